This is an optimization exercise on Yosys and OpenROAD, whose aim is small area, not a production implementation. Only simulation tests tie the RTL to the original design; equivalence was not proved. The runs stand in the order in which they began. Some may have run side by side, so a run need not build on the results above it, and the first need not be the original design. Some runs may be left out. An edit can pass the tests and still lose a function that they never use. Power and IR drop assume default switching activity.

`flow/design.v`:
```
`default_nettype none
module regfile_sb #(
  parameter int WIDTH    = 32,
  parameter int DEPTH    = 32,
  parameter bit ZERO_REG = 1'b1,
  parameter bit BYPASS   = 1'b1,
  parameter int AW       = $clog2(DEPTH)
) (
  input  logic             clk,
  input  logic             rst,
  input  logic [AW-1:0]    rs1_addr,
  input  logic [AW-1:0]    rs2_addr,
  output logic [WIDTH-1:0] rs1_data,
  output logic [WIDTH-1:0] rs2_data,
  output logic             rs1_busy,
  output logic             rs2_busy,
  input  logic             wr_en,
  input  logic [AW-1:0]    wr_addr,
  input  logic [WIDTH-1:0] wr_data,
  input  logic             rsv_en,
  input  logic [AW-1:0]    rsv_addr,
  output logic             init_done,
  output logic [AW:0]      busy_cnt
);
  typedef enum logic [0:0] {
    ST_INIT = 1'b0,
    ST_RUN  = 1'b1
  } state_e;
  localparam logic [AW-1:0] c_last_idx = AW'(DEPTH - 1);
  state_e           state_q, state_d;
  logic [AW-1:0]    idx_q, idx_d;
  logic [DEPTH-1:0] busy_q, busy_d;
  logic [AW:0]      busy_cnt_q, busy_cnt_d;
  logic [WIDTH-1:0] regs_q [DEPTH];
  logic run;
  logic wr_ok;
  logic rsv_ok;
  logic cnt_inc;
  logic cnt_dec;
  function automatic logic addr_ok(input logic [AW-1:0] a);
    addr_ok = (int'(a) < DEPTH) && !(ZERO_REG && (a == '0));
  endfunction
  assign run    = (state_q == ST_RUN);
  assign wr_ok  = run && wr_en  && addr_ok(wr_addr);
  assign rsv_ok = run && rsv_en && addr_ok(rsv_addr);
  always_comb begin
    state_d = state_q;
    idx_d   = idx_q;
    if (state_q == ST_INIT) begin
      if (idx_q == c_last_idx) begin
        state_d = ST_RUN;
        idx_d   = '0;
      end else begin
        idx_d = idx_q + 1'b1;
      end
    end
  end
  always_comb begin
    busy_d     = busy_q;
    busy_cnt_d = busy_cnt_q;
    cnt_inc    = 1'b0;
    cnt_dec    = 1'b0;
    if (wr_ok) begin
      busy_d[wr_addr] = 1'b0;
      cnt_dec = busy_q[wr_addr] && !(rsv_ok && (rsv_addr == wr_addr));
    end
    if (rsv_ok) begin
      busy_d[rsv_addr] = 1'b1;
      cnt_inc = !busy_q[rsv_addr];
    end
    if (cnt_inc && !cnt_dec) begin
      busy_cnt_d = busy_cnt_q + 1'b1;
    end else if (cnt_dec && !cnt_inc) begin
      busy_cnt_d = busy_cnt_q - 1'b1;
    end
  end
  always_ff @(posedge clk) begin
    if (!rst) begin
      state_q    <= ST_INIT;
      idx_q      <= '0;
      busy_q     <= '0;
      busy_cnt_q <= '0;
    end else begin
      state_q    <= state_d;
      idx_q      <= idx_d;
      busy_q     <= busy_d;
      busy_cnt_q <= busy_cnt_d;
    end
  end
  always_ff @(posedge clk) begin
    if (rst) begin
      if (state_q == ST_INIT) begin
        regs_q[idx_q] <= '0;
      end else if (wr_ok) begin
        regs_q[wr_addr] <= wr_data;
      end
    end
  end
  function automatic logic [WIDTH:0] read_port(input logic [AW-1:0] a);
    read_port = '0;
    if (run && addr_ok(a)) begin
      if (BYPASS && wr_ok && (a == wr_addr)) begin
        read_port = {1'b0, wr_data};
      end else begin
        read_port = {busy_q[a], regs_q[a]};
      end
    end
  endfunction
  assign {rs1_busy, rs1_data} = read_port(rs1_addr);
  assign {rs2_busy, rs2_data} = read_port(rs2_addr);
  assign init_done            = run;
  assign busy_cnt             = busy_cnt_q;
endmodule
`default_nettype wire
```
`flow/run.sh`:
```
#!/bin/bash
# synth_recipe.tcl (not shown) runs the flow's synth.tcl, then flattens the netlist and writes it again
# the make line also repeats each setting of config.mk as NAME=value (left out here)
make -C /OpenROAD-flow-scripts/flow DESIGN_CONFIG=/design/flow/config.mk WORK_HOME=/design/flow/orfs CLKGATE_MAP_FILE= SYNTH_SCRIPT=/design/flow/synth_recipe.tcl finish
```
`flow/config.mk`:
```
export PLATFORM = sky130hd
export DESIGN_NAME = regfile_sb
export DESIGN_NICKNAME = regfile_sb
export VERILOG_FILES = /design/flow/design.v
export SDC_FILE = /design/flow/constraint.sdc
export NUM_CORES = 4
export LEC_CHECK = 0
export CAP_MARGIN = 20
export CORE_MARGIN = 2
export CORE_UTILIZATION = 40
export SLEW_MARGIN = 20
```
`flow/constraint.sdc`:
```
create_clock -name core_clock -period 10.0 [get_ports {clk}]
set_input_delay 2.0000 -clock core_clock [delete_from_list [all_inputs] [get_ports {clk}]]
set_output_delay 2.0000 -clock core_clock [all_outputs]
set_load 0.01 [all_outputs]
```
==> results of run 1 <==
-- metal layers --
| metal | track usage, % | share of wire, % |
|---|---|---|
| met1 | 34.0 | 39 |
| met2 | 39.9 | 47 |
| met3 | 5.09 | 9.6 |
| met4 | 11.0 | 4.6 |
| met5 | 0 | 0.0059 |
-- kinds of logic after synthesis --
logic type               Yosys count  share of synthesized area (%)
AO/OA/AOI/OAI                    497                           7.08
adder cells (fa/ha/maj)           18                          0.446
flip-flops                      1068                           60.6
XOR/XNOR                          25                          0.419
multiplexers                     762                           26.1
buffers and inverters            250                           2.45
AND/OR/NAND/NOR                  305                           2.96
-- critical path, cell delays in order --
cell	delay [ps]
clkdlybuf4s50_1	1040
nor2_1	160
and2_1	210
ha_1	210
nand3b_1	290
o311ai_4	890
buf_4	480
a21oi_1	90
a211o_1	330
clkdlybuf4s50_1	510
-- per-stage QoR --
stage / setup WS, ps / area (um2) / hold WS [ps] / util [%]
2_1_floorplan: 3380 / 52200 / 462 / -
3_3_place_gp: 1880 / 55600 / 455 / 42.9
3_5_place_dp: 1750 / 55700 / 475 / 43.0
4_1_cts: 1730 / 59100 / 488 / 45.7
5_1_grt: 1650 / 59200 / 519 / 45.7
6_report: 1760 / 59200 / 487 / 45.7
-- state kept, by name (all words and copies together) (netlist names) --
name,count
regs_q,1024
busy_q,32
busy_cnt_q,6
idx_q,5
state_q,1
-- synthesized netlist by cell type (all sizes together), types with 34 or more instances --
cell / n
nor2: 69
a22oi: 76
edfxtp: 1024
a21o: 34
nor2b: 49
nand2: 74
a21oi: 40
mux4: 470
mux2i: 285
a221oi: 131
clkbuf: 130
buf: 104
and2: 40
o21ai: 81
dfxtp: 44
-- where the power goes --
group          total (mW)  internal (mW)  switching, mW
sequential           4.86           4.85         0.0106
clock                4.01           2.26           1.75
combinational       0.628          0.236          0.392
total                9.50           7.35           2.16
-- cell type report --
class	count	share of cell area (%)
flip-flops and latches	1068	53.4
multi-input cells	1607	33.2
clock buffers	135	4.89
repair buffers	222	3.73
well taps	1742	3.68
clock inverters	65	0.919
inverters	16	0.110
diodes	1	0.00423
-- how the worst max path moves through the flow --
stage / to / slack (ps) / cells past startpoint
finish: rs1_data[12] / 1760 / 10
global route: rs1_data[12] / 1650 / 10
CTS: rs2_data[31] / 1730 / 9
detailed placement: rs2_data[31] / 1750 / 9
global placement: rs2_data[31] / 1880 / 11
floorplan: rs1_data[0] / 3380 / 12
==> results by group, run 1 <==
Status
  – Status: finished clean

Critical path
  – CP endpoint kind: output port
  – Critical path launch point: wr_addr[2]
  – R2r worst-path depth: 6
  – Critical Path Fanout Max: 20
  – Worst Path Arrival: 6240 ps
  – Setup slack, reg-to-reg: 5490 ps
  – Worst R2R End: regs_q[6][6]$_DFFE_PP_
  – Startpoint Class: primary input
  – WP data required: 8000 ps
  – WS Path Type: in2out
  – Reg-to-Reg Start: state_q$_SDFF_PN0_

Place
  – Final HPWL DP: 102 mm
  – Number of buffers inserted by port buffering: 128
  – Placed cells: 4653
  – Gp weighted congestion: 0.877

Layout
  – # fillers: 10978
  – Non-Filler Instances: between 4000 and 5000
  – Area taken by flip-flops and latches: 31600 um2
  – Most common library cell in the layout ignoring fill and taps: edfxtp_1
  – Post-layout net count: 3097
  – Leading cell types in the layout, fill and taps excluded: edfxtp_1 (1024), mux4_2 (444), mux2i_1 (285)
  – Share of layout cells above drive strength 1: between 20% and 30%
  – Area occupied by multi-input gates: 19700 um2
  – Area grow syn2layout: 13.4%

Logic synthesis
  – Post-synth top flop: edfxtp_1
  – Post-Syn Area: 52200 um2
  – Synth top area share: 58.9%
  – EDFF count, synth: 1024
  – Mapped Cells: 2925
  – Asr flop ratio synth: 0%
  – Top post-synthesis cells by area: edfxtp_1 (59%), mux4_2 (19%), mux2i_1 (5.5%)
  – Seq/Total Area, Yosys: approximately three fifths
  – Largest area contributor in the netlist: edfxtp_1
  – Synthesized area per cell: 17.9 um2
  – Yosys cell types: 68
  – Yosys warning count: 1
  – FF+latch count, synth: 1068

GRT
  – Global-route wire length before repair: 240 mm
  – Gr usage total: 25.2%
  – Vias in the first global route: 32409
  – Initial antenna violation count: 7
  – Grt ovf: 0
  – Largest net degree at the start of global routing: 112

Clock tree
  – Cts bufs inserted: 108
  – # hold bufs at CTS: 0
  – Root Buffer: clkbuf_16
  – Post CTS Setup Buffer Count: 0
  – Clk Latency, worst-skew pair: 700 ps
  – CTS tree: built
  – Cts repair resizes: 0
  – CTS H-Tree Depth: 3
  – Maximum buffer depth of the clock tree: 3
  – CTS sink count: 1068
  – Clk slew on worst S/H paths: about 60 ps

Worst hold path
  – Hold_sp: busy_cnt_q[5]$_SDFFE_PN0P_
  – Hold path depth: 2
  – Hold WC Path Type: reg2reg
  – Hold EP: busy_cnt_q[5]$_SDFFE_PN0P_

Power
  – Leakage: around 21 nW
  – Pwr Density: 160 nW/um2
  – Max IR drop VDD: 0.131 mV
  – Overall Power: 9.50 mW

STA
  – Final hold violation count: 0
  – Setup-failing EPs final: 0
  – Final Max Tran Viols: 0
  – Sum of negative setup slack: 0 ps
  – Final Critical Period: around 8200 ps
  – Worst-Margin Slew: 1150 ps
  – Slew margin rel.: 23.0%
  – Tcrit/Tclk final: 82.4%
  – RSZ-0062 raised after global routing: no
  – Worst Skew: ~17 ps
  – Fmax: between 100 and 150 MHz

Floorplanning
  – Die Y: 365 um
  – Core footprint: 129000 um2
  – Initial core utilization: slightly above 40%
  – IO Pins: 129
  – Full die area: 133000 um2
  – Row count: 132
  – Die width: 365 um

Routing
  – Final wirelength: 169 mm
  – Vias per inst: ~6.6
  – Pre-antenna DRT Iters: 5
  – Vias: 32152
  – Routed wire per std cell: between 30 and 40 um
  – Antenna Nets Post-Route: 0
  – DRC errors left: 0
  – Drt first-iter violations: 4215

Run
  – Maxcap violations: 0
==> run 2, diff against run 1 <==
==> flow/design.v (replaced) <==
`default_nettype none
module regfile_sb #(
  parameter int WIDTH    = 32,
  parameter int DEPTH    = 32,
  parameter bit ZERO_REG = 1'b1,
  parameter bit BYPASS   = 1'b1,
  parameter int AW       = $clog2(DEPTH)
) (
  input  logic             clk,
  input  logic             rst,
  input  logic [AW-1:0]    rs1_addr,
  input  logic [AW-1:0]    rs2_addr,
  output logic [WIDTH-1:0] rs1_data,
  output logic [WIDTH-1:0] rs2_data,
  output logic             rs1_busy,
  output logic             rs2_busy,
  input  logic             wr_en,
  input  logic [AW-1:0]    wr_addr,
  input  logic [WIDTH-1:0] wr_data,
  input  logic             rsv_en,
  input  logic [AW-1:0]    rsv_addr,
  output logic             init_done,
  output logic [AW:0]      busy_cnt
);
  localparam int NREG = 32;
  logic             run_q;
  logic             ph_q;       
  logic [AW-1:0]    idx_q;
  logic [AW:0]      cnt_q;
  logic [NREG-1:1]  busy_q;
  logic [WIDTH-1:0] mem_q [NREG-1:1];
  function automatic logic [NREG-1:1] dec(input logic [AW-1:0] a);
    for (int i = 1; i < NREG; i++) dec[i] = (a == AW'(i));
  endfunction
  logic [NREG-1:1] wr_hit, rsv_hit, rs1_sel, rs2_sel;
  logic            rs1_nz, rs2_nz, byp1, byp2, wr_ok, rsv_ok;
  assign wr_hit  = dec(wr_addr)  & {(NREG-1){run_q & wr_en}};
  assign rsv_hit = dec(rsv_addr) & {(NREG-1){run_q & rsv_en}};
  assign wr_ok   = run_q & wr_en  & (wr_addr  != '0);
  assign rsv_ok  = run_q & rsv_en & (rsv_addr != '0);
  assign rs1_nz  = run_q & (rs1_addr != '0);
  assign rs2_nz  = run_q & (rs2_addr != '0);
  assign byp1    = wr_ok & (rs1_addr == wr_addr);
  assign byp2    = wr_ok & (rs2_addr == wr_addr);
  assign rs1_sel = dec(rs1_addr) & {(NREG-1){run_q & !byp1}};
  assign rs2_sel = dec(rs2_addr) & {(NREG-1){run_q & !byp2}};
  always_ff @(posedge clk) begin
    if (!rst) begin
      run_q <= 1'b0;
      idx_q <= '0;
    end else if (!run_q) begin
      idx_q <= idx_q + 1'b1;
      if (idx_q == AW'(DEPTH - 1)) run_q <= 1'b1;
    end
  end
  always_ff @(posedge clk) begin
    if (!rst) ph_q <= 1'b0;
    else      ph_q <= !ph_q;
  end
  logic [WIDTH-1:0] dcol;
  logic [NREG-1:1]  we, we_n;
  assign dcol = (wr_data & {WIDTH{run_q}}) ^ {WIDTH{ph_q}};
  assign we   = wr_hit | {(NREG-1){!run_q}};
  assign we_n = ~we;
  for (genvar i = 1; i < NREG; i++) begin : g_row
    logic [WIDTH-1:0] d;
    for (genvar b = 0; b < WIDTH; b++) begin : g_bit
      rf_o22ai u_d (.a1(dcol[b]), .a2(we_n[i]), .b1(mem_q[i][b]), .b2(we[i]), .y(d[b]));
    end
    always_ff @(posedge clk) mem_q[i] <= d;
  end
  always_ff @(posedge clk) begin
    if (!rst) busy_q <= '0;
    else      busy_q <= (busy_q & ~wr_hit) | rsv_hit;
  end
  logic busy_at_wr, busy_at_rsv, cnt_inc, cnt_dec;
  rf_rd31 u_bzw (.v(busy_q), .s(wr_hit),  .y(busy_at_wr));
  rf_rd31 u_bzr (.v(busy_q), .s(rsv_hit), .y(busy_at_rsv));
  assign cnt_inc = rsv_ok & !busy_at_rsv;
  assign cnt_dec = busy_at_wr & !(rsv_en & (rsv_addr == wr_addr));
  always_ff @(posedge clk) begin
    if (!rst) cnt_q <= '0;
    else if (cnt_inc && !cnt_dec) cnt_q <= cnt_q + 1'b1;
    else if (cnt_dec && !cnt_inc) cnt_q <= cnt_q - 1'b1;
  end
  logic             c1, c2;
  assign c1 = ph_q & rs1_nz;
  assign c2 = ph_q & rs2_nz;
  for (genvar b = 0; b < WIDTH; b++) begin : g_rd
    logic [31:0] v;
    for (genvar i = 1; i < NREG; i++) begin : g_v
      assign v[i-1] = mem_q[i][b];
    end
    assign v[31] = dcol[b];
    rf_rd32 u_rs1 (.v(v), .s({byp1, rs1_sel}), .c(c1), .y(rs1_data[b]));
    rf_rd32 u_rs2 (.v(v), .s({byp2, rs2_sel}), .c(c2), .y(rs2_data[b]));
  end
  rf_rd31 u_bz1 (.v(busy_q), .s(rs1_sel), .y(rs1_busy));
  rf_rd31 u_bz2 (.v(busy_q), .s(rs2_sel), .y(rs2_busy));
  assign init_done = run_q;
  assign busy_cnt  = cnt_q;
endmodule
module rf_rd32 (
  input  logic [31:0] v,
  input  logic [31:0] s,
  input  logic        c,
  output logic        y
);
  logic [9:0] n;
  logic [1:0] q;
  logic [2:0] p;
  for (genvar g = 0; g < 10; g++) begin : g_t
    rf_a222oi u (.a1(v[3*g]), .a2(s[3*g]), .b1(v[3*g+1]), .b2(s[3*g+1]),
                 .c1(v[3*g+2]), .c2(s[3*g+2]), .y(n[g]));
  end
  rf_nand2 u_q0 (.a(v[30]), .b(s[30]), .y(q[0]));
  rf_nand2 u_q1 (.a(v[31]), .b(s[31]), .y(q[1]));
  rf_nand4 u_p0 (.a(n[0]), .b(n[1]), .c(n[2]), .d(n[3]), .y(p[0]));
  rf_nand4 u_p1 (.a(n[4]), .b(n[5]), .c(n[6]), .d(n[7]), .y(p[1]));
  rf_nand4 u_p2 (.a(n[8]), .b(n[9]), .c(q[0]), .d(q[1]), .y(p[2]));
  logic       o;
  rf_or3   u_o  (.a(p[0]), .b(p[1]), .c(p[2]), .y(o));
  rf_xor2  u_y  (.a(o), .b(c), .y(y));
endmodule
module rf_rd31 (
  input  logic [31:1] v,
  input  logic [31:1] s,
  output logic        y
);
  logic [9:0] n;
  logic       q;
  logic [2:0] p;
  for (genvar g = 0; g < 10; g++) begin : g_t
    rf_a222oi u (.a1(v[3*g+1]), .a2(s[3*g+1]), .b1(v[3*g+2]), .b2(s[3*g+2]),
                 .c1(v[3*g+3]), .c2(s[3*g+3]), .y(n[g]));
  end
  rf_nand2 u_q  (.a(v[31]), .b(s[31]), .y(q));
  rf_nand4 u_p0 (.a(n[0]), .b(n[1]), .c(n[2]), .d(n[3]), .y(p[0]));
  rf_nand4 u_p1 (.a(n[4]), .b(n[5]), .c(n[6]), .d(n[7]), .y(p[1]));
  rf_nand3 u_p2 (.a(n[8]), .b(n[9]), .c(q), .y(p[2]));
  rf_or3   u_y  (.a(p[0]), .b(p[1]), .c(p[2]), .y(y));
endmodule
module rf_a222oi (
  input  logic a1, a2, b1, b2, c1, c2,
  output logic y
);
  assign y = ~((a1 & a2) | (b1 & b2) | (c1 & c2));
endmodule
module rf_o22ai (
  input  logic a1, a2, b1, b2,
  output logic y
);
  assign y = ~((a1 | a2) & (b1 | b2));
endmodule
module rf_nand2 (
  input  logic a, b,
  output logic y
);
  assign y = ~(a & b);
endmodule
module rf_nand3 (
  input  logic a, b, c,
  output logic y
);
  assign y = ~(a & b & c);
endmodule
module rf_nand4 (
  input  logic a, b, c, d,
  output logic y
);
  assign y = ~(a & b & c & d);
endmodule
module rf_or3 (
  input  logic a, b, c,
  output logic y
);
  assign y = a | b | c;
endmodule
module rf_xor2 (
  input  logic a, b,
  output logic y
);
  assign y = a ^ b;
endmodule
`default_nettype wire
--- a/flow/config.mk
+++ b/flow/config.mk
@@ -10,2 +10,4 @@
 export CORE_UTILIZATION = 40
 export SLEW_MARGIN = 20
+export SYNTH_HIERARCHICAL = 1
+export SYNTH_MINIMUM_KEEP_SIZE = 0
==> run 2 against run 1 <==
Still clean on timing, DRC and antenna. Synthesized area decreased by 25%. Sequential cell count decreased by 32. Utilization increased by 2.7 points. Count of clock-buffer cells in the layout increased by 24. Sequential share of layout area decreased by 9.7 points. Routed wire length increased by 17%. Synthesized cell count increased by 27%. Combinational power decreased by 29%. Critical path depth increased by 2. Total power decreased by 3.3%. Critical endpoint is now rs1_data[11]. Largest power group unchanged.
==> results by group, run 2 <==
Routing
  – Antenna Nets Post-Route: 0
  – Vias per inst: ~7.8
  – Routed wire per std cell: 36.4 um
  – DRC errors left: 0
  – Pre-antenna DRT Iters: 14
  – Final wirelength: 198 mm
  – Drt first-iter violations: 11094
  – Vias: between 40000 and 50000

Floorplanning
  – Row count: approximately 120
  – Die width: 318 um
  – Full die area: about 100000 um2
  – Initial core utilization: 40.1%
  – Core footprint: 98000 um2
  – IO Pins: approximately 130
  – Die Y: 318 um

Layout
  – Share of layout cells above drive strength 1: a little over a tenth
  – Non-Filler Instances: between 5000 and 6000
  – Max FFs per register: 992
  – Top Registers: mem_q x992, busy_q x31, cnt_q x6
  – Post-layout net count: 4121
  – Leading cell types in the layout, fill and taps excluded: dfxtp_1 (1034), o22ai_1 (992), a222oi_1 (680)
  – Most common library cell in the layout ignoring fill and taps: dfxtp_1
  – Layout Utilization: 48.5%
  – Area grow syn2layout: 20.7%
  – Top reg by flops: mem_q
  – Fin area: 47500 um2

Critical path
  – Crit path cell chain: clkdlybuf4s50_1 > or4_1 > o211ai_2 > nor4_2 > buf_4 > or3b_1 > nor2_4 > a222oi_1 > nand4_1 > or3_1 > xor2_1 > clkdlybuf4s50_1
  – CP max stage cell: clkdlybuf4s50_1
  – CP endpoint kind: output port
  – Critical Path Fanout Max: 35
  – WP data required: 8000 ps
  – Worst Path Arrival: between 7000 and 8000 ps
  – Max incr delay on CP: 760 ps
  – CP delay by family, top: simple AND/OR/NAND/NOR gates
  – WS Path Type: in2out
  – Worst Path Buf+Inv: 3
  – Startpoint Class: primary input
  – Crit path top cell by count: clkdlybuf4s50_1

STA
  – Final Critical Period: between 9000 and 10000 ps
  – Final Max Tran Viols: 0
  – Sum of negative setup slack: 0 ps
  – Post-route worst setup slack: 341 ps
  – Hold WS: 454 ps
  – Setup-failing EPs final: 0
  – RSZ-0062 raised after global routing: no
  – Worst-Margin Slew: 1270 ps
  – Slew margin rel.: between 10% and 20%
  – Tcrit/Tclk final: between 90% and 100%
  – Worst Skew: 27.4 ps
  – Final hold violation count: 0
  – Fmax: between 100 and 150 MHz

Place
  – Cell area after placement: 43800 um2
  – Gp weighted congestion: 0.970
  – Placed cells: 5231
  – Number of buffers inserted by port buffering: 128
  – Final HPWL DP: approximately 120 mm
  – Placement Setup Slack: 716 ps

Worst hold path
  – Hold WC Path Type: reg2reg

Logic synthesis
  – Asr flop ratio synth: 0%
  – Yosys warning count: 9
  – Yosys cell types: 40
  – Synthesized area per cell: 10.6 um2
  – EDFF count, synth: 0
  – Synth top area share: 52.7%
  – Post-synth top flop: dfxtp_1
  – FF+latch count, synth: 1036
  – Post-Syn Area: 39300 um2
  – Mapped Cells: 3712
  – Largest area contributor in the netlist: dfxtp_1
  – Cell with the most instances after synthesis: dfxtp_1
  – Seq/Total Area, Yosys: 52.7%
  – Most frequent cells after synthesis: dfxtp_1 (1036), o22ai_1 (992), a222oi_1 (680)
  – Top post-synthesis cells by area: dfxtp_1 (53%), a222oi_1 (17%), o22ai_1 (16%)

Clock tree
  – Clk slew on worst S/H paths: 60 ps
  – # hold bufs at CTS: 0
  – CTS sink count: 1036
  – CTS tree: built
  – Clk Latency, worst-skew pair: 700 ps
  – Maximum buffer depth of the clock tree: 3
  – Root Buffer: clkbuf_16
  – Post CTS Setup Buffer Count: 0
  – CTS H-Tree Depth: 3
  – Cts repair resizes: 0
  – Cts bufs inserted: 108

GRT
  – Vias in the first global route: 38881
  – Grt ovf: 0
  – Initial antenna violation count: 10
  – Largest net degree at the start of global routing: 67
  – Gr usage total: 37.0%
  – Global-route wire length before repair: 278 mm

Power
  – Leakage: between 15 and 20 nW
  – Pwr Density: between 150 and 200 nW/um2
  – Max IR drop VDD: 0.129 mV
  – Overall Power: 9.18 mW

Run
  – Maxcap violations: 0

Status
  – Status: finished clean
## run 2: changes by cell type after synthesis, moves of 131 or more
cell and change:
nand4_1 +199, a222oi_1 +680, mux4_2 -444, mux2i_1 -281, dfxtp_1 +992, o22ai_1 +990, edfxtp_1 -1024, nand2_1 +163
a221oi_1 -131
## run 2: logic make-up (layout without fill, tap and decap cells)
logic type	count (synthesis)	count (layout)	synth area share, %
AO/OA/AOI/OAI	1719	1719	33.8
XOR/XNOR	117	117	2.61
adder cells (fa/ha/maj)	8	8	0.274
buffers and inverters	102	537	0.980
flip-flops	1036	1036	52.7
multiplexers	4	4	0.102
other	0	5	0
AND/OR/NAND/NOR	726	726	9.47
## run 2: path summary, 6_finish.rpt
check	start	endpoint	slack, ps	cells past startpoint
worst min register to register	mem_q[12][9]$_DFF_P_	mem_q[12][9]$_DFF_P_	450	1
worst max-delay path	wr_addr[2]	rs1_data[11]	340	12
worst max register to register	run_q$_SDFF_PN0_	cnt_q[5]$_SDFFE_PN0P_	5230	17
worst min-delay path	mem_q[12][9]$_DFF_P_	mem_q[12][9]$_DFF_P_	450	1
## run 2: power by group
| group | total, mW | internal, mW | switching [mW] |
|---|---|---|---|
| Sequential | 4.66 | 4.42 | 0.236 |
| Clock | 4.08 | 2.32 | 1.76 |
| Combinational | 0.447 | 0.182 | 0.265 |
## run 2: routing by layer
metal	part of all wire, %	up-vias	GRT usage, %
met3	17	790	15.5
met2	38	3916	49.6
met4	8.5	6	26.0
met1	36	20426	47.5
met5	0.019	-	0
li1	-	17365	-
## run 2: final cells by class
type | count | area (um2)
antenna | 5 | 12.5
clock buffer | 159 | 3200
clock inverter | 41 | 374
fill | 9103 | 50500
inverter | 63 | 236
multi-input combinational | 2574 | 18900
sequential | 1036 | 20700
tap | 1287 | 1610
timing repair buffer | 274 | 2400
## run 2: Yosys stat by module, one instance, submodules excluded, a selection
module,flops+latches,times used,cells inside
rf_nand2,0,132,1
rf_o22ai,0,992,1
rf_a222oi,0,680,1
rf_xor2,0,64,1
rf_or3,0,68,1
rf_nand3,0,4,1
regfile_sb,1036,1,1572
rf_nand4,0,200,1
==> run 3, diff against run 2 <==
--- a/flow/design.v
+++ b/flow/design.v
@@ -26,5 +26,5 @@
   logic             run_q;
   logic             ph_q;       
-  logic [AW-1:0]    idx_q;
+  logic [AW-1:1]    idx_q;
   logic [AW:0]      cnt_q;
   logic [NREG-1:1]  busy_q;
@@ -45,4 +45,6 @@
   assign rs1_sel = dec(rs1_addr) & {(NREG-1){run_q & !byp1}};
   assign rs2_sel = dec(rs2_addr) & {(NREG-1){run_q & !byp2}};
+  logic [AW-1:0] idx;
+  assign idx = {idx_q, ph_q};
   always_ff @(posedge clk) begin
     if (!rst) begin
@@ -50,6 +52,6 @@
       idx_q <= '0;
     end else if (!run_q) begin
-      idx_q <= idx_q + 1'b1;
-      if (idx_q == AW'(DEPTH - 1)) run_q <= 1'b1;
+      if (ph_q) idx_q <= idx_q + 1'b1;
+      if (idx == AW'(DEPTH - 1)) run_q <= 1'b1;
     end
   end
@@ -60,5 +62,10 @@
   logic [WIDTH-1:0] dcol;
   logic [NREG-1:1]  we, we_n;
-  assign dcol = (wr_data & {WIDTH{run_q}}) ^ {WIDTH{ph_q}};
+  logic dsel0_n, dsel1_n;
+  assign dsel0_n = !ph_q;
+  assign dsel1_n = !(ph_q ^ run_q);
+  for (genvar b = 0; b < WIDTH; b++) begin : g_dcol
+    rf_mux2i u_dc (.a0(dsel0_n), .a1(dsel1_n), .s(wr_data[b]), .y(dcol[b]));
+  end
   assign we   = wr_hit | {(NREG-1){!run_q}};
   assign we_n = ~we;
@@ -177,4 +184,10 @@
   assign y = a | b | c;
 endmodule
+module rf_mux2i (
+  input  logic a0, a1, s,
+  output logic y
+);
+  assign y = ~(s ? a1 : a0);
+endmodule
 module rf_xor2 (
   input  logic a, b,
==> flow/flow/run.sh (new file) <==
#!/bin/bash
# The standard layout (standard.sh, unchanged synthesis), with two changes:
# ports are buffered with the smallest buffer, and power recovery (which
# downsizes gates that have slack) runs after global routing.
set -euo pipefail
bash standard.sh "BUFFER_PORTS_ARGS=-buffer_cell sky130_fd_sc_hd__buf_1" RECOVER_POWER=100 finish > flow_make.log 2>&1
==> flow/standard.sh (new file) <==
#!/bin/bash
# synth_recipe.tcl (not shown) runs the flow's synth.tcl, then flattens the netlist and writes it again
# the make line also repeats each setting of config.mk as NAME=value (left out here)
make -C /OpenROAD-flow-scripts/flow DESIGN_CONFIG=/design/flow/config.mk WORK_HOME=/design/flow/orfs CLKGATE_MAP_FILE= SYNTH_SCRIPT=/design/flow/synth_recipe.tcl "${@:-finish}"
--- a/flow/config.mk
+++ b/flow/config.mk
@@ -9,4 +9,7 @@
 export CORE_MARGIN = 2
 export CORE_UTILIZATION = 40
+export CTS_BUF_LIST = sky130_fd_sc_hd__clkbuf_16
+export CTS_CLUSTER_DIAMETER = 100
+export CTS_CLUSTER_SIZE = 30
 export SLEW_MARGIN = 20
 export SYNTH_HIERARCHICAL = 1
removed: flow/run.sh
==> run 3 against run 2 <==
Now fails the layout checks on capacitance limit, slew limit. Combinational power increased by 28%. Global-route usage decreased by 0.26 points. Register-to-register slack got worse by 3500 ps. Count of clock-buffer cells in the layout decreased by 116. Non-clock buffer count decreased by 6. Clock power decreased by 47%. Synthesized cell count decreased by 0.81%. Largest cell class unchanged.
==> results by group, run 3 <==
Status
  – Status: failed layout checks
  – Failing Checks: capacitance limit, slew limit

Routing
  – Routed wire per std cell: 37.5 um
  – Drt first-iter violations: a little over 10000
  – Final wirelength: 197 mm
  – Vias per inst: 8.01
  – Antenna Nets Post-Route: 0
  – DRC errors left: 0
  – Vias: 42102
  – Pre-antenna DRT Iters: 14

Layout
  – Top Registers: mem_q x992, busy_q x31, cnt_q x6
  – Most common library cell in the layout ignoring fill and taps: dfxtp_1
  – Area occupied by multi-input gates: between 15000 and 20000 um2
  – Share of layout cells above drive strength 1: 6.20%
  – Area taken by flip-flops and latches: 20700 um2
  – Area grow syn2layout: 12.9%
  – Top reg by flops: mem_q
  – Leading cell types in the layout, fill and taps excluded: dfxtp_1 (1035), o22ai_1 (992), a222oi_1 (680)
  – Post-layout net count: approximately 4000
  – Max FFs per register: 992
  – # fillers: 9407
  – Layout Utilization: 45.3%

Clock tree
  – Cts bufs inserted: 42
  – Clk slew on worst S/H paths: approximately 100 ps
  – Cts repair resizes: 0
  – # hold bufs at CTS: 0
  – CTS sink count: just over 1000
  – Root Buffer: clkbuf_16
  – CTS H-Tree Depth: 2
  – Post CTS Setup Buffer Count: 0
  – CTS tree: built
  – Maximum buffer depth of the clock tree: 3
  – Clk Latency, worst-skew pair: around 660 ps

Logic synthesis
  – Seq/Total Area, Yosys: roughly 53%
  – Yosys warning count: 9
  – Largest area contributor in the netlist: dfxtp_1
  – Post-Syn Area: 39300 um2
  – Synth top area share: about 53%
  – EDFF count, synth: 0
  – Synthesized area per cell: 10.7 um2
  – FF+latch count, synth: 1035
  – Yosys cell types: 42
  – Most frequent cells after synthesis: dfxtp_1 (1035), o22ai_1 (992), a222oi_1 (680)
  – Top post-synthesis cells by area: dfxtp_1 (53%), a222oi_1 (17%), o22ai_1 (16%)
  – Cell with the most instances after synthesis: dfxtp_1
  – Asr flop ratio synth: 0%
  – Mapped Cells: 3682
  – Post-synth top flop: dfxtp_1

Place
  – Gp weighted congestion: 0.926
  – Number of buffers inserted by port buffering: 128
  – Placement Setup Slack: between 2000 and 2500 ps
  – Final HPWL DP: 116 mm

Critical path
  – Startpoint Class: flop
  – Setup slack, reg-to-reg: ~1700 ps
  – Critical Path Fanout Max: 46
  – Critical path launch point: run_q$_SDFF_PN0_
  – Worst Path Arrival: 6990 ps
  – R2r worst-path depth: 9
  – Reg-to-Reg Start: run_q$_SDFF_PN0_
  – CP endpoint kind: output port
  – Worst R2R End: mem_q[15][15]$_DFF_P_
  – WS Path Type: reg2out
  – WP data required: 8000 ps

STA
  – Slew margin rel.: -97.7%
  – Fmax: 111 MHz
  – Tcrit/Tclk final: 89.9%
  – Final Max Tran Viols: 1623
  – RSZ-0062 raised after global routing: no
  – Sum of negative setup slack: 0 ps
  – Setup-failing EPs final: 0
  – Worst Skew: around 44 ps
  – Final hold violation count: 0
  – Post-route worst setup slack: just over 1000 ps
  – Worst-Margin Slew: slightly below 3000 ps
  – Hold WS: around 460 ps
  – Final Critical Period: ~9000 ps

Floorplanning
  – Die width: 318 um
  – Core footprint: 98000 um2
  – Die Y: 318 um
  – IO Pins: approximately 130
  – Full die area: 101000 um2
  – Row count: 115
  – Initial core utilization: 40.2%

GRT
  – Vias in the first global route: 38707
  – Global-route wire length before repair: 277 mm
  – Initial antenna violation count: 13
  – Largest net degree at the start of global routing: 47
  – Grt ovf: 0
  – Gr usage total: 36.7%

Power
  – Pwr Density: approximately 170 nW/um2
  – Max IR drop VDD: 0.127 mV
  – Leakage: 16.0 nW
  – Overall Power: ~7.6 mW

Worst hold path
  – Hold WC Path Type: reg2reg
  – Hold path depth: 1
  – Hold EP: mem_q[24][12]$_DFF_P_
  – Hold_sp: mem_q[24][12]$_DFF_P_

Run
  – Maxcap violations: 54
==> run 3: through the flow <==
stage | area, um2 | instances
final | 44400 | 5255
after global routing | 44400 | 5253
after global placement | 43100 | 5186
after detailed placement | 43100 | 5186
after floorplan | 39300 | 3682
after CTS | 44300 | 5237
==> run 3: area by class of cell <==
cell class	instances	area share, %
Sequential cell	1035	46.6
Timing Repair Buffer	268	3.54
Multi-Input combinational cell	2547	43.0
Tap cell	1287	3.62
Inverter	65	0.549
Clock inverter	8	0.237
Clock buffer	43	2.42
Antenna cell	2	0.0113
==> run 3: cell families after synthesis <==
kind of cell / count (synthesis) / share of synthesized area [%]
mux: 35 / 0.890
buf+inv: 100 / 1.03
flops: 1035 / 52.7
simple gates: 701 / 9.37
compound gates: 1718 / 33.9
xor+xnor: 85 / 1.89
fa+ha+maj: 8 / 0.273
==> run 3: routing by layer <==
layer / vias up / GRT usage [%] / wire length, um / part of all wire (%)
li1: 17036 / - / - / -
met5: - / 0 / 156 / 0.079
met1: 20466 / 48.3 / 72100 / 37
met3: 762 / 12.5 / 31600 / 16
met4: 8 / 25.9 / 16000 / 8.1
met2: 3830 / 50.1 / 77200 / 39
==> run 3: per-module statistics from Yosys, one instance, submodules excluded, excerpt <==
module | cells inside | flops+latches | area [um2]
rf_mux2i | 1 | 0 | 10.0
rf_or3 | 1 | 0 | 6.26
rf_nand3 | 1 | 0 | 5.00
rf_o22ai | 1 | 0 | 6.26
regfile_sb | 1510 | 1035 | 23300
rf_xor2 | 1 | 0 | 8.76
rf_a222oi | 1 | 0 | 10.0
rf_nand4 | 1 | 0 | 6.26
rf_nand2 | 1 | 0 | 3.75
==> run 3: report_power, final <==
group          internal (mW)  total, mW  switching (mW)
clock network          0.805       2.18            1.38
registers               4.53       4.85           0.319
logic                  0.229      0.571           0.342
total                   5.56       7.60            2.04
==> run 3: worst max path at each step <==
stage               slack (ps)  depth (start not counted)            to
global route               900                          8  rs1_data[29]
detailed placement        2080                         11  rs1_data[29]
global placement          2110                         11  rs1_data[29]
finish                    1010                          8  rs1_data[29]
CTS                       2050                         11  rs1_data[29]
floorplan                 2190                          5   rs1_data[0]
==> run 3: critical path, stage by stage, from the launching register on <==
cell,delay [ps]
dfxtp_1,330
clkbuf_1,1870
nand3_1,1280
nor2_1,1450
a222oi_1,390
nand4_1,320
or3_1,180
xor2_1,310
buf_1,200
==> run 4, diff against run 3 <==
==> flow/run.sh (new file) <==
#!/bin/bash
# synth_recipe.tcl (not shown) runs the flow's synth.tcl, then flattens the netlist and writes it again
# the make line also repeats each setting of config.mk as NAME=value (left out here)
make -C /OpenROAD-flow-scripts/flow DESIGN_CONFIG=/design/flow/config.mk WORK_HOME=/design/flow/orfs CLKGATE_MAP_FILE= SYNTH_SCRIPT=/design/flow/synth_recipe.tcl finish
removed: flow/flow/run.sh
removed: flow/standard.sh
==> run 4 against run 3 <==
The run now finishes clean. Critical path depth rose by 4. Global-route usage about the same. Final cell count rose by 0.36%. Clock power about the same.
==> results by group, run 4 <==
Place
  – Number of buffers inserted by port buffering: 128
  – Placed cells: 5218
  – Final HPWL DP: 123 mm
  – Gp weighted congestion: 0.972
  – Placement Setup Slack: 1200 ps

STA
  – Final Max Tran Viols: 0
  – Sum of negative setup slack: 0 ps
  – Final hold violation count: 0
  – Worst-Margin Slew: 1260 ps
  – Setup-failing EPs final: 0
  – Post-route worst setup slack: 983 ps
  – Fmax: around 110 MHz
  – Slew margin rel.: 16.0%
  – Tcrit/Tclk final: between 90% and 100%
  – Worst Skew: 35.6 ps
  – Final Critical Period: about 9000 ps
  – RSZ-0062 raised after global routing: no
  – Hold WS: 466 ps

Clock tree
  – CTS tree: built
  – # hold bufs at CTS: 0
  – Cts bufs inserted: 42
  – Maximum buffer depth of the clock tree: 3
  – CTS sink count: 1035
  – Root Buffer: clkbuf_16
  – Clk Latency, worst-skew pair: 660 ps
  – Clk slew on worst S/H paths: ~90 ps
  – Cts repair resizes: 0
  – Post CTS Setup Buffer Count: 0
  – CTS H-Tree Depth: 2

Layout
  – Most common library cell in the layout ignoring fill and taps: dfxtp_1
  – Top reg by flops: mem_q
  – Top Registers: mem_q x992, busy_q x31, cnt_q x6
  – Area taken by flip-flops and latches: 20700 um2
  – # fillers: 9123
  – Area grow syn2layout: 15.6%
  – Area occupied by multi-input gates: between 15000 and 20000 um2
  – Share of layout cells above drive strength 1: 8.28%
  – Non-Filler Instances: 5274
  – Leading cell types in the layout, fill and taps excluded: dfxtp_1 (1034), o22ai_1 (992), a222oi_1 (680)
  – Post-layout net count: 4042
  – Max FFs per register: 992

Logic synthesis
  – Mapped Cells: between 3000 and 4000
  – Post-Syn Area: 39300 um2
  – Post-synth top flop: dfxtp_1
  – Seq/Total Area, Yosys: 52.7%
  – Asr flop ratio synth: 0%
  – Yosys warning count: 9
  – Top post-synthesis cells by area: dfxtp_1 (53%), a222oi_1 (17%), o22ai_1 (16%)
  – Cell with the most instances after synthesis: dfxtp_1
  – Synth top area share: between 50% and 60%
  – FF+latch count, synth: 1035
  – Most frequent cells after synthesis: dfxtp_1 (1035), o22ai_1 (992), a222oi_1 (680)
  – Yosys cell types: 42
  – Synthesized area per cell: 10.7 um2
  – EDFF count, synth: 0
  – Largest area contributor in the netlist: dfxtp_1

Floorplanning
  – Initial core utilization: 40.2%
  – Row count: 115
  – Die width: 318 um
  – Die Y: 318 um
  – IO Pins: 129
  – Core footprint: 98000 um2
  – Full die area: 101000 um2

Worst hold path
  – Hold_sp: mem_q[31][28]$_DFF_P_
  – Hold path depth: 1
  – Hold EP: mem_q[31][28]$_DFF_P_
  – Hold WC Path Type: reg2reg

Critical path
  – R2r worst-path depth: 17
  – Setup slack, reg-to-reg: 5720 ps
  – Worst R2R End: cnt_q[5]$_SDFFE_PN0P_
  – CP endpoint kind: output port
  – Reg-to-Reg Start: run_q$_SDFF_PN0_
  – Critical Path Fanout Max: 22
  – Worst Path Arrival: 7020 ps
  – Startpoint Class: primary input
  – WP data required: 8000 ps
  – WS Path Type: in2out

Run
  – Maxcap violations: 0

GRT
  – Grt ovf: 0
  – Gr usage total: a little under two fifths
  – Global-route wire length before repair: approximately 280 mm
  – Largest net degree at the start of global routing: 47
  – Initial antenna violation count: 13
  – Vias in the first global route: between 30000 and 40000

Power
  – Max IR drop VDD: ~0.12 mV
  – Pwr Density: 169 nW/um2
  – Switching Share: about 27%
  – Combinational power share: slightly below 8%
  – Overall Power: 7.67 mW
  – Total internal power: between 5 and 6 mW
  – Register share of total power: between 60 and 70%
  – Clock power frac: 28.8%
  – Leakage: 16.6 nW
  – Psw: slightly above 2 mW

Routing
  – Antenna Nets Post-Route: 0
  – Drt first-iter violations: 11081
  – Vias per inst: 7.98
  – DRC errors left: 0
  – Final wirelength: 198 mm
  – Vias: ~42000
  – Routed wire per std cell: 37.5 um
  – Pre-antenna DRT Iters: 14

Status
  – Status: finished clean
[run 4: logic make-up after synthesis]
logic type	after synthesis	synth area share, %
buf+inv	100	1.03
compound gates	1718	33.9
fa+ha+maj	8	0.273
flops	1035	52.7
xor+xnor	85	1.89
mux	35	0.890
simple gates	701	9.37
[run 4: routing by layer]
layer,wire length (um),vias up,GRT usage (%)
li1,-,17075,-
met1,72700,20649,48.4
met2,77800,3720,50.7
met3,31700,656,12.7
met4,15300,4,24.0
met5,130,-,0.851
[run 4: worst max path at each step]
| stage | from | end | slack (ps) |
|---|---|---|---|
| floorplan | rs1_addr[0] | rs1_data[0] | 2190 |
| global placement | rs2_addr[2] | rs2_data[20] | 1200 |
| detailed placement | rs2_addr[3] | rs2_data[20] | 1200 |
| CTS | rs2_addr[3] | rs2_data[20] | 1190 |
| global route | rs2_addr[2] | rs2_data[5] | 990 |
| finish | rs2_addr[2] | rs2_data[20] | 980 |
[run 4: power by group through the flow]
stage               sequential [mW]  clock, mW  combinational [mW]
floorplan                      4.84          0               0.352
global placement               4.91          0               0.561
detailed placement             4.92          0               0.579
CTS                            4.83       2.19               0.578
global route                   4.89       2.34               0.633
finish                         4.85       2.21               0.609
[run 4: metrics by stage]
stage / utilization [%] / instance area [um2]
finish: 46.4 / 45500
floorplan: - / 39300
detailed placement: 45.1 / 44200
CTS: 46.3 / 45400
global route: 46.4 / 45500
global placement: 45.1 / 44200
[run 4: worst max-delay path, cell delays in order]
cell and delay (ps):
clkdlybuf4s50_1 790, xnor2_1 190, nand3_1 140, or4b_1 710, nand4b_4 370, nor2_4 230
buf_4 280, a222oi_1 490, nand4_1 540, or3_1 550, xor2_1 150, clkdlybuf4s50_1 560
[run 4: Yosys stat by module, one instance, submodules excluded, excerpt]
module / copies in the design / cells / area, um2
rf_xor2: 64 / 1 / 8.76
rf_nand4: 200 / 1 / 6.26
rf_mux2i: 32 / 1 / 10.0
rf_nand3: 4 / 1 / 5.00
rf_or3: 68 / 1 / 6.26
rf_nand2: 132 / 1 / 3.75
regfile_sb: 1 / 1510 / 23300
rf_o22ai: 992 / 1 / 6.26
rf_a222oi: 680 / 1 / 10.0
[run 4: final cells by class]
type / instances / share of cell area (%)
well taps: 1287 / 3.54
clock buffers: 43 / 2.37
diodes: 3 / 0.0165
clock inverters: 7 / 0.289
multi-input cells: 2547 / 42.1
inverters: 65 / 0.537
flip-flops and latches: 1035 / 45.6
repair buffers: 287 / 5.58
==> run 5, diff against run 4 <==
--- a/flow/design.v
+++ b/flow/design.v
@@ -33,7 +33,6 @@
     for (int i = 1; i < NREG; i++) dec[i] = (a == AW'(i));
   endfunction
-  logic [NREG-1:1] wr_hit, rsv_hit, rs1_sel, rs2_sel;
+  logic [NREG-1:1] rsv_hit, rs1_sel_a, rs1_sel_b, rs2_sel_a, rs2_sel_b;
   logic            rs1_nz, rs2_nz, byp1, byp2, wr_ok, rsv_ok;
-  assign wr_hit  = dec(wr_addr)  & {(NREG-1){run_q & wr_en}};
   assign rsv_hit = dec(rsv_addr) & {(NREG-1){run_q & rsv_en}};
   assign wr_ok   = run_q & wr_en  & (wr_addr  != '0);
@@ -43,6 +42,11 @@
   assign byp1    = wr_ok & (rs1_addr == wr_addr);
   assign byp2    = wr_ok & (rs2_addr == wr_addr);
-  assign rs1_sel = dec(rs1_addr) & {(NREG-1){run_q & !byp1}};
-  assign rs2_sel = dec(rs2_addr) & {(NREG-1){run_q & !byp2}};
+  logic [NREG-1:1] rs1_sel_n, rs2_sel_n;
+  assign rs1_sel_n = ~(dec(rs1_addr) & {(NREG-1){run_q & !byp1}});
+  assign rs2_sel_n = ~(dec(rs2_addr) & {(NREG-1){run_q & !byp2}});
+  rf_inv #(NREG-1) u_s1a (.a(rs1_sel_n), .y(rs1_sel_a));
+  rf_inv #(NREG-1) u_s1b (.a(rs1_sel_n), .y(rs1_sel_b));
+  rf_inv #(NREG-1) u_s2a (.a(rs2_sel_n), .y(rs2_sel_a));
+  rf_inv #(NREG-1) u_s2b (.a(rs2_sel_n), .y(rs2_sel_b));
   logic [AW-1:0] idx;
   assign idx = {idx_q, ph_q};
@@ -60,30 +64,31 @@
     else      ph_q <= !ph_q;
   end
-  logic [WIDTH-1:0] dcol;
-  logic [NREG-1:1]  we, we_n;
-  logic dsel0_n, dsel1_n;
-  assign dsel0_n = !ph_q;
-  assign dsel1_n = !(ph_q ^ run_q);
-  for (genvar b = 0; b < WIDTH; b++) begin : g_dcol
-    rf_mux2i u_dc (.a0(dsel0_n), .a1(dsel1_n), .s(wr_data[b]), .y(dcol[b]));
-  end
-  assign we   = wr_hit | {(NREG-1){!run_q}};
-  assign we_n = ~we;
+  logic [WIDTH-1:0] dcol_a, dcol_b;   
+  logic [NREG-1:1]  we_a, we_b, we_n_a, we_n_b;   
+  logic [WIDTH-1:0] dcol_n;
+  logic [NREG-1:1]  we_raw;
+  assign dcol_n = ~((wr_data & {WIDTH{run_q}}) ^ {WIDTH{ph_q}});
+  rf_inv #(WIDTH) u_dca (.a(dcol_n), .y(dcol_a));
+  rf_inv #(WIDTH) u_dcb (.a(dcol_n), .y(dcol_b));
+  assign we_raw = (dec(wr_addr) & {(NREG-1){wr_en}}) | {(NREG-1){!run_q}};
+  rf_inv #(NREG-1) u_wea  (.a(~we_raw), .y(we_a));
+  rf_inv #(NREG-1) u_web  (.a(~we_raw), .y(we_b));
+  rf_inv #(NREG-1) u_wena (.a(we_raw),  .y(we_n_a));
+  rf_inv #(NREG-1) u_wenb (.a(we_raw),  .y(we_n_b));
   for (genvar i = 1; i < NREG; i++) begin : g_row
     logic [WIDTH-1:0] d;
     for (genvar b = 0; b < WIDTH; b++) begin : g_bit
-      rf_o22ai u_d (.a1(dcol[b]), .a2(we_n[i]), .b1(mem_q[i][b]), .b2(we[i]), .y(d[b]));
+      rf_o22ai u_d (.a1(i <= 16 ? dcol_a[b] : dcol_b[b]),
+                    .a2(b < 16 ? we_n_a[i] : we_n_b[i]), .b1(mem_q[i][b]),
+                    .b2(b < 16 ? we_a[i] : we_b[i]), .y(d[b]));
     end
     always_ff @(posedge clk) mem_q[i] <= d;
   end
-  always_ff @(posedge clk) begin
-    if (!rst) busy_q <= '0;
-    else      busy_q <= (busy_q & ~wr_hit) | rsv_hit;
-  end
+  always_ff @(posedge clk) busy_q <= (busy_q & we_n_b) | rsv_hit;
   logic busy_at_wr, busy_at_rsv, cnt_inc, cnt_dec;
-  rf_rd31 u_bzw (.v(busy_q), .s(wr_hit),  .y(busy_at_wr));
+  rf_rd31 u_bzw (.v(busy_q), .s(we_a),    .y(busy_at_wr));
   rf_rd31 u_bzr (.v(busy_q), .s(rsv_hit), .y(busy_at_rsv));
   assign cnt_inc = rsv_ok & !busy_at_rsv;
-  assign cnt_dec = busy_at_wr & !(rsv_en & (rsv_addr == wr_addr));
+  assign cnt_dec = run_q & busy_at_wr & !(rsv_en & (rsv_addr == wr_addr));
   always_ff @(posedge clk) begin
     if (!rst) cnt_q <= '0;
@@ -99,10 +104,10 @@
       assign v[i-1] = mem_q[i][b];
     end
-    assign v[31] = dcol[b];
-    rf_rd32 u_rs1 (.v(v), .s({byp1, rs1_sel}), .c(c1), .y(rs1_data[b]));
-    rf_rd32 u_rs2 (.v(v), .s({byp2, rs2_sel}), .c(c2), .y(rs2_data[b]));
-  end
-  rf_rd31 u_bz1 (.v(busy_q), .s(rs1_sel), .y(rs1_busy));
-  rf_rd31 u_bz2 (.v(busy_q), .s(rs2_sel), .y(rs2_busy));
+    assign v[31] = dcol_b[b];
+    rf_rd32 u_rs1 (.v(v), .s({byp1, b < 16 ? rs1_sel_a : rs1_sel_b}), .c(c1), .y(rs1_data[b]));
+    rf_rd32 u_rs2 (.v(v), .s({byp2, b < 16 ? rs2_sel_a : rs2_sel_b}), .c(c2), .y(rs2_data[b]));
+  end
+  rf_rd31 u_bz1 (.v(busy_q), .s(rs1_sel_b), .y(rs1_busy));
+  rf_rd31 u_bz2 (.v(busy_q), .s(rs2_sel_b), .y(rs2_busy));
   assign init_done = run_q;
   assign busy_cnt  = cnt_q;
@@ -184,9 +189,19 @@
   assign y = a | b | c;
 endmodule
-module rf_mux2i (
-  input  logic a0, a1, s,
-  output logic y
-);
-  assign y = ~(s ? a1 : a0);
+module rf_inv #(
+  parameter int N = 1
+) (
+  input  logic [N-1:0] a,
+  output logic [N-1:0] y
+);
+  for (genvar k = 0; k < N; k++) begin : g_k
+    rf_inv1 u (.a(a[k]), .y(y[k]));
+  end
+endmodule
+module rf_inv1 (
+  input  logic a,
+  output logic y
+);
+  assign y = ~a;
 endmodule
 module rf_xor2 (
==> flow/flow/run.sh (new file) <==
#!/bin/bash
# The standard layout (standard.sh, unchanged synthesis), except that the
# ports are buffered with the smallest buffer cell instead of the default.
set -euo pipefail
bash standard.sh "BUFFER_PORTS_ARGS=-buffer_cell sky130_fd_sc_hd__buf_1" finish > flow_make.log 2>&1
==> flow/standard.sh (new file) <==
#!/bin/bash
# synth_recipe.tcl (not shown) runs the flow's synth.tcl, then flattens the netlist and writes it again
# the make line also repeats each setting of config.mk as NAME=value (left out here)
make -C /OpenROAD-flow-scripts/flow DESIGN_CONFIG=/design/flow/config.mk WORK_HOME=/design/flow/orfs CLKGATE_MAP_FILE= SYNTH_SCRIPT=/design/flow/synth_recipe.tcl "${@:-finish}"
--- a/flow/config.mk
+++ b/flow/config.mk
@@ -11,5 +11,5 @@
 export CTS_BUF_LIST = sky130_fd_sc_hd__clkbuf_16
 export CTS_CLUSTER_DIAMETER = 100
-export CTS_CLUSTER_SIZE = 30
+export CTS_CLUSTER_SIZE = 25
 export SLEW_MARGIN = 20
 export SYNTH_HIERARCHICAL = 1
removed: flow/run.sh
==> run 5 against run 4 <==
Sequential share of layout area increased by 1.9 points. Clock power about the same. First-iteration DRC count decreased by 14%. Synthesized cell count increased by 6.7%. Critical path depth decreased by 1. Global-route usage decreased by 5.5 points. Critical path type unchanged. Largest power group unchanged.
==> results by group, run 5 <==
Clock tree
  – Cts bufs inserted: 47
  – Clk Latency, worst-skew pair: 630 ps
  – CTS H-Tree Depth: 2
  – Cts repair resizes: 0
  – # hold bufs at CTS: 0
  – Maximum buffer depth of the clock tree: 3
  – CTS sink count: 1035
  – Root Buffer: clkbuf_16
  – Clk slew on worst S/H paths: 100 ps
  – CTS tree: built
  – Post CTS Setup Buffer Count: 0

Place
  – Number of buffers inserted by port buffering: 128
  – Final HPWL DP: 118 mm
  – Placement Setup Slack: 1610 ps
  – Placed cells: 5350
  – Gp weighted congestion: 0.983

Layout
  – # fillers: 9837
  – Area occupied by multi-input gates: roughly 18000 um2
  – Leading cell types in the layout, fill and taps excluded: dfxtp_1 (1033), o22ai_1 (992), a222oi_1 (680)
  – Most common library cell in the layout ignoring fill and taps: dfxtp_1
  – Area grow syn2layout: 8.59%
  – Top reg by flops: mem_q
  – Post-layout net count: around 4200
  – Non-Filler Instances: 5410
  – Top Registers: mem_q x992, busy_q x31, cnt_q x6
  – Share of layout cells above drive strength 1: 2.19%
  – Max FFs per register: 992
  – Area taken by flip-flops and latches: 20700 um2

Routing
  – Vias: just over 40000
  – DRC errors left: 0
  – Vias per inst: 7.53
  – Antenna Nets Post-Route: 0
  – Final wirelength: 171 mm
  – Routed wire per std cell: 31.6 um
  – Drt first-iter violations: 9486
  – Pre-antenna DRT Iters: 15

STA
  – Post-route worst setup slack: 1310 ps
  – Worst Skew: 14.0 ps
  – Setup-failing EPs final: 0
  – Fmax: 115 MHz
  – Worst-Margin Slew: 1160 ps
  – Final Max Tran Viols: 0
  – Sum of negative setup slack: 0 ps
  – Tcrit/Tclk final: 86.9%
  – Final Critical Period: between 8000 and 9000 ps
  – Slew margin rel.: ~23%
  – Final hold violation count: 0
  – RSZ-0062 raised after global routing: no

Critical path
  – Critical Path Fanout Max: 31
  – Startpoint Class: primary input
  – Worst Path Arrival: roughly 6700 ps
  – Crit path top cell by count: buf_1
  – CP endpoint kind: output port
  – CP max stage cell: buf_1
  – WP data required: 8000 ps
  – Crit path cell chain: buf_1 > o41ai_4 > nor4_1 > nand2_1 > nand3_1 > inv_1 > a222oi_1 > nand4_1 > or3_1 > xor2_1 > buf_1
  – Max incr delay on CP: 690 ps
  – WS Path Type: in2out

Logic synthesis
  – Synth top area share: 51.5%
  – Largest area contributor in the netlist: dfxtp_1
  – FF+latch count, synth: 1035
  – Synthesized area per cell: 10.2 um2
  – Yosys cell types: 44
  – Yosys warning count: 9
  – Mapped Cells: 3929
  – Post-Syn Area: 40200 um2
  – EDFF count, synth: 0
  – Most frequent cells after synthesis: dfxtp_1 (1035), o22ai_1 (992), a222oi_1 (680)
  – Asr flop ratio synth: 0%
  – Post-synth top flop: dfxtp_1
  – Seq/Total Area, Yosys: 51.5%
  – Cell with the most instances after synthesis: dfxtp_1
  – Top post-synthesis cells by area: dfxtp_1 (52%), a222oi_1 (17%), o22ai_1 (15%)

Floorplanning
  – Initial core utilization: 40.3%
  – Die width: 321 um
  – Die Y: 321 um
  – Row count: 116
  – Core footprint: 99900 um2
  – IO Pins: 129
  – Full die area: 103000 um2

GRT
  – Largest net degree at the start of global routing: 74
  – Vias in the first global route: 36445
  – Global-route wire length before repair: between 200 and 250 mm
  – Initial antenna violation count: 10
  – Gr usage total: 31.2%
  – Grt ovf: 0

Status
  – Status: finished clean

Run
  – Maxcap violations: 0

Power
  – Pwr Density: approximately 170 nW/um2
  – Leakage: 17.7 nW
  – Max IR drop VDD: around 0.12 mV

Worst hold path
  – Hold WC Path Type: reg2reg
[run 5: cell types whose count changed after synthesis, moves of 7 or more]
cell,delta
a21oi_1,-7
a22oi_1,-11
nand3_1,+32
nor3_1,+7
nor2b_1,-23
and2_1,-12
mux2i_1,-32
xor2_1,+38
inv_1,+280
o21ai_0,+30
nor2_1,-66
a21o_1,+25
[run 5: layer usage]
layer | wire (um) | part of all wire [%] | vias to the layer above | GRT usage [%]
met4 | 11500 | 6.7 | 4 | 17.5
met5 | 28 | 0.016 | - | 0
li1 | - | - | 17320 | -
met1 | 68300 | 40 | 19944 | 44.3
met2 | 71200 | 42 | 2976 | 45.0
met3 | 20000 | 12 | 473 | 4.99
[run 5: layout make-up]
type | count | area share (%)
clock buffer | 49 | 2.81
inverter | 345 | 2.97
antenna | 9 | 0.0516
sequential | 1035 | 47.5
clock inverter | 2 | 0.0459
timing repair buffer | 155 | 1.56
tap | 1298 | 3.72
multi-input combinational | 2517 | 41.4
[run 5: worst paths after layout]
kind / startpoint / end / slack [ps] / depth (start not counted)
hold / removal: ph_q$_SDFF_PN0_ / ph_q$_SDFF_PN0_ / 400 / 1
setup reg to reg: run_q$_SDFF_PN0_ / cnt_q[4]$_SDFFE_PN0P_ / 4780 / 16
setup / recovery: wr_addr[4] / rs2_data[21] / 1310 / 11
hold reg to reg: ph_q$_SDFF_PN0_ / ph_q$_SDFF_PN0_ / 400 / 1
[run 5: report_power, final]
| group | leakage [nW] | total, mW | internal, mW | switching, mW |
|---|---|---|---|---|
| clock | 0.612 | 2.21 | 0.881 | 1.33 |
| sequential | 8.69 | 4.66 | 4.42 | 0.241 |
| combinational | 8.44 | 0.380 | 0.159 | 0.221 |
[run 5: kinds of logic (layout without fill, tap and decap cells)]
kind of cell | count (synthesis) | after routing | share of synthesized area (%)
and+or+nand+nor | 639 | 639 | 8.33
DFF | 1035 | 1035 | 51.5
xor gates and xnor gates | 117 | 117 | 2.55
other | 0 | 9 | 0
adders and majority gates | 7 | 7 | 0.237
AOI/OAI and AO/OA | 1751 | 1751 | 33.7
muxes | 3 | 3 | 0.0747
buffers and inverters | 377 | 551 | 3.60
[run 5: stage by stage]
step	hold WS [ps]	util, %	instance area (um2)	power [mW]
2_1_floorplan	423	-	40200	4.94
4_1_cts	401	43.7	43600	7.27
5_1_grt	424	43.7	43600	7.49
6_report	399	43.7	43700	7.25
3_5_place_dp	386	42.4	42400	5.12
3_3_place_gp	384	42.4	42400	5.10
[run 5: Yosys stat by module, one instance, submodules excluded, a selection]
module | flops+latches | cells
rf_inv1 | 0 | 1
rf_nand2 | 0 | 1
regfile_sb | 1035 | 1477
rf_xor2 | 0 | 1
rf_a222oi | 0 | 1
rf_nand4 | 0 | 1
rf_or3 | 0 | 1
rf_nand3 | 0 | 1
rf_o22ai | 0 | 1
[run 5: critical path: cells and delay by family]
| family | cells | cell delay [ps] |
|---|---|---|
| compound gates | 2 | 650 |
| buf+inv | 3 | 1310 |
| simple gates | 5 | 2110 |
| xor+xnor | 1 | 580 |
==> run 6, diff against run 5 <==
--- a/flow/design.v
+++ b/flow/design.v
@@ -43,6 +43,6 @@
   assign byp2    = wr_ok & (rs2_addr == wr_addr);
   logic [NREG-1:1] rs1_sel_n, rs2_sel_n;
-  assign rs1_sel_n = ~(dec(rs1_addr) & {(NREG-1){run_q & !byp1}});
-  assign rs2_sel_n = ~(dec(rs2_addr) & {(NREG-1){run_q & !byp2}});
+  assign rs1_sel_n = ~(dec(rs1_addr) & {(NREG-1){run_q}});
+  assign rs2_sel_n = ~(dec(rs2_addr) & {(NREG-1){run_q}});
   rf_inv #(NREG-1) u_s1a (.a(rs1_sel_n), .y(rs1_sel_a));
   rf_inv #(NREG-1) u_s1b (.a(rs1_sel_n), .y(rs1_sel_b));
@@ -76,6 +76,8 @@
   rf_inv #(NREG-1) u_wena (.a(we_raw),  .y(we_n_a));
   rf_inv #(NREG-1) u_wenb (.a(we_raw),  .y(we_n_b));
+  logic [WIDTH-1:0] nxt [NREG-1:1];
   for (genvar i = 1; i < NREG; i++) begin : g_row
     logic [WIDTH-1:0] d;
+    assign nxt[i] = d;
     for (genvar b = 0; b < WIDTH; b++) begin : g_bit
       rf_o22ai u_d (.a1(i <= 16 ? dcol_a[b] : dcol_b[b]),
@@ -97,41 +99,31 @@
   end
   logic             c1, c2;
-  assign c1 = ph_q & rs1_nz;
-  assign c2 = ph_q & rs2_nz;
+  assign c1 = !ph_q & rs1_nz;
+  assign c2 = !ph_q & rs2_nz;
   for (genvar b = 0; b < WIDTH; b++) begin : g_rd
-    logic [31:0] v;
+    logic [31:1] v;
     for (genvar i = 1; i < NREG; i++) begin : g_v
-      assign v[i-1] = mem_q[i][b];
+      assign v[i] = nxt[i][b];
     end
-    assign v[31] = dcol_b[b];
-    rf_rd32 u_rs1 (.v(v), .s({byp1, b < 16 ? rs1_sel_a : rs1_sel_b}), .c(c1), .y(rs1_data[b]));
-    rf_rd32 u_rs2 (.v(v), .s({byp2, b < 16 ? rs2_sel_a : rs2_sel_b}), .c(c2), .y(rs2_data[b]));
-  end
-  rf_rd31 u_bz1 (.v(busy_q), .s(rs1_sel_b), .y(rs1_busy));
-  rf_rd31 u_bz2 (.v(busy_q), .s(rs2_sel_b), .y(rs2_busy));
+    rf_rd31x u_rs1 (.v(v), .s(b < 16 ? rs1_sel_a : rs1_sel_b), .c(c1), .y(rs1_data[b]));
+    rf_rd31x u_rs2 (.v(v), .s(b < 16 ? rs2_sel_a : rs2_sel_b), .c(c2), .y(rs2_data[b]));
+  end
+  logic bz1, bz2;
+  rf_rd31 u_bz1 (.v(busy_q), .s(rs1_sel_b), .y(bz1));
+  rf_rd31 u_bz2 (.v(busy_q), .s(rs2_sel_b), .y(bz2));
+  assign rs1_busy = bz1 & !byp1;
+  assign rs2_busy = bz2 & !byp2;
   assign init_done = run_q;
   assign busy_cnt  = cnt_q;
 endmodule
-module rf_rd32 (
-  input  logic [31:0] v,
-  input  logic [31:0] s,
+module rf_rd31x (
+  input  logic [31:1] v,
+  input  logic [31:1] s,
   input  logic        c,
   output logic        y
 );
-  logic [9:0] n;
-  logic [1:0] q;
-  logic [2:0] p;
-  for (genvar g = 0; g < 10; g++) begin : g_t
-    rf_a222oi u (.a1(v[3*g]), .a2(s[3*g]), .b1(v[3*g+1]), .b2(s[3*g+1]),
-                 .c1(v[3*g+2]), .c2(s[3*g+2]), .y(n[g]));
-  end
-  rf_nand2 u_q0 (.a(v[30]), .b(s[30]), .y(q[0]));
-  rf_nand2 u_q1 (.a(v[31]), .b(s[31]), .y(q[1]));
-  rf_nand4 u_p0 (.a(n[0]), .b(n[1]), .c(n[2]), .d(n[3]), .y(p[0]));
-  rf_nand4 u_p1 (.a(n[4]), .b(n[5]), .c(n[6]), .d(n[7]), .y(p[1]));
-  rf_nand4 u_p2 (.a(n[8]), .b(n[9]), .c(q[0]), .d(q[1]), .y(p[2]));
-  logic       o;
-  rf_or3   u_o  (.a(p[0]), .b(p[1]), .c(p[2]), .y(o));
-  rf_xor2  u_y  (.a(o), .b(c), .y(y));
+  logic o;
+  rf_rd31 u_t (.v(v), .s(s), .y(o));
+  rf_xor2 u_y (.a(o), .b(c), .y(y));
 endmodule
 module rf_rd31 (
==> run 6 against run 5 <==
Fmax is 4.5% higher. Global-route usage is 0.52 points lower. Final cell count is 1.8% lower. Synthesized area is 1.0% lower. Hold slack better by 55 ps. Largest cell class unchanged. Largest power group unchanged. Highest routed layer unchanged.
==> results by group, run 6 <==
Status
  – Status: finished clean

Floorplanning
  – Die Y: between 300 and 400 um
  – Full die area: 102000 um2
  – Core footprint: 98600 um2
  – Initial core utilization: 40.4%
  – Row count: 115
  – Die width: 319 um
  – IO Pins: 129

Critical path
  – Crit path cell chain: buf_1 > nand4b_1 > o21ai_0 > inv_1 > inv_1 > o22ai_1 > a222oi_1 > nand3_1 > or3_1 > xor2_1 > buf_1
  – CP endpoint kind: output port
  – Worst Path Arrival: roughly 6300 ps
  – Startpoint Class: primary input
  – WP data required: 8000 ps
  – CP delay by family, top: compound AO/OA/AOI/OAI gates
  – Worst R2R End: cnt_q[5]$_SDFFE_PN0P_
  – R2r worst-path depth: 15
  – Worst Path Buf+Inv: 4
  – WS Path Type: in2out
  – Max incr delay on CP: 850 ps
  – Critical Path Fanout Max: 17
  – CP max stage cell: o21ai_0
  – Setup slack, reg-to-reg: 4670 ps
  – Reg-to-Reg Start: run_q$_SDFF_PN0_

STA
  – Fmax: approximately 120 MHz
  – Final Max Tran Viols: 0
  – Slew margin rel.: between 30% and 40%
  – Worst Skew: 33.6 ps
  – Final hold violation count: 0
  – Tcrit/Tclk final: 83.1%
  – Setup-failing EPs final: 0
  – Final Critical Period: 8310 ps
  – Worst-Margin Slew: 1000 ps
  – Sum of negative setup slack: 0 ps
  – RSZ-0062 raised after global routing: no

GRT
  – Initial antenna violation count: 20
  – Global-route wire length before repair: about 240 mm
  – Largest net degree at the start of global routing: 58
  – Grt ovf: 0
  – Vias in the first global route: 35842
  – Gr usage total: a little under a third

Clock tree
  – Clk slew on worst S/H paths: 100 ps
  – Maximum buffer depth of the clock tree: 3
  – CTS H-Tree Depth: 2
  – CTS sink count: 1035
  – Cts repair resizes: 0
  – Root Buffer: clkbuf_16
  – Clk Latency, worst-skew pair: 660 ps
  – Post CTS Setup Buffer Count: 0
  – CTS tree: built
  – # hold bufs at CTS: 0
  – Cts bufs inserted: 47

Routing
  – Vias per inst: ~7.4
  – Vias: 39260
  – Final wirelength: 167 mm
  – Drt first-iter violations: between 8000 and 9000
  – Pre-antenna DRT Iters: 20
  – DRC errors left: 0
  – Routed wire per std cell: 31.4 um
  – Antenna Nets Post-Route: 0

Power
  – Pwr Density: 168 nW/um2
  – Leakage: between 15 and 20 nW
  – Max IR drop VDD: 0.115 mV

Logic synthesis
  – Asr flop ratio synth: 0%
  – Post-synth top flop: dfxtp_1
  – Yosys warning count: 11
  – Top post-synthesis cells by area: dfxtp_1 (52%), a222oi_1 (17%), o22ai_1 (16%)
  – Largest area contributor in the netlist: dfxtp_1
  – FF+latch count, synth: 1035
  – Mapped Cells: 3860
  – Post-Syn Area: 39800 um2
  – Seq/Total Area, Yosys: between 50% and 60%
  – Cell with the most instances after synthesis: dfxtp_1
  – Yosys cell types: 46
  – EDFF count, synth: 0
  – Most frequent cells after synthesis: dfxtp_1 (1035), o22ai_1 (992), a222oi_1 (680)
  – Synthesized area per cell: between 10 and 15 um2
  – Synth top area share: roughly 52%

Layout
  – Top reg by flops: mem_q
  – Area grow syn2layout: 8.27%
  – Max FFs per register: 992
  – Top Registers: mem_q x992, busy_q x31, cnt_q x6
  – Post-layout net count: 4075
  – # fillers: 9558
  – Leading cell types in the layout, fill and taps excluded: dfxtp_1 (1033), o22ai_1 (992), a222oi_1 (680)
  – Most common library cell in the layout ignoring fill and taps: dfxtp_1
  – Share of layout cells above drive strength 1: around 1.9%
  – Layout Utilization: 43.7%

Worst hold path
  – Hold_sp: mem_q[29][22]$_DFF_P_
  – Hold path depth: 1
  – Hold EP: mem_q[29][22]$_DFF_P_
  – Hold WC Path Type: reg2reg

Place
  – Gp weighted congestion: 0.986
  – Final HPWL DP: 115 mm
  – Number of buffers inserted by port buffering: 128

Run
  – Maxcap violations: 0
-- run 6: area by class of cell --
class | instances | area (um2) | area share (%)
repair buffers | 133 | 518 | 1.20
diodes | 10 | 25.0 | 0.0581
inverters | 346 | 1300 | 3.01
clock inverters | 5 | 27.5 | 0.0639
well taps | 1287 | 1610 | 3.74
flip-flops and latches | 1035 | 20700 | 48.1
clock buffers | 49 | 1230 | 2.85
multi-input cells | 2449 | 17700 | 41.0
-- run 6: Yosys stat by module (local to each module, per instance), excerpt --
| module | cells inside | cell area (um2) |
|---|---|---|
| rf_or3 | 1 | 6.26 |
| rf_nand2 | 1 | 3.75 |
| rf_nand4 | 1 | 6.26 |
| regfile_sb | 1472 | 23200 |
| rf_nand3 | 1 | 5.00 |
| rf_o22ai | 1 | 6.26 |
| rf_xor2 | 1 | 8.76 |
| rf_a222oi | 1 | 10.0 |
| rf_inv1 | 1 | 3.75 |
-- run 6: logic make-up after synthesis --
family	after synthesis	synth area share [%]
adders and majority gates	7	0.239
xor gates and xnor gates	117	2.57
muxes	2	0.0503
and+or+nand+nor	572	7.47
buffers and inverters	376	3.62
DFF	1035	52.1
AOI/OAI and AO/OA	1751	34.0
-- run 6: power breakdown --
part	total, mW	internal [mW]	leakage, nW	switching (mW)
clock network	2.23	0.882	0.620	1.34
registers	4.49	4.41	8.69	0.0766
logic	0.511	0.152	8.31	0.359
total	7.23	5.45	17.6	1.78
-- run 6: layer usage --
metal / global-route usage [%] / routed length [um] / vias up / part of all wire [%]
met5: 0 / 136 / - / 0.081
met4: 18.2 / 11500 / 20 / 6.9
met3: 6.22 / 19400 / 460 / 12
met2: 44.2 / 69500 / 2926 / 42
met1: 42.4 / 66500 / 18915 / 40
li1: - / - / 16939 / -
-- run 6: how the worst max path moves through the flow --
stage / from / endpoint / slack [ps] / cells after the start
3_5_place_dp: wr_addr[2] / rs2_data[11] / 2090 / 12
2_1_floorplan: rs1_addr[0] / rs1_data[0] / 3460 / 3
5_1_grt: wr_addr[0] / rs2_data[11] / 1650 / 11
4_1_cts: wr_addr[2] / rs2_data[11] / 2050 / 12
6_report: wr_addr[0] / rs1_data[2] / 1690 / 11
3_3_place_gp: wr_addr[2] / rs1_data[11] / 2110 / 12
-- run 6: worst register-to-register path: cells and delay by family (launching register included) --
| kind | cells | cell delay (ps) |
|---|---|---|
| buffers and inverters | 4 | 1060 |
| flip-flops | 1 | 980 |
| AO/OA/AOI/OAI | 5 | 1470 |
| adder cells (fa/ha/maj) | 2 | 570 |
| AND/OR/NAND/NOR | 4 | 1200 |
-- run 6: metrics by stage --
stage	instances	hold WS [ps]	cell area, um2	power, mW	setup WS (ps)
CTS	5304	455	43100	7.23	2050
global placement	5250	431	41800	5.06	2110
detailed placement	5250	441	41800	5.08	2090
finish	5314	454	43100	7.23	1690
floorplan	3860	424	39800	4.93	3460
global route	5305	464	43100	7.45	1650
==> run 7, diff against run 6 <==
--- a/flow/design.v
+++ b/flow/design.v
@@ -133,6 +133,6 @@
 );
   logic [9:0] n;
-  logic       q;
-  logic [2:0] p;
+  logic [1:0] p;
+  logic       q, m;
   for (genvar g = 0; g < 10; g++) begin : g_t
     rf_a222oi u (.a1(v[3*g+1]), .a2(s[3*g+1]), .b1(v[3*g+2]), .b2(s[3*g+2]),
@@ -142,6 +142,6 @@
   rf_nand4 u_p0 (.a(n[0]), .b(n[1]), .c(n[2]), .d(n[3]), .y(p[0]));
   rf_nand4 u_p1 (.a(n[4]), .b(n[5]), .c(n[6]), .d(n[7]), .y(p[1]));
-  rf_nand3 u_p2 (.a(n[8]), .b(n[9]), .c(q), .y(p[2]));
-  rf_or3   u_y  (.a(p[0]), .b(p[1]), .c(p[2]), .y(y));
+  rf_nor2  u_m  (.a(p[0]), .b(p[1]), .y(m));
+  rf_nand4 u_y  (.a(m), .b(n[8]), .c(n[9]), .d(q), .y(y));
 endmodule
 module rf_a222oi (
@@ -163,4 +163,10 @@
   assign y = ~(a & b);
 endmodule
+module rf_nor2 (
+  input  logic a, b,
+  output logic y
+);
+  assign y = ~(a | b);
+endmodule
 module rf_nand3 (
   input  logic a, b, c,
@@ -174,10 +180,4 @@
 );
   assign y = ~(a & b & c & d);
-endmodule
-module rf_or3 (
-  input  logic a, b, c,
-  output logic y
-);
-  assign y = a | b | c;
 endmodule
 module rf_inv #(
==> run 7 against run 6 <==
Fmax is 0.44% higher. Clock skew is 3.2 ps higher. First-iteration DRC count increased by 13%.
==> results by group, run 7 <==
Routing
  – Drt first-iter violations: ~10000
  – Routed wire per std cell: approximately 31 um
  – Vias: 39121
  – Vias per inst: 7.38
  – Antenna Nets Post-Route: 0
  – Final wirelength: 166 mm
  – DRC errors left: 0
  – Pre-antenna DRT Iters: 17

Clock tree
  – CTS H-Tree Depth: 2
  – Maximum buffer depth of the clock tree: 3
  – CTS tree: built
  – # hold bufs at CTS: 0
  – Post CTS Setup Buffer Count: 0
  – Cts bufs inserted: 47
  – Root Buffer: clkbuf_16
  – Clk Latency, worst-skew pair: 660 ps
  – Clk slew on worst S/H paths: 90 ps
  – CTS sink count: 1035
  – Cts repair resizes: 0

GRT
  – Global-route wire length before repair: 242 mm
  – Gr usage total: 30.7%
  – Largest net degree at the start of global routing: 62
  – Most Used Layer, Global Route: met1
  – Vias in the first global route: 35119
  – Met2 Use GR: 43.6%
  – Initial antenna violation count: 7
  – Met1 usage: 44.5%
  – M3 GR Usage: a little over a tenth
  – Grt ovf: 0

Run
  – Maxcap violations: 0

STA
  – RSZ-0062 raised after global routing: no
  – Sum of negative setup slack: 0 ps
  – Final Critical Period: 8280 ps
  – Final hold violation count: 0
  – Final Max Tran Viols: 0
  – Slew margin rel.: 27.0%
  – Setup-failing EPs final: 0
  – Worst-Margin Slew: 1090 ps
  – Post-route worst setup slack: 1720 ps
  – Fmax: 121 MHz
  – Tcrit/Tclk final: between 80% and 90%
  – Worst Skew: between 30 and 40 ps

Logic synthesis
  – Cell with the most instances after synthesis: dfxtp_1
  – EDFF count, synth: 0
  – Most frequent cells after synthesis: dfxtp_1 (1035), o22ai_1 (992), a222oi_1 (680)
  – Top post-synthesis cells by area: dfxtp_1 (52%), a222oi_1 (17%), o22ai_1 (16%)
  – Post-synth top flop: dfxtp_1
  – Post-Syn Area: 39700 um2
  – Yosys cell types: 46
  – Synthesized area per cell: 10.3 um2
  – Largest area contributor in the netlist: dfxtp_1
  – Yosys warning count: 11
  – Mapped Cells: 3860
  – Asr flop ratio synth: 0%
  – Synth top area share: a little over half
  – FF+latch count, synth: 1035
  – Seq/Total Area, Yosys: 52.2%

Place
  – Number of buffers inserted by port buffering: 128
  – Placement Setup Slack: just over 2000 ps
  – Final HPWL DP: 116 mm
  – Gp weighted congestion: ~1.0
  – Cell area after placement: 41800 um2

Critical path
  – Startpoint Class: primary input
  – WP data required: roughly 8000 ps
  – WS Path Type: in2out
  – Worst Path Arrival: approximately 6300 ps
  – CP endpoint kind: output port
  – Critical Path Fanout Max: 17

Layout
  – Top reg by flops: mem_q
  – # fillers: approximately 9500
  – Layout Utilization: a little over two fifths
  – Area grow syn2layout: 8.26%
  – Share of layout cells above drive strength 1: 1.94%
  – Leading cell types in the layout, fill and taps excluded: dfxtp_1 (1033), o22ai_1 (992), a222oi_1 (680)
  – Fin area: 43000 um2
  – Top Registers: mem_q x992, busy_q x31, cnt_q x6
  – Max FFs per register: 992
  – Area occupied by multi-input gates: between 15000 and 20000 um2
  – Most common library cell in the layout ignoring fill and taps: dfxtp_1
  – Post-layout net count: 4078
  – Area taken by flip-flops and latches: 20700 um2

Floorplanning
  – IO Pins: 129
  – Initial core utilization: 40.4%
  – Core footprint: 98400 um2
  – Full die area: roughly 100000 um2
  – Die Y: 319 um
  – Row count: 115
  – Die width: roughly 320 um

Status
  – Status: finished clean

Worst hold path
  – Hold WC Path Type: reg2reg

Power
  – Max IR drop VDD: 0.139 mV
  – Leakage: 17.2 nW
  – Pwr Density: 168 nW/um2
[run 7: cell families (layout without fill, tap and decap cells)]
kind of cell,after synthesis,count (layout),share of synthesized area (%)
mux,2,2,0.0504
flops,1035,1035,52.2
fa+ha+maj,7,7,0.239
xor+xnor,117,117,2.58
other cells,0,1,0
simple gates,572,572,7.27
buf+inv,376,532,3.63
compound gates,1751,1751,34.1
[run 7: per-layer routing]
layer,up-vias,share of wire [%]
li1,16907,-
met1,19201,42
met2,2775,41
met3,228,15
met4,10,2.0
met5,-,0.12
[run 7: path summary, 6_finish.rpt]
| check | from | end | slack, ps | depth (start not counted) |
|---|---|---|---|---|
| setup / recovery | wr_en | rs2_data[7] | 1720 | 13 |
| hold / removal | mem_q[2][30]$_DFF_P_ | mem_q[2][30]$_DFF_P_ | 450 | 1 |
| setup reg to reg | run_q$_SDFF_PN0_ | cnt_q[5]$_SDFFE_PN0P_ | 4460 | 16 |
| hold reg to reg | mem_q[2][30]$_DFF_P_ | mem_q[2][30]$_DFF_P_ | 450 | 1 |
[run 7: modules after synthesis (local to each module, per instance), a selection]
| module | copies in the design | flip-flops and latches | cells inside | cell area [um2] |
|---|---|---|---|---|
| regfile_sb | 1 | 1035 | 1472 | 23200 |
| rf_inv1 | 312 | 0 | 1 | 3.75 |
| rf_nor2 | 68 | 0 | 1 | 3.75 |
| rf_o22ai | 992 | 0 | 1 | 6.26 |
| rf_nand4 | 204 | 0 | 1 | 6.26 |
| rf_a222oi | 680 | 0 | 1 | 10.0 |
[run 7: per-stage QoR]
step | power [mW] | cells | hold slack [ps]
after floorplan | 4.93 | 3860 | 424
after global placement | 5.06 | 5253 | 431
after detailed placement | 5.08 | 5253 | 439
after CTS | 7.21 | 5303 | 454
after global routing | 7.46 | 5303 | 466
final | 7.24 | 5304 | 452
[run 7: cell type report]
class                           count  share of cell area [%]
Timing Repair Buffer              136                    1.29
Antenna cell                        1                 0.00582
Clock inverter                      3                   0.128
Multi-Input combinational cell   2449                    40.9
Sequential cell                  1035                    48.2
Clock buffer                       47                    2.74
Tap cell                         1287                    3.75
Inverter                          346                    3.02
[run 7: power by group]
group / internal, mW / switching, mW / total [mW]
sequential: 4.41 / 0.0765 / 4.49
clock: 0.877 / 1.35 / 2.22
combinational: 0.152 / 0.371 / 0.523
total: 5.44 / 1.79 / 7.24
[run 7: worst max-delay path, stage by stage]
cell and delay [ps]:
buf_1 300, nor2b_1 330, nand3_1 200, o21ai_1 350
inv_1 130, inv_1 660, o22ai_1 280, a222oi_1 620
nand4_1 390, nor2_1 330, nand4_1 160, xor2_1 300
buf_1 210
==> run 8, diff against run 7 <==
==> flow/run.sh (new file) <==
#!/bin/bash
# synth_recipe.tcl (not shown) runs the flow's synth.tcl, then flattens the netlist and writes it again
# the make line also repeats each setting of config.mk as NAME=value (left out here)
make -C /OpenROAD-flow-scripts/flow DESIGN_CONFIG=/design/flow/config.mk WORK_HOME=/design/flow/orfs CLKGATE_MAP_FILE= SYNTH_SCRIPT=/design/flow/synth_recipe.tcl finish
removed: flow/flow/run.sh
removed: flow/standard.sh
==> run 8 against run 7 <==
Largest cell class unchanged. Total power decreased by 0.11%. Clock power hardly changed. Hold slack worse by 19 ps. Synthesized area did not move. Global-route usage rose by 0.062 points. Via count grew 1.1%. Still clean. Synthesized cell count unchanged. Register-to-register slack worse by 90 ps. Final cell count up 0.15%. First-iteration DRC count fell by 6.1%. Worst setup slack lost 880 ps. Count of clock-buffer cells in the layout unchanged.
==> results by group, run 8 <==
Layout
  – Leading cell types in the layout, fill and taps excluded: dfxtp_1 (1033), o22ai_1 (992), a222oi_1 (680)
  – Post-layout net count: 4086
  – Most common library cell in the layout ignoring fill and taps: dfxtp_1
  – Top reg by flops: mem_q
  – Area grow syn2layout: 10.3%
  – Top Registers: mem_q x992, busy_q x31, cnt_q x6
  – Share of layout cells above drive strength 1: roughly 2.1%
  – Max FFs per register: 992
  – Non-Filler Instances: 5312
  – Fin area: 43800 um2

STA
  – Hold WS: 433 ps
  – Sum of negative setup slack: 0 ps
  – Slew margin rel.: between 20% and 30%
  – Worst-Margin Slew: approximately 1100 ps
  – Final Critical Period: 9150 ps
  – Worst Skew: approximately 34 ps
  – Fmax: 109 MHz
  – RSZ-0062 raised after global routing: no
  – Tcrit/Tclk final: 91.5%
  – Setup-failing EPs final: 0
  – Final Max Tran Viols: 0
  – Final hold violation count: 0

Critical path
  – R2r worst-path depth: 15
  – Worst R2R End: cnt_q[5]$_SDFFE_PN0P_
  – WP data required: around 8000 ps
  – Worst Path Arrival: 7150 ps
  – Startpoint Class: primary input
  – WS Path Type: in2out
  – Setup slack, reg-to-reg: 4370 ps
  – Reg-to-Reg Start: run_q$_SDFF_PN0_
  – Critical Path Fanout Max: 16
  – CP endpoint kind: output port

Clock tree
  – CTS sink count: around 1000
  – # hold bufs at CTS: 0
  – Clk Latency, worst-skew pair: approximately 660 ps
  – Maximum buffer depth of the clock tree: 3
  – Post CTS Setup Buffer Count: 0
  – Cts repair resizes: 0
  – Root Buffer: clkbuf_16
  – CTS tree: built
  – Clk slew on worst S/H paths: approximately 100 ps
  – CTS H-Tree Depth: 2
  – Cts bufs inserted: 47

Logic synthesis
  – Synthesized area per cell: 10.3 um2
  – Cell with the most instances after synthesis: dfxtp_1
  – Yosys warning count: 11
  – Top post-synthesis cells by area: dfxtp_1 (52%), a222oi_1 (17%), o22ai_1 (16%)
  – Largest area contributor in the netlist: dfxtp_1
  – FF+latch count, synth: 1035
  – EDFF count, synth: 0
  – Seq/Total Area, Yosys: between 50% and 60%
  – Yosys cell types: 46
  – Mapped Cells: just under 4000
  – Synth top area share: 52.2%
  – Asr flop ratio synth: 0%
  – Post-Syn Area: 39700 um2
  – Most frequent cells after synthesis: dfxtp_1 (1035), o22ai_1 (992), a222oi_1 (680)
  – Post-synth top flop: dfxtp_1

Worst hold path
  – Hold EP: ph_q$_SDFF_PN0_
  – Hold path depth: 1
  – Hold WC Path Type: reg2reg
  – Hold_sp: ph_q$_SDFF_PN0_

Routing
  – Drt first-iter violations: 9458
  – Routed wire per std cell: 31.5 um
  – Top sig layer: met5
  – Metal-1 WL: 70.0 mm
  – DRC errors left: 0
  – Antenna Nets Post-Route: 0
  – WL met2: 70.0 mm
  – Vias per inst: 7.44
  – Vias: 39547
  – Met3 WL post-DR: 23.3 mm
  – Final wirelength: 167 mm
  – Pre-antenna DRT Iters: 13

Power
  – Overall Power: roughly 7.2 mW
  – Pwr Density: 165 nW/um2
  – Leakage: between 15 and 20 nW
  – Max IR drop VDD: around 0.11 mV

Floorplanning
  – Initial core utilization: approximately 40%
  – Core footprint: 98400 um2
  – Row count: ~120
  – Full die area: ~100000 um2
  – IO Pins: 129
  – Die width: 319 um
  – Die Y: 319 um

Place
  – Cell area after placement: 42600 um2
  – Gp weighted congestion: 1.01
  – Final HPWL DP: 116 mm
  – Number of buffers inserted by port buffering: ~130
  – Placed cells: 5261

GRT
  – Vias in the first global route: 35949
  – Largest net degree at the start of global routing: 40
  – Global-route wire length before repair: 243 mm
  – Gr usage total: between 30% and 40%
  – Grt ovf: 0
  – Initial antenna violation count: 3

Status
  – Status: finished clean

Run
  – Maxcap violations: 0
-- run 8: cell counts after synthesis --
No cell type changed its count.
-- run 8: worst max-delay path by stage --
stage,startpoint,to,slack (ps),cells after the start
2_1_floorplan,rs1_addr[0],rs1_data[0],3460,3
3_5_place_dp,wr_addr[2],rs1_data[18],1180,13
5_1_grt,wr_addr[2],rs2_data[18],730,13
3_3_place_gp,wr_addr[2],rs1_data[18],1180,13
4_1_cts,wr_addr[2],rs1_data[18],1160,13
6_report,wr_addr[2],rs1_data[18],850,13
-- run 8: layout make-up --
class	instances	area, um2
Fill cell	9460	54600
Sequential cell	1035	20700
Multi-Input combinational cell	2449	17600
Tap cell	1287	1610
Timing Repair Buffer	144	1400
Inverter	346	1300
Clock buffer	47	1180
Clock inverter	3	28.8
Antenna cell	1	2.50
-- run 8: cell families (layout without fill, tap and decap cells) --
| kind of cell | after synthesis | after routing | share of synthesized area (%) |
|---|---|---|---|
| XOR/XNOR | 117 | 117 | 2.58 |
| multiplexers | 2 | 2 | 0.0504 |
| AO/OA/AOI/OAI | 1751 | 1751 | 34.1 |
| adder cells (fa/ha/maj) | 7 | 7 | 0.239 |
| AND/OR/NAND/NOR | 572 | 572 | 7.27 |
| flip-flops | 1035 | 1035 | 52.2 |
| other | 0 | 1 | 0 |
| buffers and inverters | 376 | 540 | 3.63 |
-- run 8: modules after synthesis, one instance, submodules excluded, excerpt --
module	area, um2	flip-flops and latches
rf_xor2	8.76	0
rf_inv1	3.75	0
rf_nor2	3.75	0
rf_nand4	6.26	0
rf_o22ai	6.26	0
rf_nand2	3.75	0
rf_a222oi	10.0	0
regfile_sb	23200	1035
-- run 8: power breakdown --
| group | switching, mW | internal (mW) | leakage, nW |
|---|---|---|---|
| clock network | 1.34 | 0.852 | 0.594 |
| registers | 0.0747 | 4.41 | 8.69 |
| logic | 0.376 | 0.166 | 8.22 |
-- run 8: per-stage QoR --
stage,util [%],worst slack [ps]
floorplan,-,3460
global placement,43.3,1180
detailed placement,43.3,1180
CTS,44.5,1160
global route,44.5,727
finish,44.5,846
-- run 8: worst max-delay path: stages --
cell	delay (ps)
clkdlybuf4s50_1	680
or2_1	480
nand2b_1	240
o21ai_0	440
inv_1	110
inv_1	720
o22ai_1	260
a222oi_1	440
nand4_1	400
nor2_1	390
nand4_1	220
xor2_1	200
clkdlybuf4s50_1	560
-- run 8: routing by layer --
| layer | up-vias | GRT usage [%] |
|---|---|---|
| met5 | - | 0 |
| li1 | 16922 | - |
| met1 | 19440 | 44.4 |
| met2 | 2880 | 45.2 |
| met3 | 301 | 9.01 |
| met4 | 4 | 6.65 |
==> run 9, diff against run 8 <==
--- a/flow/design.v
+++ b/flow/design.v
@@ -26,5 +26,4 @@
   logic             run_q;
   logic             ph_q;       
-  logic [AW-1:1]    idx_q;
   logic [AW:0]      cnt_q;
   logic [NREG-1:1]  busy_q;
@@ -50,11 +49,9 @@
   rf_inv #(NREG-1) u_s2b (.a(rs2_sel_n), .y(rs2_sel_b));
   logic [AW-1:0] idx;
-  assign idx = {idx_q, ph_q};
+  assign idx = {busy_q[4:1], ph_q};
   always_ff @(posedge clk) begin
     if (!rst) begin
       run_q <= 1'b0;
-      idx_q <= '0;
     end else if (!run_q) begin
-      if (ph_q) idx_q <= idx_q + 1'b1;
       if (idx == AW'(DEPTH - 1)) run_q <= 1'b1;
     end
@@ -87,5 +84,12 @@
     always_ff @(posedge clk) mem_q[i] <= d;
   end
-  always_ff @(posedge clk) busy_q <= (busy_q & we_n_b) | rsv_hit;
+  logic [NREG-1:1] busy_run;
+  assign busy_run = (busy_q & we_n_b) | rsv_hit;
+  always_ff @(posedge clk) begin
+    busy_q[NREG-1:5] <= busy_run[NREG-1:5];
+    if (!rst)        busy_q[4:1] <= '0;
+    else if (run_q)  busy_q[4:1] <= busy_run[4:1];
+    else if (ph_q)   busy_q[4:1] <= busy_q[4:1] + 1'b1;
+  end
   logic busy_at_wr, busy_at_rsv, cnt_inc, cnt_dec;
   rf_rd31 u_bzw (.v(busy_q), .s(we_a),    .y(busy_at_wr));
==> flow/flow/run.sh (new file) <==
#!/bin/bash
# The standard layout (standard.sh, unchanged synthesis), except that the
# ports are buffered with the smallest buffer cell instead of the default.
set -euo pipefail
bash standard.sh "BUFFER_PORTS_ARGS=-buffer_cell sky130_fd_sc_hd__buf_1" finish > flow_make.log 2>&1
==> flow/standard.sh (new file) <==
#!/bin/bash
# synth_recipe.tcl (not shown) runs the flow's synth.tcl, then flattens the netlist and writes it again
# the make line also repeats each setting of config.mk as NAME=value (left out here)
make -C /OpenROAD-flow-scripts/flow DESIGN_CONFIG=/design/flow/config.mk WORK_HOME=/design/flow/orfs CLKGATE_MAP_FILE= SYNTH_SCRIPT=/design/flow/synth_recipe.tcl "${@:-finish}"
removed: flow/run.sh
==> run 9 against run 8 <==
Final area shrank 1.2%. First-iteration DRC count is 11% higher. Combinational power is 3% lower. Sequential share of layout area rose by 0.40 points. Total power up 0.77%. Fmax grew 4.6%. Still clean on timing, DRC and antenna. Register-to-register slack gained 300 ps. Non-clock buffer count increased by 35. Die area down 0.28%. Synthesized cell count up 0.18%. Critical path type unchanged. Clock power up 4%. Final cell count grew 0.98%.
==> results by group, run 9 <==
GRT
  – Largest net degree at the start of global routing: 61
  – Grt ovf: 0
  – Vias in the first global route: 37207
  – Global-route wire length before repair: approximately 260 mm
  – Initial antenna violation count: 9
  – Gr usage total: ~34%

Critical path
  – Startpoint Class: primary input
  – Worst Path Buf+Inv: 4
  – CP max stage cell: nor2_1
  – Critical Path Fanout Max: 16
  – Max incr delay on CP: 740 ps
  – Worst Path Arrival: 6760 ps
  – R2r worst-path depth: 17
  – WP data required: 8000 ps
  – CP endpoint kind: output port
  – WS Path Type: in2out
  – Crit path depth: 13
  – CP delay by family, top: simple AND/OR/NAND/NOR gates
  – Crit path cell chain: buf_1 > nand2b_1 > nand2b_1 > o21ai_0 > inv_1 > inv_1 > o22ai_1 > a222oi_1 > nand4_1 > nor2_1 > nand4_1 > xor2_1 > buf_1

STA
  – Slew margin rel.: 28.1%
  – Final hold violation count: 0
  – Hold WS: 453 ps
  – Final Critical Period: 8760 ps
  – Fmax: between 100 and 150 MHz
  – Setup-failing EPs final: 0
  – Tcrit/Tclk final: ~88%
  – Worst-Margin Slew: 1080 ps
  – Sum of negative setup slack: 0 ps
  – Final Max Tran Viols: 0
  – RSZ-0062 raised after global routing: no
  – Worst Skew: about 61 ps

Floorplanning
  – Die Y: between 300 and 400 um
  – Initial core utilization: 40.3%
  – Core footprint: approximately 100000 um2
  – Die width: 319 um
  – Row count: 115
  – IO Pins: 129
  – Full die area: 102000 um2

Logic synthesis
  – FF+latch count, synth: 1031
  – Post-Syn Area: between 30000 and 40000 um2
  – Synthesized area per cell: 10.2 um2
  – Compound-cell area share of the yosys netlist: between 30% and 40%
  – Simple-Gate Fraction of Synth Area: 7.23%
  – Largest family of logic cells by synthesized area: compound AO/OA/AOI/OAI gates
  – Seq/Total Area, Yosys: 52.1%
  – Largest area contributor in the netlist: dfxtp_1
  – Post-synth top flop: dfxtp_1
  – Yosys cell types: 50
  – Asr flop ratio synth: 0%
  – Mux cell area share after synthesis: 0.0505%
  – Yosys warning count: 11
  – Top post-synthesis cells by area: dfxtp_1 (52%), a222oi_1 (17%), o22ai_1 (16%)
  – EDFF count, synth: 0
  – Mapped Cells: 3867
  – Synth top area share: 52.1%
  – Adder-cell share of the synthesized area: less than 1%
  – Most frequent cells after synthesis: dfxtp_1 (1031), o22ai_1 (993), a222oi_1 (680)
  – XOR/XNOR Fraction of Synth Area: 2.52%
  – Cell with the most instances after synthesis: dfxtp_1

Layout
  – Max FFs per register: a little under 1000
  – Share of layout cells above drive strength 1: 2.85%
  – Post-layout net count: 4129
  – Area grow syn2layout: 9.29%
  – Fin area: 43300 um2
  – Top Registers: mem_q x992, busy_q x31, cnt_q x6
  – Top reg by flops: mem_q
  – Layout Utilization: 44.0%
  – Leading cell types in the layout, fill and taps excluded: dfxtp_1 (1029), o22ai_1 (993), a222oi_1 (680)
  – Most common library cell in the layout ignoring fill and taps: dfxtp_1

Place
  – Number of buffers inserted by port buffering: 128
  – Cell area after placement: 42000 um2
  – Final HPWL DP: 125 mm
  – Gp weighted congestion: a little over 1

Routing
  – DRC errors left: 0
  – Pre-antenna DRT Iters: 14
  – Final wirelength: ~180 mm
  – Antenna Nets Post-Route: 0
  – Drt first-iter violations: 10508
  – Vias per inst: 7.64
  – Vias: a little over 40000
  – Routed wire per std cell: ~34 um

Clock tree
  – # hold bufs at CTS: 0
  – CTS tree: built
  – Maximum buffer depth of the clock tree: 3
  – Clk slew on worst S/H paths: 80 ps
  – Cts repair resizes: 0
  – CTS sink count: ~1000
  – Post CTS Setup Buffer Count: 0
  – Root Buffer: clkbuf_16
  – Clk Latency, worst-skew pair: a little under 700 ps
  – Cts bufs inserted: 48
  – CTS H-Tree Depth: 2

Power
  – Pwr Density: 168 nW/um2
  – Overall Power: 7.28 mW
  – Max IR drop VDD: 0.145 mV
  – Leakage: approximately 17 nW

Worst hold path
  – Hold path depth: 1
  – Hold WC Path Type: reg2reg

Status
  – Status: finished clean

Run
  – Maxcap violations: 0
==> run 9: stage by stage <==
stage                     std cells  setup WS [ps]
after floorplan                3867           3460
after global placement         5303           1770
after detailed placement       5303           1810
after CTS                      5360           1820
after global routing           5360           1260
final                          5364           1240
==> run 9: layer usage <==
layer | global-route usage [%] | up-vias | routed length (um)
met1 | 46.3 | 19701 | 69700
met4 | 21.0 | 8 | 14200
li1 | - | 17041 | -
met5 | 0 | - | 67
met3 | 7.22 | 647 | 24800
met2 | 50.0 | 3603 | 76200
==> run 9: worst paths after layout <==
path	start	to	slack [ps]
worst max register to register	run_q$_SDFF_PN0_	cnt_q[5]$_SDFFE_PN0P_	4670
worst min-delay path	mem_q[10][7]$_DFF_P_	mem_q[10][7]$_DFF_P_	450
worst min register to register	mem_q[10][7]$_DFF_P_	mem_q[10][7]$_DFF_P_	450
worst max-delay path	wr_addr[3]	rs1_data[19]	1240
==> run 9: worst register-to-register path, cell delays in order, from the launching register on <==
cell,delay [ps]
dfxtp_4,620
buf_4,630
o21ai_0,410
inv_1,150
inv_1,430
buf_4,370
a222oi_1,360
nand4_1,130
nor2_1,230
nand4_1,130
nand3_1,170
ha_1,270
inv_1,150
ha_1,380
o21ai_0,120
or3_1,360
o211ai_1,130
mux2i_1,200
==> run 9: Yosys stat by module (local to each module, per instance), a selection <==
module / copies in the design / area, um2 / cells
regfile_sb: 1 / 23100 / 1479
rf_nand4: 204 / 6.26 / 1
rf_a222oi: 680 / 10.0 / 1
rf_inv1: 312 / 3.75 / 1
rf_o22ai: 992 / 6.26 / 1
rf_nor2: 68 / 3.75 / 1
rf_xor2: 64 / 8.76 / 1
rf_nand2: 68 / 3.75 / 1
==> run 9: report_power, final <==
group          total [mW]  switching (mW)  internal (mW)
combinational       0.527           0.374          0.153
clock                2.28            1.39          0.885
sequential           4.48          0.0805           4.40
total                7.28            1.85           5.44
==> run 9: cell type report <==
class,instances,area (um2)
fill,9386,55000
sequential,1031,20600
multi-input combinational,2461,17600
tap,1287,1610
inverter,345,1290
clock buffer,48,1200
timing repair buffer,179,863
clock inverter,9,105
antenna,4,10.0
==> run 9: kinds of logic (layout without fill, tap and decap cells) <==
kind of cell / count (synthesis) / count (layout)
xor gates and xnor gates: 114 / 114
muxes: 2 / 2
adders and majority gates: 7 / 7
other: 0 / 4
AOI/OAI and AO/OA: 1758 / 1758
buffers and inverters: 375 / 581
DFF: 1031 / 1031
and+or+nand+nor: 580 / 580
==> run 10, diff against run 9 <==
==> flow/flow/run.sh (replaced) <==
#!/bin/bash
# The standard layout (standard.sh, unchanged synthesis), except that:
#  * the ports are buffered with the smallest buffer cell;
#  * the buffers that synthesis (ABC) inserted are removed at floorplan
#    (global placement is not timing-driven, so it does not remove them);
#    repair_design then buffers only what the placed design needs.
set -euo pipefail
bash standard.sh "BUFFER_PORTS_ARGS=-buffer_cell sky130_fd_sc_hd__buf_1" REMOVE_ABC_BUFFERS=1 finish > flow_make.log 2>&1
--- a/flow/config.mk
+++ b/flow/config.mk
@@ -11,5 +11,6 @@
 export CTS_BUF_LIST = sky130_fd_sc_hd__clkbuf_16
 export CTS_CLUSTER_DIAMETER = 100
-export CTS_CLUSTER_SIZE = 25
+export CTS_CLUSTER_SIZE = 24
+export GPL_TIMING_DRIVEN = 0
 export SLEW_MARGIN = 20
 export SYNTH_HIERARCHICAL = 1
==> run 10 against run 9 <==
Final cell count fell by 0.82%. Hold slack barely moved. Die area did not move. Routed wire length fell by 2.3%. Synthesized cell count did not move. Clock power rose by 2%. Register-to-register slack improved by 180 ps. Critical path type unchanged. Critical endpoint is now rs2_data[20]. Highest routed layer unchanged.
==> results by group, run 10 <==
Critical path
  – Startpoint Class: primary input
  – Crit path top cell by count: nand4_1
  – CP delay by family, top: buffers and inverters
  – Worst Path Arrival: 7190 ps
  – Setup slack, reg-to-reg: slightly below 5000 ps
  – Critical path launch point: wr_addr[1]
  – Max incr delay on CP: around 900 ps
  – Worst R2R End: cnt_q[5]$_SDFFE_PN0P_
  – Critical Path Fanout Max: 16
  – R2r worst-path depth: 16
  – WP data required: roughly 8000 ps
  – CP endpoint kind: output port
  – Reg-to-Reg Start: run_q$_SDFF_PN0_
  – Crit path cell chain: buf_1 > nand4_1 > o21ai_0 > inv_1 > inv_1 > o22ai_1 > a222oi_1 > nand4_1 > nor2_1 > nand4_1 > xor2_1 > buf_1
  – Crit path depth: 12
  – CP max stage cell: o21ai_0
  – WS Path Type: in2out
  – Worst Path Buf+Inv: 4
  – Crit path capture: rs2_data[20]

STA
  – Setup-failing EPs final: 0
  – Tcrit/Tclk final: around nine tenths
  – Final Max Tran Viols: 0
  – Final Critical Period: 9190 ps
  – Slew margin rel.: 17.1%
  – Final hold violation count: 0
  – Fmax: 109 MHz
  – Worst-Margin Slew: roughly 1200 ps
  – Sum of negative setup slack: 0 ps
  – RSZ-0062 raised after global routing: no
  – Worst Skew: 68.0 ps

Power
  – Overall Power: approximately 7.3 mW
  – Max IR drop VDD: 0.135 mV
  – Pwr Density: 170 nW/um2
  – Leakage: 17.1 nW

Logic synthesis
  – Seq/Total Area, Yosys: 52.1%
  – Adder-cell share of the synthesized area: 0.240%
  – Compound-cell area share of the yosys netlist: around 34%
  – Asr flop ratio synth: 0%
  – Mux cell area share after synthesis: 0.0505%
  – Top post-synthesis cells by area: dfxtp_1 (52%), a222oi_1 (17%), o22ai_1 (16%)
  – Synthesized area per cell: 10.2 um2
  – XOR/XNOR Fraction of Synth Area: between 2 and 3%
  – Largest area contributor in the netlist: dfxtp_1
  – Yosys warning count: 11
  – Post-Syn Area: ~40000 um2
  – Mapped Cells: slightly below 4000
  – Yosys cell types: 50
  – Largest family of logic cells by synthesized area: compound AO/OA/AOI/OAI gates
  – Simple-Gate Fraction of Synth Area: just over 7%
  – FF+latch count, synth: 1031
  – Cell with the most instances after synthesis: dfxtp_1
  – Most frequent cells after synthesis: dfxtp_1 (1031), o22ai_1 (993), a222oi_1 (680)
  – Post-synth top flop: dfxtp_1
  – Synth top area share: 52.1%
  – EDFF count, synth: 0

Routing
  – Drt first-iter violations: 9914
  – DRC errors left: 0
  – Final wirelength: 181 mm
  – Routed wire per std cell: 34.0 um
  – Vias per inst: 7.59
  – Antenna Nets Post-Route: 0
  – Pre-antenna DRT Iters: 15
  – Vias: 40373

Status
  – Status: finished clean

Place
  – Gp weighted congestion: about 0.98
  – Number of buffers inserted by port buffering: 128
  – Final HPWL DP: ~120 mm

Layout
  – Post-layout net count: 4086
  – Area grow syn2layout: 8.79%
  – Top reg by flops: mem_q
  – Max FFs per register: between 900 and 1000
  – Share of layout cells above drive strength 1: 1.84%
  – Top Registers: mem_q x992, busy_q x31, cnt_q x6
  – Leading cell types in the layout, fill and taps excluded: dfxtp_1 (1029), o22ai_1 (993), a222oi_1 (680)
  – Most common library cell in the layout ignoring fill and taps: dfxtp_1

Clock tree
  – CTS H-Tree Depth: 2
  – Cts bufs inserted: 50
  – Post CTS Setup Buffer Count: 0
  – Clk Latency, worst-skew pair: 680 ps
  – Cts repair resizes: 0
  – # hold bufs at CTS: 0
  – Root Buffer: clkbuf_16
  – CTS tree: built
  – Maximum buffer depth of the clock tree: 3
  – CTS sink count: 1031
  – Clk slew on worst S/H paths: 90 ps

Run
  – Maxcap violations: 0

Floorplanning
  – Core footprint: 98300 um2
  – Die Y: 319 um
  – IO Pins: 129
  – Row count: 115
  – Initial core utilization: between 40 and 50%
  – Die width: 319 um
  – Full die area: 102000 um2

GRT
  – Global-route wire length before repair: 259 mm
  – Initial antenna violation count: 10
  – Grt ovf: 0
  – Vias in the first global route: 36485
  – Gr usage total: roughly 34%
  – Largest net degree at the start of global routing: between 40 and 50

Worst hold path
  – Hold WC Path Type: reg2reg
==> run 10: cell types whose count changed in the layout (fill, tap and decap cells not counted), sizes merged <==
cell / previous run / this run
clkbuf: 48 / 50
diode: 4 / 2
buf: 179 / 134
clkinvlp: 1 / 2
clkinv: 3 / 2
inv: 350 / 351
==> run 10: through the flow <==
stage	cells	hold WS [ps]	util, %	worst slack (ps)	cell area (um2)
after floorplan	3837	424	-	3460	39500
after global placement	5252	431	42.3	474	41600
after detailed placement	5258	441	42.5	1460	41700
after CTS	5318	454	43.8	1440	43100
after global routing	5318	462	43.8	907	43100
final	5320	453	43.8	805	43100
==> run 10: logic make-up after synthesis <==
kind of cell / count (synthesis)
flops: 1031
buf+inv: 375
xor+xnor: 114
compound gates: 1758
mux: 2
simple gates: 580
fa+ha+maj: 7
==> run 10: power breakdown <==
part | total, mW | internal [mW] | switching [mW]
registers | 4.48 | 4.40 | 0.0783
clock network | 2.32 | 0.916 | 1.40
logic | 0.520 | 0.153 | 0.367
total | 7.31 | 5.47 | 1.85
==> run 10: worst reg2reg max path: cells and delay by family, from the launching register on <==
kind	cells	cell delay [ps]
adder cells (fa/ha/maj)	2	650
AO/OA/AOI/OAI	4	1230
AND/OR/NAND/NOR	5	1070
buffers and inverters	4	1130
flip-flops	1	760
multiplexers	1	210
==> run 10: metal layers <==
| metal | GRT usage [%] | routed length [um] | vias to the layer above |
|---|---|---|---|
| met3 | 9.65 | 25300 | 618 |
| li1 | - | - | 16945 |
| met4 | 17.2 | 11300 | 12 |
| met5 | 0.0946 | 113 | - |
| met2 | 48.4 | 74000 | 3315 |
| met1 | 45.4 | 70000 | 19483 |
==> run 10: area by class of cell <==
cell class                 count  area [um2]
timing repair buffer         134         616
tap                         1287        1610
clock inverter                10         106
multi-input combinational   2461       17600
inverter                     345        1290
fill                        9497       55200
clock buffer                  50        1250
antenna                        2        5.00
sequential                  1031       20600
==> run 10: worst min path at each step <==
stage	start	endpoint	slack [ps]	depth (start not counted)
5_1_grt	mem_q[13][23]$_DFF_P_	mem_q[13][23]$_DFF_P_	460	1
2_1_floorplan	mem_q[11][0]$_DFF_P_	mem_q[11][0]$_DFF_P_	420	1
6_report	mem_q[1][3]$_DFF_P_	mem_q[1][3]$_DFF_P_	450	1
3_5_place_dp	mem_q[2][19]$_DFF_P_	mem_q[2][19]$_DFF_P_	440	1
4_1_cts	mem_q[5][16]$_DFF_P_	mem_q[5][16]$_DFF_P_	450	1
3_3_place_gp	mem_q[2][18]$_DFF_P_	mem_q[2][18]$_DFF_P_	430	1
==> run 10: per-module statistics from Yosys (local to each module, per instance), a selection <==
module      flip-flops and latches  cells  times used
rf_a222oi                        0      1         680
rf_nor2                          0      1          68
rf_inv1                          0      1         312
rf_o22ai                         0      1         992
rf_nand4                         0      1         204
rf_nand2                         0      1          68
rf_xor2                          0      1          64
regfile_sb                    1031   1479           1
==> run 11, diff against run 10 <==
--- a/flow/config.mk
+++ b/flow/config.mk
@@ -11,5 +11,5 @@
 export CTS_BUF_LIST = sky130_fd_sc_hd__clkbuf_16
 export CTS_CLUSTER_DIAMETER = 100
-export CTS_CLUSTER_SIZE = 24
+export CTS_CLUSTER_SIZE = 23
 export GPL_TIMING_DRIVEN = 0
 export SLEW_MARGIN = 20
==> run 11 against run 10 <==
Still clean. Final cell count is 0.11% higher. Combinational power hardly changed. Non-clock buffer count is 1 higher. Synthesized area stayed put. Utilization is 0.093 points higher. Synthesized cell count stayed put. Sequential share of layout area is 0.10 points lower. Via count hardly changed. Sequential power hardly changed. Total power is 0.89% higher. Critical path type unchanged. Critical endpoint is now rs1_data[20]. Largest cell class unchanged.
==> results by group, run 11 <==
Logic synthesis
  – Synthesized area per cell: ~10 um2
  – EDFF count, synth: 0
  – Most frequent cells after synthesis: dfxtp_1 (1031), o22ai_1 (993), a222oi_1 (680)
  – Seq/Total Area, Yosys: 52.1%
  – Post-Syn Area: 39600 um2
  – Yosys cell types: 50
  – Yosys warning count: 11
  – Post-synth top flop: dfxtp_1
  – FF+latch count, synth: 1031
  – Cell with the most instances after synthesis: dfxtp_1
  – Synth top area share: 52.1%
  – Top post-synthesis cells by area: dfxtp_1 (52%), a222oi_1 (17%), o22ai_1 (16%)
  – Mapped Cells: 3867
  – Largest area contributor in the netlist: dfxtp_1
  – Asr flop ratio synth: 0%

Routing
  – Vias per inst: 7.59
  – Pre-antenna DRT Iters: 14
  – Drt first-iter violations: ~9800
  – Antenna Nets Post-Route: 0
  – Final wirelength: around 180 mm
  – Routed wire per std cell: approximately 34 um
  – Vias: just over 40000
  – DRC errors left: 0

Layout
  – Most common library cell in the layout ignoring fill and taps: dfxtp_1
  – Post-layout net count: 4088
  – # fillers: around 9500
  – Top reg by flops: mem_q
  – Non-Filler Instances: ~5300
  – Share of layout cells above drive strength 1: 1.86%
  – Leading cell types in the layout, fill and taps excluded: dfxtp_1 (1029), o22ai_1 (993), a222oi_1 (680)
  – Max FFs per register: about 1000
  – Top Registers: mem_q x992, busy_q x31, cnt_q x6
  – Area grow syn2layout: 9.02%
  – Fin area: 43200 um2
  – Layout Utilization: 43.9%

Clock tree
  – CTS sink count: between 1000 and 1500
  – Cts bufs inserted: 51
  – CTS tree: built
  – Maximum buffer depth of the clock tree: 3
  – Clk slew on worst S/H paths: around 90 ps
  – CTS H-Tree Depth: 2
  – Post CTS Setup Buffer Count: 0
  – # hold bufs at CTS: 0
  – Cts repair resizes: 0
  – Root Buffer: clkbuf_16
  – Clk Latency, worst-skew pair: 710 ps

Place
  – Placement Setup Slack: between 1000 and 1500 ps
  – Gp weighted congestion: 0.977
  – Number of buffers inserted by port buffering: 128
  – Final HPWL DP: 119 mm
  – Placed cells: around 5300
  – Cell area after placement: 41700 um2

STA
  – Tcrit/Tclk final: 93.1%
  – Final Max Tran Viols: 0
  – RSZ-0062 raised after global routing: no
  – Fmax: 107 MHz
  – Slew margin rel.: 15.7%
  – Worst Skew: 63.7 ps
  – Final hold violation count: 0
  – Worst-Margin Slew: 1260 ps
  – Setup-failing EPs final: 0
  – Final Critical Period: 9310 ps
  – Sum of negative setup slack: 0 ps
  – Post-route worst setup slack: 688 ps
  – Hold WS: ~450 ps

Floorplanning
  – Core footprint: 98300 um2
  – Full die area: 102000 um2
  – Die width: 319 um
  – Row count: 115
  – IO Pins: 129
  – Initial core utilization: 40.3%
  – Die Y: 319 um

Critical path
  – Critical Path Fanout Max: 16
  – CP endpoint kind: output port
  – WP data required: 8000 ps
  – R2r worst-path depth: 16
  – WS Path Type: in2out
  – Startpoint Class: primary input
  – Crit path cell chain: buf_1 > nand4_1 > o21ai_0 > inv_1 > inv_1 > o22ai_1 > a222oi_1 > nand4_1 > nor2_1 > nand4_1 > xor2_1 > buf_1
  – Worst Path Arrival: 7310 ps
  – Crit path top cell by count: nand4_1
  – CP max stage cell: o21ai_0
  – Max incr delay on CP: around 930 ps

Power
  – Pwr Density: approximately 170 nW/um2
  – Max IR drop VDD: between 0.1 and 0.15 mV
  – Leakage: 17.2 nW
  – Overall Power: 7.38 mW

Status
  – Status: finished clean

GRT
  – Largest net degree at the start of global routing: 46
  – Initial antenna violation count: 9
  – Global-route wire length before repair: 259 mm
  – Grt ovf: 0
  – Met1 usage: 45.1%
  – M3 GR Usage: 10.2%
  – Gr usage total: about 34%
  – Vias in the first global route: 36639
  – Most Used Layer, Global Route: met2
  – Met2 Use GR: 48.1%

Worst hold path
  – Hold WC Path Type: reg2reg
  – Hold path depth: 1

Run
  – Maxcap violations: 0
run 11: final timing paths:
check / startpoint / to / slack (ps)
max: wr_addr[0] / rs1_data[20] / 690
min: mem_q[23][13]$_DFF_P_ / mem_q[23][13]$_DFF_P_ / 450
max reg2reg: run_q$_SDFF_PN0_ / cnt_q[5]$_SDFFE_PN0P_ / 4840
min reg2reg: mem_q[23][13]$_DFF_P_ / mem_q[23][13]$_DFF_P_ / 450
run 11: layout make-up:
| class | instances | area [um2] | area share (%) |
|---|---|---|---|
| tap | 1287 | 1610 | 3.73 |
| inverter | 345 | 1290 | 3.00 |
| multi-input combinational | 2461 | 17600 | 40.7 |
| antenna | 7 | 17.5 | 0.0406 |
| clock buffer | 52 | 1300 | 3.01 |
| timing repair buffer | 135 | 631 | 1.46 |
| clock inverter | 8 | 120 | 0.278 |
| sequential | 1031 | 20600 | 47.8 |
run 11: per-module statistics from Yosys (local to each module, per instance), excerpt:
module,area (um2),cells
rf_nand4,6.26,1
rf_inv1,3.75,1
rf_nand2,3.75,1
regfile_sb,23100,1479
rf_nor2,3.75,1
rf_o22ai,6.26,1
rf_a222oi,10.0,1
rf_xor2,8.76,1
run 11: where the power goes:
| part | total, mW | leakage [nW] | switching [mW] | internal, mW |
|---|---|---|---|---|
| combinational | 0.521 | 7.81 | 0.368 | 0.153 |
| clock | 2.38 | 0.698 | 1.41 | 0.972 |
| sequential | 4.48 | 8.65 | 0.0784 | 4.40 |
| total | 7.38 | 17.2 | 1.85 | 5.52 |
run 11: per-layer routing:
metal  share of wire, %  up-vias
met1                 39    19487
met3                 14      588
li1                   -    16963
met5              0.047        -
met4                6.3       10
met2                 41     3352
run 11: logic make-up (layout without fill, tap and decap cells):
family / after synthesis / after routing / share of synthesized area [%]
and+or+nand+nor: 580 / 580 / 7.23
adders and majority gates: 7 / 7 / 0.240
xor gates and xnor gates: 114 / 114 / 2.52
DFF: 1031 / 1031 / 52.1
muxes: 2 / 2 / 0.0506
other: 0 / 7 / 0
buffers and inverters: 375 / 540 / 3.61
AOI/OAI and AO/OA: 1758 / 1758 / 34.2
run 11: worst max-delay path: cells and delay by family:
| kind | cells | cell delay, ps |
|---|---|---|
| xor gates and xnor gates | 1 | 460 |
| AOI/OAI and AO/OA | 3 | 1670 |
| buffers and inverters | 4 | 1720 |
| and+or+nand+nor | 4 | 1410 |
==> run 12, diff against run 11 <==
--- a/flow/design.v
+++ b/flow/design.v
@@ -102,7 +102,8 @@
     else if (cnt_dec && !cnt_inc) cnt_q <= cnt_q - 1'b1;
   end
-  logic             c1, c2;
-  assign c1 = !ph_q & rs1_nz;
-  assign c2 = !ph_q & rs2_nz;
+  logic             c1_n, c2_n, c1_a, c1_b, c2_a, c2_b;
+  assign c1_n = !(!ph_q & rs1_nz);
+  assign c2_n = !(!ph_q & rs2_nz);
+  rf_inv #(4) u_c (.a({c1_n, c1_n, c2_n, c2_n}), .y({c1_a, c1_b, c2_a, c2_b}));
   for (genvar b = 0; b < WIDTH; b++) begin : g_rd
     logic [31:1] v;
@@ -110,6 +111,8 @@
       assign v[i] = nxt[i][b];
     end
-    rf_rd31x u_rs1 (.v(v), .s(b < 16 ? rs1_sel_a : rs1_sel_b), .c(c1), .y(rs1_data[b]));
-    rf_rd31x u_rs2 (.v(v), .s(b < 16 ? rs2_sel_a : rs2_sel_b), .c(c2), .y(rs2_data[b]));
+    rf_rd31x u_rs1 (.v(v), .s(b < 16 ? rs1_sel_a : rs1_sel_b), .c(b < 16 ? c1_a : c1_b),
+                    .y(rs1_data[b]));
+    rf_rd31x u_rs2 (.v(v), .s(b < 16 ? rs2_sel_a : rs2_sel_b), .c(b < 16 ? c2_a : c2_b),
+                    .y(rs2_data[b]));
   end
   logic bz1, bz2;
==> flow/flow/run.sh (replaced) <==
#!/bin/bash
# The standard layout (standard.sh, unchanged synthesis), except that the
# ports are buffered with the smallest buffer cell instead of the default.
set -euo pipefail
bash standard.sh "BUFFER_PORTS_ARGS=-buffer_cell sky130_fd_sc_hd__buf_1" finish > flow_make.log 2>&1
--- a/flow/config.mk
+++ b/flow/config.mk
@@ -11,6 +11,5 @@
 export CTS_BUF_LIST = sky130_fd_sc_hd__clkbuf_16
 export CTS_CLUSTER_DIAMETER = 100
-export CTS_CLUSTER_SIZE = 23
-export GPL_TIMING_DRIVEN = 0
+export CTS_CLUSTER_SIZE = 25
 export SLEW_MARGIN = 20
 export SYNTH_HIERARCHICAL = 1
==> run 12 against run 11 <==
Final cell count shrank 0.17%. Hold slack gained 0.97 ps. Largest power group unchanged. Count of clock-buffer cells in the layout shrank 5. Critical path type unchanged. Register-to-register slack lost 230 ps. Utilization shrank 0.34 points. Via count shrank 1.2%.
==> results by group, run 12 <==
STA
  – Final Critical Period: between 8000 and 9000 ps
  – Final Max Tran Viols: 0
  – Sum of negative setup slack: 0 ps
  – Post-route worst setup slack: 1600 ps
  – RSZ-0062 raised after global routing: no
  – Hold WS: ~450 ps
  – Slew margin rel.: between 20 and 25%
  – Worst Skew: 33.2 ps
  – Worst-Margin Slew: 1160 ps
  – Final hold violation count: 0
  – Setup-failing EPs final: 0
  – Fmax: 119 MHz
  – Tcrit/Tclk final: 84.0%

Power
  – Max IR drop VDD: 0.174 mV
  – Pwr Density: 168 nW/um2
  – Leakage: between 15 and 20 nW
  – Overall Power: ~7.2 mW

GRT
  – Global-route wire length before repair: 247 mm
  – Initial antenna violation count: 3
  – Gr usage total: 31.7%
  – Vias in the first global route: about 36000
  – Grt ovf: 0
  – Largest net degree at the start of global routing: between 60 and 70

Logic synthesis
  – Top post-synthesis cells by area: dfxtp_1 (52%), a222oi_1 (17%), o22ai_1 (16%)
  – Yosys warning count: 11
  – Asr flop ratio synth: 0%
  – Post-Syn Area: 39600 um2
  – Mapped Cells: 3873
  – Most frequent cells after synthesis: dfxtp_1 (1031), o22ai_1 (993), a222oi_1 (680)
  – Yosys cell types: 50
  – FF+latch count, synth: 1031
  – Synthesized area per cell: 10.2 um2
  – Largest area contributor in the netlist: dfxtp_1
  – Synth top area share: 52.1%
  – Post-synth top flop: dfxtp_1
  – EDFF count, synth: 0
  – Seq/Total Area, Yosys: 52.1%
  – Cell with the most instances after synthesis: dfxtp_1

Routing
  – Vias per inst: 7.51
  – Routed wire per std cell: 32.4 um
  – Drt first-iter violations: 9504
  – DRC errors left: 0
  – Antenna Nets Post-Route: 0
  – Vias: 39913
  – Pre-antenna DRT Iters: 15
  – Final wirelength: 172 mm

Status
  – Status: finished clean

Floorplanning
  – Full die area: 102000 um2
  – Die Y: between 300 and 400 um
  – Row count: 115
  – Die width: 319 um
  – Core footprint: 98300 um2
  – Initial core utilization: 40.3%
  – IO Pins: 129

Clock tree
  – Maximum buffer depth of the clock tree: 3
  – Root Buffer: clkbuf_16
  – CTS sink count: 1031
  – CTS tree: built
  – # hold bufs at CTS: 0
  – Post CTS Setup Buffer Count: 0
  – Clk Latency, worst-skew pair: 670 ps
  – Cts repair resizes: 0
  – Clk slew on worst S/H paths: 100 ps
  – Cts bufs inserted: 47
  – CTS H-Tree Depth: 2

Layout
  – Share of layout cells above drive strength 1: ~1.6%
  – Top Registers: mem_q x992, busy_q x31, cnt_q x6
  – Non-Filler Instances: ~5300
  – Post-layout net count: 4089
  – Area grow syn2layout: 8.13%
  – # fillers: between 9000 and 10000
  – Fin area: 42800 um2
  – Layout Utilization: 43.6%
  – Top reg by flops: mem_q
  – Most common library cell in the layout ignoring fill and taps: dfxtp_1
  – Leading cell types in the layout, fill and taps excluded: dfxtp_1 (1029), o22ai_1 (993), a222oi_1 (680)
  – Max FFs per register: 992

Critical path
  – Worst Path Arrival: 6400 ps
  – WP data required: approximately 8000 ps
  – Startpoint Class: primary input
  – WS Path Type: in2out
  – Critical Path Fanout Max: 16
  – CP endpoint kind: output port
  – R2r worst-path depth: 16

Place
  – Number of buffers inserted by port buffering: 128
  – Cell area after placement: 41600 um2
  – Placed cells: 5264
  – Final HPWL DP: between 100 and 150 mm
  – Placement Setup Slack: about 2000 ps
  – Gp weighted congestion: ~0.94

Worst hold path
  – Hold WC Path Type: reg2reg
  – Hold path depth: 1

Run
  – Maxcap violations: 0
## run 12: cell type report
| cell class | count | area, um2 | share of cell area [%] |
|---|---|---|---|
| clock buffer | 47 | 1180 | 2.75 |
| tap | 1287 | 1610 | 3.76 |
| multi-input combinational | 2463 | 17500 | 40.9 |
| timing repair buffer | 134 | 526 | 1.23 |
| inverter | 349 | 1310 | 3.06 |
| antenna | 3 | 7.51 | 0.0175 |
| clock inverter | 3 | 32.5 | 0.0759 |
| sequential | 1031 | 20600 | 48.2 |
## run 12: metal layers
layer	vias to the layer above	share of wire, %	routed length, um	GRT usage [%]
li1	16945	-	-	-
met1	19480	40	68300	43.4
met2	3094	43	73600	47.6
met3	386	15	25200	10.4
met4	8	2.7	4640	7.96
met5	-	0.23	393	1.80
## run 12: cell families (layout without fill, tap and decap cells)
kind of cell	count (synthesis)	after routing	synth area share [%]
AOI/OAI and AO/OA	1756	1756	34.2
DFF	1031	1031	52.1
and+or+nand+nor	584	584	7.27
buffers and inverters	379	533	3.65
xor gates and xnor gates	114	114	2.52
adders and majority gates	7	7	0.240
muxes	2	2	0.0505
other	0	3	0
## run 12: worst max-delay path, cell delays in order
cell	delay, ps
buf_1	380
nand2b_1	190
nand2b_1	320
o21ai_0	590
inv_1	140
inv_1	630
o22ai_1	270
a222oi_1	460
nand4_1	440
nor2_1	350
nand4_1	170
xor2_1	200
buf_1	240
## run 12: worst paths after layout
check / from / endpoint / slack [ps]
worst min-delay path: mem_q[29][4]$_DFF_P_ / mem_q[29][4]$_DFF_P_ / 450
worst min register to register: mem_q[29][4]$_DFF_P_ / mem_q[29][4]$_DFF_P_ / 450
worst max register to register: run_q$_SDFF_PN0_ / cnt_q[5]$_SDFFE_PN0P_ / 4610
worst max-delay path: wr_addr[3] / rs1_data[31] / 1600
## run 12: report_power, final
part	total, mW	internal (mW)	switching, mW
Sequential	4.48	4.40	0.0782
Combinational	0.526	0.153	0.372
Clock	2.21	0.853	1.35
## run 12: per-module statistics from Yosys, one instance, submodules excluded, a selection
module      copies in the design  flip-flops and latches  cell area [um2]
rf_a222oi                    680                       0             10.0
rf_nand2                      68                       0             3.75
rf_inv1                      316                       0             3.75
regfile_sb                     1                    1031            23100
rf_nor2                       68                       0             3.75
rf_nand4                     204                       0             6.26
rf_o22ai                     992                       0             6.26
rf_xor2                       64                       0             8.76
==> run 13, diff against run 12 <==
==> flow/flow/run.sh (replaced) <==
#!/bin/bash
# The standard layout (standard.sh, unchanged synthesis), except that:
#  * the ports are buffered with the smallest buffer cell;
#  * the buffers that synthesis (ABC) inserted are removed at floorplan
#    (global placement is not timing-driven, so it does not remove them);
#    repair_design then buffers only what the placed design needs.
set -euo pipefail
bash standard.sh "BUFFER_PORTS_ARGS=-buffer_cell sky130_fd_sc_hd__buf_1" REMOVE_ABC_BUFFERS=1 finish > flow_make.log 2>&1
--- a/flow/config.mk
+++ b/flow/config.mk
@@ -11,5 +11,6 @@
 export CTS_BUF_LIST = sky130_fd_sc_hd__clkbuf_16
 export CTS_CLUSTER_DIAMETER = 100
-export CTS_CLUSTER_SIZE = 25
+export CTS_CLUSTER_SIZE = 24
+export GPL_TIMING_DRIVEN = 0
 export SLEW_MARGIN = 20
 export SYNTH_HIERARCHICAL = 1
==> run 13 against run 12 <==
Still clean on timing, DRC and antenna. Hold slack worse by 0.96 ps. Count of clock-buffer cells in the layout rose by 2. Non-clock buffer count down 4. Critical path type unchanged. Largest cell class unchanged. Largest power group unchanged.
==> results by group, run 13 <==
Status
  – Status: finished clean

Routing
  – DRC errors left: 0
  – Drt first-iter violations: 7685
  – Pre-antenna DRT Iters: 12
  – Final wirelength: 164 mm
  – Vias per inst: 7.34
  – Routed wire per std cell: 30.8 um
  – Vias: 38996
  – Antenna Nets Post-Route: 0

STA
  – Final Critical Period: 8910 ps
  – Worst-Margin Slew: ~1200 ps
  – Setup-failing EPs final: 0
  – Final hold violation count: 0
  – RSZ-0062 raised after global routing: no
  – Sum of negative setup slack: 0 ps
  – Worst Skew: about 28 ps
  – Fmax: 112 MHz
  – Tcrit/Tclk final: 89.1%
  – Slew margin rel.: 22.0%
  – Final Max Tran Viols: 0

Layout
  – # fillers: 9466
  – Top Registers: mem_q x992, busy_q x31, cnt_q x6
  – Most common library cell in the layout ignoring fill and taps: dfxtp_1
  – Non-Filler Instances: 5314
  – Area grow syn2layout: 8.24%
  – Post-layout net count: 4086
  – Share of layout cells above drive strength 1: under 10%
  – Leading cell types in the layout, fill and taps excluded: dfxtp_1 (1029), o22ai_1 (993), a222oi_1 (680)
  – Top reg by flops: mem_q
  – Max FFs per register: between 900 and 1000
  – Layout Utilization: 43.6%
  – ANT cells: 0

Run
  – Maxcap violations: 0

Power
  – Psw: 1.79 mW
  – Overall Power: 7.23 mW
  – Leakage: 17.1 nW
  – Pwr Density: 169 nW/um2
  – Max IR drop VDD: 0.139 mV
  – Register share of total power: 61.9%
  – Combinational power share: between 7 and 8%
  – Switching Share: 24.8%
  – Clock power frac: 30.9%
  – Total internal power: between 5 and 6 mW

Floorplanning
  – IO Pins: 129
  – Core footprint: 98300 um2
  – Die width: about 320 um
  – Full die area: slightly above 100000 um2
  – Die Y: 319 um
  – Initial core utilization: 40.3%
  – Row count: 115

GRT
  – Global-route wire length before repair: approximately 240 mm
  – Gr usage total: 30.4%
  – Vias in the first global route: 35973
  – Grt ovf: 0
  – Initial antenna violation count: 2
  – Largest net degree at the start of global routing: 54

Logic synthesis
  – EDFF count, synth: 0
  – Mapped Cells: 3873
  – Yosys warning count: 11
  – Asr flop ratio synth: 0%
  – FF+latch count, synth: 1031
  – Yosys cell types: 50
  – Top post-synthesis cells by area: dfxtp_1 (52%), a222oi_1 (17%), o22ai_1 (16%)
  – Cell with the most instances after synthesis: dfxtp_1
  – Seq/Total Area, Yosys: a little over half
  – Synthesized area per cell: 10.2 um2
  – Post-synth top flop: dfxtp_1
  – Synth top area share: between 50% and 60%
  – Post-Syn Area: 39600 um2
  – Most frequent cells after synthesis: dfxtp_1 (1031), o22ai_1 (993), a222oi_1 (680)
  – Largest area contributor in the netlist: dfxtp_1

Clock tree
  – Maximum buffer depth of the clock tree: 3
  – Root Buffer: clkbuf_16
  – CTS tree: built
  – # hold bufs at CTS: 0
  – Post CTS Setup Buffer Count: 0
  – Cts repair resizes: 0
  – Clk slew on worst S/H paths: approximately 100 ps
  – CTS sink count: 1031
  – Cts bufs inserted: 48
  – Clk Latency, worst-skew pair: 660 ps
  – CTS H-Tree Depth: 2

Critical path
  – CP endpoint kind: output port
  – Critical Path Fanout Max: 17
  – Worst Path Arrival: 6910 ps
  – WP data required: 8000 ps
  – Startpoint Class: primary input
  – WS Path Type: in2out

Place
  – Gp weighted congestion: between 0.9 and 1
  – Number of buffers inserted by port buffering: 128
  – Final HPWL DP: 115 mm
  – Placed cells: 5260

Worst hold path
  – Hold WC Path Type: reg2reg
==> run 13: cell counts after synthesis <==
Identical to the previous run, type by type.
==> run 13: logic make-up (layout without fill, tap and decap cells) <==
| family | Yosys count | in the layout | share of synthesized area, % |
|---|---|---|---|
| compound gates | 1756 | 1756 | 34.2 |
| xor+xnor | 114 | 114 | 2.52 |
| fa+ha+maj | 7 | 7 | 0.240 |
| buf+inv | 379 | 533 | 3.65 |
| flops | 1031 | 1031 | 52.1 |
| mux | 2 | 2 | 0.0505 |
| simple gates | 584 | 584 | 7.27 |
==> run 13: cell type report <==
| type | instances | area (um2) | share of cell area, % |
|---|---|---|---|
| well taps | 1287 | 1610 | 3.75 |
| inverters | 349 | 1310 | 3.05 |
| clock inverters | 5 | 28.8 | 0.0671 |
| flip-flops and latches | 1031 | 20600 | 48.1 |
| clock buffers | 49 | 1230 | 2.86 |
| repair buffers | 130 | 528 | 1.23 |
| multi-input cells | 2463 | 17500 | 40.9 |
==> run 13: worst paths after layout <==
path	startpoint	endpoint	slack, ps	depth (start not counted)
setup / recovery	wr_addr[4]	rs2_data[2]	1090	13
hold / removal	mem_q[19][16]$_DFF_P_	mem_q[19][16]$_DFF_P_	450	1
setup reg to reg	run_q$_SDFF_PN0_	cnt_q[5]$_SDFFE_PN0P_	4760	16
hold reg to reg	mem_q[19][16]$_DFF_P_	mem_q[19][16]$_DFF_P_	450	1
==> run 13: through the flow <==
step           setup slack (ps)  cell area [um2]  hold slack, ps
2_1_floorplan              3860            39500             424
3_3_place_gp               1530            41600             431
3_5_place_dp               1640            41600             439
4_1_cts                    1640            42900             453
5_1_grt                    1230            42900             466
6_report                   1090            42900             453
==> run 13: modules after synthesis, one instance, submodules excluded, excerpt <==
| module | area, um2 | flops+latches |
|---|---|---|
| rf_nor2 | 3.75 | 0 |
| rf_inv1 | 3.75 | 0 |
| rf_nand4 | 6.26 | 0 |
| rf_a222oi | 10.0 | 0 |
| rf_o22ai | 6.26 | 0 |
| rf_nand2 | 3.75 | 0 |
| regfile_sb | 23100 | 1031 |
| rf_xor2 | 8.76 | 0 |
==> run 13: power groups by stage <==
stage	clock (mW)	combinational (mW)	sequential (mW)
6_report	2.23	0.520	4.48
5_1_grt	2.38	0.565	4.50
4_1_cts	2.25	0.497	4.47
3_5_place_dp	0	0.497	4.57
3_3_place_gp	0	0.473	4.57
2_1_floorplan	0	0.356	4.55
==> run 13: routing by layer <==
layer	GRT usage (%)	wire length, um	share of wire, %
met1	41.9	67800	41
met2	45.9	69900	43
met3	8.48	20300	12
met4	10.0	5460	3.3
met5	0	24	0.015
==> run 13: critical path: stages <==
cell and delay [ps]:
buf_1 270, nor2b_1 440, nand3_1 360, o21ai_0 570
inv_1 140, inv_1 640, o22ai_1 260, a222oi_1 540
nand4_1 440, nor2_1 410, nand4_1 180, xor2_1 420
buf_1 210

-- port drivers added, routing unchanged --
The results above use ideal ports. As a check the final layouts listed here were re-extracted and re-timed, cells and wires unchanged. Step 1, drivers: a clkbuf_16 drives clk and a buf_2 each remaining input, both assumed. Step 2 moves the port delays by t, midway between the first and last clock arrival at a register: inputs arrive t later, outputs are due t later. That takes back most of the time a late clock gives input paths. Slacks: no drivers / after step 1 / after step 2; pairs: no drivers / after step 1.
run | t, ns | setup slack, ns | hold WS [ns] | worst setup path at the end
run 1 | 0.774 | 1.758 / 1.724 / 1.724 | 0.487 / 0.487 / 0.487 | input to output
run 2 | 0.752 | 0.341 / 0.317 / 0.317 | 0.454 / 0.454 / 0.454 | input to output
run 3 | 0.708 | 1.014 / 0.942 / 1.259 | 0.464 / 0.464 / 0.464 | input to output
run 4 | 0.714 | 0.983 / 0.953 / 0.953 | 0.466 / 0.466 / 0.466 | input to output
run 5 | 0.699 | 1.313 / 1.284 / 1.284 | 0.399 / 0.399 / 0.399 | input to output
run 6 | 0.709 | 1.689 / 1.536 / 1.536 | 0.454 / 0.454 / 0.454 | input to output
run 7 | 0.705 | 1.725 / 1.603 / 1.603 | 0.452 / 0.452 / 0.452 | input to output
run 8 | 0.708 | 0.846 / 0.808 / 0.808 | 0.433 / 0.433 / 0.433 | input to output
run 9 | 0.738 | 1.244 / 1.208 / 1.208 | 0.453 / 0.453 / 0.453 | input to output
run 10 | 0.728 | 0.805 / 0.778 / 0.778 | 0.453 / 0.453 / 0.453 | input to output
run 11 | 0.762 | 0.688 / 0.660 / 0.660 | 0.453 / 0.453 / 0.453 | input to output
run 12 | 0.716 | 1.601 / 1.576 / 1.576 | 0.454 / 0.454 / 0.454 | input to output
run 13 | 0.727 | 1.093 / 1.073 / 1.073 | 0.453 / 0.453 / 0.453 | input to output
The setup slack of run 6, which loses most, moves by -0.153 ns with the drivers and by -0.153 ns with both steps.
